This is an optimization exercise on Yosys and OpenROAD, whose aim is small area, a short achievable clock period and few clock cycles per item, not a production implementation. At most, simulation tests tie the RTL to the original design; equivalence was not proved. The runs stand in the order in which they began. Some may have run side by side, so a run need not build on the results above it, and the first need not be the original design. Some runs may be left out. An edit can pass the tests and still lose a function that they never use. For runs 3 and 4, only the layout was checked, not whether the RTL still works. Power figures rest on the tool's default switching activity, not on a simulated workload.

## flow/config.mk

```make
export PLATFORM = sky130hd
export DESIGN_NAME = multi_dim_index_counter
export DESIGN_NICKNAME = multi_dim_index_counter
export VERILOG_FILES = /design/flow/design.v
export SDC_FILE = /design/flow/constraint.sdc
export NUM_CORES = 4
export LEC_CHECK = 0
export CAP_MARGIN = 20
export CORE_MARGIN = 2
export CORE_UTILIZATION = 40
export SLEW_MARGIN = 20
```

## flow/run.sh

```bash
#!/bin/bash
# synth_recipe.tcl (not shown) runs the flow's synth.tcl, then flattens the netlist and writes it again
# the make line also repeats each setting of config.mk as NAME=value (left out here)
make -C /OpenROAD-flow-scripts/flow DESIGN_CONFIG=/design/flow/config.mk WORK_HOME=/design/flow/orfs CLKGATE_MAP_FILE= SYNTH_SCRIPT=/design/flow/synth_recipe.tcl finish
```

## flow/design.v

```verilog
package mdic_pkg;
	localparam int PORT_DIMS = 4;
	localparam int SIZE_W    = 16;
	localparam int IDX_IN_W  = 17;
	localparam int DIMS_W    = 3;
	localparam int CFG_IDX_W = 3;
	localparam int CFG_DAT_W = 16;
	localparam int DEF_MAX_DIMS    = 4;
	localparam int DEF_INDEX_WIDTH = 16;
	localparam logic [CFG_IDX_W-1:0] CFG_SIZE_0 = 3'd0;
	localparam logic [CFG_IDX_W-1:0] CFG_SIZE_1 = 3'd1;
	localparam logic [CFG_IDX_W-1:0] CFG_SIZE_2 = 3'd2;
	localparam logic [CFG_IDX_W-1:0] CFG_SIZE_3 = 3'd3;
	localparam logic [CFG_IDX_W-1:0] CFG_DIMS   = 3'd4;
	localparam logic MODE_LOAD = 1'b0;
	localparam logic MODE_STEP = 1'b1;
	typedef struct packed {
		logic [PORT_DIMS-1:0][SIZE_W-1:0] size;
		logic [DIMS_W-1:0]                dims;
	} cfg_t;
	typedef struct packed {
		logic [PORT_DIMS-1:0][SIZE_W-1:0] pos;
		logic                             oor;
		logic                             err;
	} result_t;
endpackage
module mdic_cfg_regs (
	input  logic                 clk,
	input  logic                 arst_n,
	input  logic                 cfg_valid,
	output logic                 cfg_ready,
	input  logic [mdic_pkg::CFG_IDX_W-1:0] cfg_index,
	input  logic [mdic_pkg::CFG_DAT_W-1:0] cfg_data,
	output mdic_pkg::cfg_t                 cfg
);
	mdic_pkg::cfg_t cfg_q;
	assign cfg_ready = 1'b1;
	assign cfg        = cfg_q;
	always_ff @(posedge clk or negedge arst_n) begin
		if (!arst_n) begin
			for (int i = 0; i < mdic_pkg::PORT_DIMS; i++) begin
				cfg_q.size[i] <= mdic_pkg::SIZE_W'(1);
			end
			cfg_q.dims <= mdic_pkg::DIMS_W'(1);
		end else if (cfg_valid && cfg_ready) begin
			case (cfg_index)
				mdic_pkg::CFG_SIZE_0: begin
					cfg_q.size[0] <= cfg_data[mdic_pkg::SIZE_W-1:0];
				end
				mdic_pkg::CFG_SIZE_1: begin
					cfg_q.size[1] <= cfg_data[mdic_pkg::SIZE_W-1:0];
				end
				mdic_pkg::CFG_SIZE_2: begin
					cfg_q.size[2] <= cfg_data[mdic_pkg::SIZE_W-1:0];
				end
				mdic_pkg::CFG_SIZE_3: begin
					cfg_q.size[3] <= cfg_data[mdic_pkg::SIZE_W-1:0];
				end
				mdic_pkg::CFG_DIMS: begin
					cfg_q.dims <= cfg_data[mdic_pkg::DIMS_W-1:0];
				end
				default: begin
				end
			endcase
		end
	end
endmodule
module mdic_next_pos #(
	parameter int MAX_DIMS    = mdic_pkg::DEF_MAX_DIMS,
	parameter int INDEX_WIDTH = mdic_pkg::DEF_INDEX_WIDTH
) (
	input  mdic_pkg::cfg_t                                     cfg,
	input  logic                                     mode,
	input  logic [mdic_pkg::PORT_DIMS-1:0][mdic_pkg::IDX_IN_W-1:0]       index,
	input  logic [MAX_DIMS-1:0][INDEX_WIDTH-1:0]     pos_cur,
	output logic [MAX_DIMS-1:0][INDEX_WIDTH-1:0]     pos_nxt,
	output mdic_pkg::result_t                                  res
);
	localparam int LIM = (MAX_DIMS < mdic_pkg::PORT_DIMS) ? MAX_DIMS : mdic_pkg::PORT_DIMS;
	localparam int SW  = (INDEX_WIDTH > mdic_pkg::SIZE_W) ? INDEX_WIDTH : mdic_pkg::SIZE_W;
	localparam logic [mdic_pkg::DIMS_W-1:0] LIM_V = mdic_pkg::DIMS_W'(LIM);
	logic [mdic_pkg::DIMS_W-1:0]                  n_act;
	logic [MAX_DIMS-1:0]                act;
	logic [MAX_DIMS-1:0]                wrap;
	logic [MAX_DIMS-1:0]                carry;
	logic [MAX_DIMS-1:0]                is_out;
	logic [MAX_DIMS-1:0]                ld_bad;
	logic [MAX_DIMS-1:0]                nxt_out;
	logic [MAX_DIMS-1:0][INDEX_WIDTH-1:0] dsz;
	logic [MAX_DIMS-1:0][INDEX_WIDTH-1:0] ld_val;
	logic [MAX_DIMS-1:0][INDEX_WIDTH-1:0] stepped;
	logic                               at_end;
	logic                               ld_err;
	always_comb begin
		if (cfg.dims == '0) begin
			n_act = mdic_pkg::DIMS_W'(1);
		end else if (cfg.dims > LIM_V) begin
			n_act = LIM_V;
		end else begin
			n_act = cfg.dims;
		end
	end
	for (genvar d = 0; d < MAX_DIMS; d++) begin : g_dig
		logic [mdic_pkg::SIZE_W-1:0]      size_raw;
		logic [mdic_pkg::IDX_IN_W-1:0]    idx_raw;
		logic [SW-1:0]          sz_wide;
		logic [SW-1:0]          sz_back;
		logic [mdic_pkg::SIZE_W-1:0]      sz16;
		logic [mdic_pkg::IDX_IN_W:0]      sum;
		logic [mdic_pkg::SIZE_W-1:0]      ld16;
		logic [SW-1:0]          ld_wide;
		logic [INDEX_WIDTH:0]   inc;
		if (d < mdic_pkg::PORT_DIMS) begin : g_port
			assign size_raw = cfg.size[d];
			assign idx_raw  = index[d];
		end else begin : g_noport
			assign size_raw = '0;
			assign idx_raw  = '0;
		end
		assign act[d] = (mdic_pkg::DIMS_W'(d) < n_act);
		assign sz_wide = SW'(size_raw);
		assign dsz[d]  = sz_wide[INDEX_WIDTH-1:0];
		assign sz_back = SW'(dsz[d]);
		assign sz16    = sz_back[mdic_pkg::SIZE_W-1:0];
		assign sum       = {2'b00, sz16} + {idx_raw[mdic_pkg::IDX_IN_W-1], idx_raw};
		assign ld_bad[d] = act[d] & idx_raw[mdic_pkg::IDX_IN_W-1] & sum[mdic_pkg::IDX_IN_W];
		assign ld16      = idx_raw[mdic_pkg::IDX_IN_W-1] ? sum[mdic_pkg::SIZE_W-1:0] : idx_raw[mdic_pkg::SIZE_W-1:0];
		assign ld_wide   = SW'(ld16);
		assign ld_val[d] = ld_wide[INDEX_WIDTH-1:0];
		assign inc        = {1'b0, pos_cur[d]} + (INDEX_WIDTH+1)'(1);
		assign wrap[d]    = (inc == {1'b0, dsz[d]});
		assign stepped[d] = !carry[d] ? pos_cur[d] :
			(wrap[d] ? '0 : inc[INDEX_WIDTH-1:0]);
		assign is_out[d]  = act[d] & (pos_cur[d] >= dsz[d]);
	end
	always_comb begin
		carry[MAX_DIMS-1] = 1'b1;
		for (int d = MAX_DIMS - 2; d >= 0; d--) begin
			carry[d] = act[d+1] ? (carry[d+1] & wrap[d+1]) : 1'b1;
		end
	end
	assign at_end = (|is_out) | (carry[0] & wrap[0]);
	assign ld_err = (mode == mdic_pkg::MODE_LOAD) & (|ld_bad);
	always_comb begin
		for (int d = 0; d < MAX_DIMS; d++) begin
			if (mode == mdic_pkg::MODE_LOAD) begin
				if (ld_err) begin
					pos_nxt[d] = pos_cur[d];
				end else begin
					pos_nxt[d] = act[d] ? ld_val[d] : '0;
				end
			end else begin
				if (!act[d]) begin
					pos_nxt[d] = '0;
				end else if (at_end) begin
					pos_nxt[d] = dsz[d];
				end else begin
					pos_nxt[d] = stepped[d];
				end
			end
			nxt_out[d] = act[d] & (pos_nxt[d] >= dsz[d]);
		end
	end
	for (genvar k = 0; k < mdic_pkg::PORT_DIMS; k++) begin : g_out
		if (k < MAX_DIMS) begin : g_dig_out
			logic [SW-1:0] pw;
			assign pw         = SW'(pos_nxt[k]);
			assign res.pos[k] = act[k] ? pw[mdic_pkg::SIZE_W-1:0] : '0;
		end else begin : g_zero_out
			assign res.pos[k] = '0;
		end
	end
	assign res.oor = |nxt_out;
	assign res.err = ld_err;
endmodule
module multi_dim_index_counter #(
	parameter int MAX_DIMS    = mdic_pkg::DEF_MAX_DIMS,
	parameter int INDEX_WIDTH = mdic_pkg::DEF_INDEX_WIDTH
) (
	input  logic                       clk,
	input  logic                       arst_n,
	input  logic                       cfg_valid,
	output logic                       cfg_ready,
	input  logic [mdic_pkg::CFG_IDX_W-1:0]       cfg_index,
	input  logic [mdic_pkg::CFG_DAT_W-1:0]       cfg_data,
	input  logic                       in_valid,
	output logic                       in_ready,
	input  logic                       mode,
	input  logic signed [mdic_pkg::IDX_IN_W-1:0] index_0,
	input  logic signed [mdic_pkg::IDX_IN_W-1:0] index_1,
	input  logic signed [mdic_pkg::IDX_IN_W-1:0] index_2,
	input  logic signed [mdic_pkg::IDX_IN_W-1:0] index_3,
	output logic                       out_valid,
	input  logic                       out_ready,
	output logic [mdic_pkg::SIZE_W-1:0]          pos_0,
	output logic [mdic_pkg::SIZE_W-1:0]          pos_1,
	output logic [mdic_pkg::SIZE_W-1:0]          pos_2,
	output logic [mdic_pkg::SIZE_W-1:0]          pos_3,
	output logic                       overrun,
	output logic                       load_error
);
	mdic_pkg::cfg_t                                   cfg;
	logic                                   valid_s1;
	logic                                   mode_s1;
	logic [mdic_pkg::PORT_DIMS-1:0][mdic_pkg::IDX_IN_W-1:0]     index_s1;
	logic [MAX_DIMS-1:0][INDEX_WIDTH-1:0]   position_q;
	logic [MAX_DIMS-1:0][INDEX_WIDTH-1:0]   pos_nxt;
	mdic_pkg::result_t                                res;
	mdic_pkg::result_t                                res_s2;
	logic                                   valid_s2;
	logic                                   advance;
	logic                                   in_acc;
	mdic_cfg_regs u_cfg (
		.clk       (clk),
		.arst_n    (arst_n),
		.cfg_valid (cfg_valid),
		.cfg_ready (cfg_ready),
		.cfg_index (cfg_index),
		.cfg_data  (cfg_data),
		.cfg       (cfg)
	);
	assign advance  = !valid_s2 || out_ready;
	assign in_ready = !valid_s1 || advance;
	assign in_acc   = in_valid && in_ready;
	always_ff @(posedge clk or negedge arst_n) begin
		if (!arst_n) begin
			valid_s1 <= 1'b0;
		end else if (in_ready) begin
			valid_s1 <= in_valid;
		end
	end
	always_ff @(posedge clk) begin
		if (in_acc) begin
			mode_s1     <= mode;
			index_s1[0] <= index_0;
			index_s1[1] <= index_1;
			index_s1[2] <= index_2;
			index_s1[3] <= index_3;
		end
	end
	mdic_next_pos #(
		.MAX_DIMS    (MAX_DIMS),
		.INDEX_WIDTH (INDEX_WIDTH)
	) u_next (
		.cfg     (cfg),
		.mode    (mode_s1),
		.index   (index_s1),
		.pos_cur (position_q),
		.pos_nxt (pos_nxt),
		.res     (res)
	);
	always_ff @(posedge clk or negedge arst_n) begin
		if (!arst_n) begin
			position_q <= '0;
			valid_s2   <= 1'b0;
		end else if (advance) begin
			valid_s2 <= valid_s1;
			if (valid_s1) begin
				position_q <= pos_nxt;
			end
		end
	end
	always_ff @(posedge clk) begin
		if (advance && valid_s1) begin
			res_s2 <= res;
		end
	end
	assign out_valid  = valid_s2;
	assign pos_0      = res_s2.pos[0];
	assign pos_1      = res_s2.pos[1];
	assign pos_2      = res_s2.pos[2];
	assign pos_3      = res_s2.pos[3];
	assign overrun    = res_s2.oor;
	assign load_error = res_s2.err;
endmodule
```

## flow/constraint.sdc

```tcl
create_clock -name core_clock -period 6.5 [get_ports {clk}]
set_input_delay 1.3000 -clock core_clock [delete_from_list [all_inputs] [get_ports {clk}]]
set_output_delay 1.3000 -clock core_clock [all_outputs]
set_load 0.01 [all_outputs]
```

==> results.json, run 1 <==
{
  "status": "finished clean",
  "leakagePower_nw": 10.7,
  "pin_count": 162,
  "antenna_left": 0,
  "synth_comb_area_leader": "compound AO/OA/AOI/OAI gates",
  "maxCapViolations": 0,
  "cp_data_arrival_time_ns": 6.58,
  "final_nets": 2950,
  "synth_area_leaders": "edfxtp_1 18%, dfrtp_1 15%, ha_1 11%",
  "pre_cts_slack_ns": 0.0831,
  "clock-root-buffer": "clkbuf_16",
  "grt_pass1_vias": 20600,
  "synth-simple-area-share_pct": 16.5,
  "nFillCells": 5154,
  "path_max_fanout": 5,
  "grt_max_degree": 105,
  "synthAdderAreaFrac_pct": 11.5,
  "synth_top_area_share_pct": 18.5,
  "min_path_type": "flop to flop",
  "regArea_sq_um": 7390,
  "drt_iter0_drc": 1835,
  "hold_viol_final": 0,
  "slowest_stage": "or4_1",
  "synth_mux_area_share_pct": 4.92,
  "synth_edf_count": 135,
  "viasPerCell": 6.10,
  "drive_gt1_share_pct": 13.5,
  "fin_skew_ns": 0.0141,
  "p_total_mw": 11.6,
  "die_h_um": 238,
  "ys_types": 99,
  "gp_congestion": 0.948,
  "crit_chain": "ha_1 -> nand4_1 -> buf_4 -> or4_1 -> a221oi_1 -> o21ai_0 -> o31ai_2 -> a21oi_2 -> o41a_2 -> o211ai_1 -> o21ai_1 -> o22a_1 -> ha_1 -> nand2b_1 -> a21o_1 -> a21o_1 -> a21o_1 -> a21o_1 -> a21o_1 -> a2111oi_2 -> o21ai_0 -> a31oi_1 -> o211ai_1 -> or3_1",
  "grt_pass1_wl_um": 125000,
  "cts_buffers": 35,
  "crit_required_ns": 6.80,
  "syn_inst": 2450,
  "fin_crit_sh_pct": 96.6,
  "cpMostUsedCell": "a21o_1",
  "cts_sinks": 268,
  "setup_tns_ns": 0,
  "diodes": 0,
  "path_buf_inv": 1,
  "clk_pin_slew_worst_paths_ns": 0.06,
  "syn_nets": 2743,
  "slew_headroom_pct": 29.8,
  "synth.largest_area_cell": "edfxtp_1",
  "yosysWarningCount": 3,
  "grt_util_all_layers_pct": 28.9,
  "start_util_pct": 40.6,
  "path_delay_family": "compound AO/OA/AOI/OAI gates",
  "area_delta_synth_final_pct": 20.2,
  "core-area_sq_um": 54000,
  "synth-seq-area-share_pct": 33.7,
  "wire_per_inst_um": 24.5,
  "tightest_slew_ns": 1.05,
  "synth_common_cells": "218 x nand2_1, 196 x ha_1, 174 x o21ai_0, 172 x nor2_1, 168 x a21oi_1",
  "period_minus_slack_ns": 6.28,
  "globalRoute.totalOverflow": 0,
  "setup_viol": 0,
  "multiInputGateArea_sq_um": 13600,
  "synth_xor_area_share_pct": 4.96,
  "p_per_area_nw_per_um2": 440,
  "clk_path_buf_depth": 3,
  "port_buffers": 160,
  "drc": 0,
  "ir_drop_uv": 234,
  "mappedNetlistArea_sq_um": 21900,
  "ys_async_sr_fraction_pct": 49.6,
  "antenna_found_initial": 3,
  "slowest_delay_ns": 0.58,
  "crit_path_end_kind": "flop",
  "maxSlewViolCount": 0,
  "crit_type": "flop to flop",
  "wl_um": 82800,
  "row_count": 85,
  "ys.flop_type": "edfxtp_1",
  "timing.hold.ws_ns": 0.513,
  "setup_slack_ns": 0.220,
  "ys_ff_latch": 268,
  "dr_total_vias": 20600,
  "dieArea_sq_um": 56700,
  "synth.avg_cell_area_sq_um": 8.95,
  "cts_max_level": 2,
  "fp.dieW_um": 238,
  "synth.most_common_cell": "nand2_1",
  "start_kind": "flop",
  "hpwl_um": 61200,
  "timing.fmax_mhz": 159,
  "tritoncts": "built",
  "clk_latency_ns": 0.57,
  "synth-compound-area-share_pct": 23.4,
  "drt_first_pass_iters": 6
}
per-layer routing:
metal / vias to the layer above / GRT usage [%] / routed length, um
met5: - / 0 / 13
met4: 2 / 12.2 / 3470
met3: 191 / 3.84 / 5430
met2: 829 / 47.0 / 38100
met1: 10100 / 38.6 / 35700
li1: 9549 / - / -
cells in the final DEF (no fill, tap or decap), types with 12 or more instances in the layout:
cell,Yosys,final
a211oi_1,36,36
a21o_1,50,50
a21oi_1,168,167
a22oi_1,13,13
a31oi_1,26,26
and2_1,18,17
and3_1,22,22
buf_4,10,165
clkbuf_1,97,13
clkbuf_16,0,37
clkdlybuf4s50_1,0,159
dfrtp_1,128,127
edfxtp_1,135,135
ha_1,196,196
inv_1,100,99
mux2_2,63,63
mux2i_1,37,37
nand2_1,218,218
nand2b_1,32,32
nand3_1,54,53
nand4_1,18,18
nor2_1,172,168
nor2b_1,34,34
nor3_1,60,56
nor4_1,16,14
o211ai_1,26,26
o21a_1,25,25
o21ai_0,174,171
o21ai_1,27,29
o22ai_1,29,29
o31ai_1,31,29
o32ai_1,16,16
or3_1,13,12
xnor2_1,81,81
xor2_1,38,38
registers in the layout, indices dropped and copies added, names as in the netlist:
signal       count
res_s2          66
u_cfg.cfg_q     67
valid_s1         1
position_q      64
index_s1        68
mode_s1          1
valid_s2         1
what timing repair did:
item | CTS | global route
endpoints found under the setup margin | 0 | 1
hold buffers | 0 | 0
setup buffers | 0 | 6
resized for setup | 0 | 28
path summary, 6_finish.rpt:
| path | startpoint | to | slack, ns | cells past startpoint |
|---|---|---|---|---|
| max in group asynchronous | arst_n | position_q[50] | 4.18 | 2 |
| worst min register to register | valid_s1 | valid_s2 | 0.51 | 1 |
| worst min-delay path | valid_s1 | valid_s2 | 0.51 | 1 |
| worst max-delay path | position_q[33] | res_s2[1] | 0.22 | 24 |
| min in group asynchronous | arst_n | u_cfg.cfg_q[23] | 0.77 | 1 |
| worst max register to register | position_q[33] | res_s2[1] | 0.22 | 24 |
per-stage QoR:
| step | instances | instance area [sq um] | util, % |
|---|---|---|---|
| after floorplan | 2450 | 21900 | - |
| after global placement | 3310 | 25000 | 46.3 |
| after detailed placement | 3310 | 25000 | 46.3 |
| after CTS | 3373 | 26200 | 48.5 |
| after global routing | 3379 | 26400 | 48.8 |
| final | 3379 | 26400 | 48.8 |
where the power goes:
part           switching, mW  leakage, nW  internal (mW)
clock network          0.815        0.574           1.25
registers              0.553         2.93           2.27
logic                   3.86         7.21           2.85
cell type report:
type | instances | share of cell area, %
Clock buffer | 54 | 3.90
Clock inverter | 9 | 0.560
Inverter | 101 | 1.45
Multi-Input combinational cell | 1921 | 51.6
Sequential cell | 268 | 28.0
Tap cell | 696 | 3.30
Timing Repair Buffer | 330 | 11.1
kinds of logic (layout without fill, tap and decap cells):
kind of cell,count (synthesis),in the layout
adder cells (fa/ha/maj),200,200
AO/OA/AOI/OAI,776,776
multiplexers,100,100
AND/OR/NAND/NOR,723,723
flip-flops,268,268
other,1,1
XOR/XNOR,121,121
buffers and inverters,261,494
Testbench counts, summed over its fixed seeds: cycles 52,027, items 38,400.
==> run 2, diff against run 1 <==
==> flow/design.v (replaced) <==
package mdic_pkg;
	localparam int PORT_DIMS = 4;
	localparam int SIZE_W    = 16;
	localparam int IDX_IN_W  = 17;
	localparam int DIMS_W    = 3;
	localparam int CFG_IDX_W = 3;
	localparam int CFG_DAT_W = 16;
	localparam int DEF_MAX_DIMS    = 4;
	localparam int DEF_INDEX_WIDTH = 16;
	localparam logic [CFG_IDX_W-1:0] CFG_SIZE_0 = 3'd0;
	localparam logic [CFG_IDX_W-1:0] CFG_SIZE_1 = 3'd1;
	localparam logic [CFG_IDX_W-1:0] CFG_SIZE_2 = 3'd2;
	localparam logic [CFG_IDX_W-1:0] CFG_SIZE_3 = 3'd3;
	localparam logic [CFG_IDX_W-1:0] CFG_DIMS   = 3'd4;
	localparam logic MODE_LOAD = 1'b0;
	localparam logic MODE_STEP = 1'b1;
	typedef struct packed {
		logic [PORT_DIMS-1:0][SIZE_W-1:0] size;
		logic [DIMS_W-1:0]                dims;
	} cfg_t;
	typedef struct packed {
		logic [PORT_DIMS-1:0][SIZE_W-1:0] pos;
		logic                             oor;
		logic                             err;
	} result_t;
endpackage
module mdic_cfg_regs (
	input  logic                 clk,
	input  logic                 arst_n,
	input  logic                 cfg_valid,
	output logic                 cfg_ready,
	input  logic [mdic_pkg::CFG_IDX_W-1:0] cfg_index,
	input  logic [mdic_pkg::CFG_DAT_W-1:0] cfg_data,
	output logic [mdic_pkg::PORT_DIMS-1:0][mdic_pkg::SIZE_W-1:0] size,
	output logic [mdic_pkg::PORT_DIMS-1:0] act
);
	logic [mdic_pkg::PORT_DIMS-1:1] act_q;
	assign cfg_ready = 1'b1;
	assign act       = {act_q, 1'b1};
	always_ff @(posedge clk or negedge arst_n) begin
		if (!arst_n) begin
			for (int i = 0; i < mdic_pkg::PORT_DIMS; i++) begin
				size[i] <= mdic_pkg::SIZE_W'(1);
			end
			act_q <= '0;
		end else if (cfg_valid) begin
			case (cfg_index)
				mdic_pkg::CFG_SIZE_0: size[0] <= cfg_data;
				mdic_pkg::CFG_SIZE_1: size[1] <= cfg_data;
				mdic_pkg::CFG_SIZE_2: size[2] <= cfg_data;
				mdic_pkg::CFG_SIZE_3: size[3] <= cfg_data;
				mdic_pkg::CFG_DIMS: begin
					act_q[1] <= (cfg_data[2:0] >= 3'd2);
					act_q[2] <= (cfg_data[2:0] >= 3'd3);
					act_q[3] <= (cfg_data[2:0] >= 3'd4);
				end
				default: begin
				end
			endcase
		end
	end
endmodule
module mdic_next_pos (
	input  logic [mdic_pkg::PORT_DIMS-1:0][mdic_pkg::SIZE_W-1:0]   size,
	input  logic [mdic_pkg::PORT_DIMS-1:0]                         act,
	input  logic                                                   mode,
	input  logic [mdic_pkg::PORT_DIMS-1:0][mdic_pkg::IDX_IN_W-1:0] index,
	input  logic [mdic_pkg::PORT_DIMS-1:0][mdic_pkg::SIZE_W-1:0]   pos_cur,
	output logic [mdic_pkg::PORT_DIMS-1:0][mdic_pkg::SIZE_W-1:0]   pos_nxt,
	output logic                                                   oor,
	output logic                                                   err
);
	localparam int D = mdic_pkg::PORT_DIMS;
	localparam int W = mdic_pkg::SIZE_W;
	logic [D-1:0]        wrap;
	logic [D-1:0]        carry;
	logic [D-1:0]        is_out;
	logic [D-1:0]        ld_bad;
	logic [D-1:0]        ld_ovr;
	logic [D-1:0][W-1:0] ld_val;
	logic [D-1:0][W-1:0] stepped;
	logic                at_end;
	logic                ld_err;
	for (genvar d = 0; d < D; d++) begin : g_dig
		logic          neg;
		logic [W:0]    sum;
		logic [W:0]    inc;
		assign neg       = index[d][W];
		assign sum       = {1'b0, size[d]} + index[d];
		assign ld_bad[d] = act[d] & neg & sum[W];
		assign ld_val[d] = neg ? sum[W-1:0] : index[d][W-1:0];
		assign ld_ovr[d] = act[d] & !neg & (index[d][W-1:0] >= size[d]);
		assign inc        = {1'b0, pos_cur[d]} + (W+1)'(1);
		assign wrap[d]    = (inc == {1'b0, size[d]});
		assign stepped[d] = !carry[d] ? pos_cur[d] : (wrap[d] ? '0 : inc[W-1:0]);
		assign is_out[d]  = act[d] & (pos_cur[d] >= size[d]);
	end
	always_comb begin
		carry[D-1] = 1'b1;
		for (int d = D - 2; d >= 0; d--) begin
			carry[d] = act[d+1] ? (carry[d+1] & wrap[d+1]) : 1'b1;
		end
	end
	assign at_end = (|is_out) | (carry[0] & wrap[0]);
	assign ld_err = |ld_bad;
	always_comb begin
		for (int d = 0; d < D; d++) begin
			if (mode == mdic_pkg::MODE_LOAD) begin
				if (ld_err) begin
					pos_nxt[d] = pos_cur[d];
				end else begin
					pos_nxt[d] = act[d] ? ld_val[d] : '0;
				end
			end else begin
				if (!act[d]) begin
					pos_nxt[d] = '0;
				end else if (at_end) begin
					pos_nxt[d] = size[d];
				end else begin
					pos_nxt[d] = stepped[d];
				end
			end
		end
	end
	always_comb begin
		if (mode == mdic_pkg::MODE_LOAD) begin
			oor = ld_err ? (|is_out) : (|ld_ovr);
		end else begin
			oor = at_end;
		end
	end
	assign err = (mode == mdic_pkg::MODE_LOAD) & ld_err;
endmodule
module multi_dim_index_counter #(
	parameter int MAX_DIMS    = mdic_pkg::DEF_MAX_DIMS,
	parameter int INDEX_WIDTH = mdic_pkg::DEF_INDEX_WIDTH
) (
	input  logic                       clk,
	input  logic                       arst_n,
	input  logic                       cfg_valid,
	output logic                       cfg_ready,
	input  logic [mdic_pkg::CFG_IDX_W-1:0]       cfg_index,
	input  logic [mdic_pkg::CFG_DAT_W-1:0]       cfg_data,
	input  logic                       in_valid,
	output logic                       in_ready,
	input  logic                       mode,
	input  logic signed [mdic_pkg::IDX_IN_W-1:0] index_0,
	input  logic signed [mdic_pkg::IDX_IN_W-1:0] index_1,
	input  logic signed [mdic_pkg::IDX_IN_W-1:0] index_2,
	input  logic signed [mdic_pkg::IDX_IN_W-1:0] index_3,
	output logic                       out_valid,
	input  logic                       out_ready,
	output logic [mdic_pkg::SIZE_W-1:0]          pos_0,
	output logic [mdic_pkg::SIZE_W-1:0]          pos_1,
	output logic [mdic_pkg::SIZE_W-1:0]          pos_2,
	output logic [mdic_pkg::SIZE_W-1:0]          pos_3,
	output logic                       overrun,
	output logic                       load_error
);
	localparam int D = mdic_pkg::PORT_DIMS;
	localparam int W = mdic_pkg::SIZE_W;
	logic [D-1:0][W-1:0] size;
	logic [D-1:0]        act;
	logic [D-1:0][W-1:0] position_q;
	logic [D-1:0][W-1:0] pos_nxt;
	logic                oor_nxt;
	logic                err_nxt;
	logic                valid_q;
	logic                oor_q;
	logic                err_q;
	logic                advance;
	logic                in_acc;
	mdic_cfg_regs u_cfg (
		.clk       (clk),
		.arst_n    (arst_n),
		.cfg_valid (cfg_valid),
		.cfg_ready (cfg_ready),
		.cfg_index (cfg_index),
		.cfg_data  (cfg_data),
		.size      (size),
		.act       (act)
	);
	mdic_next_pos u_next (
		.size    (size),
		.act     (act),
		.mode    (mode),
		.index   ({index_3, index_2, index_1, index_0}),
		.pos_cur (position_q),
		.pos_nxt (pos_nxt),
		.oor     (oor_nxt),
		.err     (err_nxt)
	);
	assign advance  = !valid_q || out_ready;
	assign in_ready = advance;
	assign in_acc   = in_valid && advance;
	always_ff @(posedge clk or negedge arst_n) begin
		if (!arst_n) begin
			position_q <= '0;
			valid_q    <= 1'b0;
		end else begin
			if (advance) begin
				valid_q <= in_valid;
			end
			if (in_acc) begin
				position_q <= pos_nxt;
			end
		end
	end
	always_ff @(posedge clk) begin
		if (in_acc) begin
			oor_q <= oor_nxt;
			err_q <= err_nxt;
		end
	end
	assign out_valid  = valid_q;
	assign pos_0      = position_q[0];
	assign pos_1      = act[1] ? position_q[1] : '0;
	assign pos_2      = act[2] ? position_q[2] : '0;
	assign pos_3      = act[3] ? position_q[3] : '0;
	assign overrun    = oor_q;
	assign load_error = err_q;
endmodule
==> run 2 against run 1 <==
Effect of this change:
- still clean
- non-clock buffer count down 146
- clock skew down 0.0022 ns
- power down 42%
- combinational power down about 40%
- sequential cell count down 134
- clock-buffer cell count down 33
- die area down 28%
- sequential share of layout area down 9.5 points
- first-iteration DRC count down 32%
- hold slack better by 0.032 ns
- critical path depth down 8
- via count down 25%
- critical endpoint is now position_q[34]
==> results.json, run 2 <==
{
  "port_buffers": 160,
  "ir_drop_uv": 210,
  "status": "finished clean",
  "gp_congestion": 0.930,
  "die_h_um": 202,
  "start_kind": "input pin",
  "mappedNetlistArea_sq_um": 15700,
  "diodes": 0,
  "p_clk_share_pct": 14.3,
  "antenna_left": 0,
  "clk_path_buf_depth": 2,
  "dr_total_vias": 15500,
  "area_delta_synth_final_pct": 15.9,
  "synth_edf_count": 2,
  "crit_path_end_kind": "flop",
  "cts_hold_buf": 0,
  "post_cts_buffers": 0,
  "crit_type": "input pin to flop",
  "setup_tns_ns": 0,
  "nFillCells": 3877,
  "syn_inst": 1965,
  "placed_cell_area_sq_um": 17700,
  "timing.fmax_mhz": 181,
  "fin_crit_sh_pct": 84.9,
  "slew_headroom_pct": 35.6,
  "cts_sinks": 134,
  "leakagePower_nw": 7.62,
  "clk_latency_ns": 0.44,
  "synth_area_leaders": "dfrtp_1 20%, ha_1 16%, xnor2_1 5.1%",
  "antenna_found_initial": 3,
  "power.switching_mw": 3.35,
  "swShare_pct": 49.5,
  "design_area_sq_um": 18200,
  "globalRoute.totalOverflow": 0,
  "crit_start": "index_1[0]",
  "rr_startpoint": "position_q[3]",
  "final_nets": 2354,
  "power_frac_comb_pct": 59.5,
  "synth.largest_area_cell": "dfrtp_1",
  "min_path_type": "flop to flop",
  "row_count": 72,
  "dieArea_sq_um": 40900,
  "tritoncts": "built",
  "tightest_slew_ns": 0.959,
  "clock-root-buffer": "clkbuf_16",
  "grt_util_all_layers_pct": 27.1,
  "p_per_area_nw_per_um2": 372,
  "cts_max_level": 4,
  "synth.avg_cell_area_sq_um": 8.00,
  "cts_buffers": 17,
  "core-area_sq_um": 38700,
  "maxCapViolations": 0,
  "drt_first_pass_iters": 7,
  "clk_pin_slew_worst_paths_ns": 0.07,
  "hpwl_um": 43800,
  "synth_top_area_share_pct": 20.4,
  "fin_skew_ns": 0.0119,
  "path_max_fanout": 34,
  "yosysWarningCount": 3,
  "synth.most_common_cell": "ha_1",
  "post-route-util_pct": 47.0,
  "syn_nets": 2258,
  "grt_pass1_wl_um": 86800,
  "ys.flop_type": "dfrtp_1",
  "synth_common_cells": "196 x ha_1, 159 x nand2_1, 155 x nor2_1, 142 x inv_1, 135 x o21ai_0",
  "wire_per_inst_um": 21.8,
  "pin_count": 162,
  "maxSlewViolCount": 0,
  "cts_resized": 0,
  "grt_pass1_vias": 14700,
  "setup_viol": 0,
  "crit_required_ns": 6.87,
  "r2r_slack_ns": 1.51,
  "grt_max_degree": 80,
  "multiInputGateArea_sq_um": 11300,
  "pre_cts_slack_ns": 0.562,
  "reg_top3": "position_q x64, u_cfg.size x64, u_cfg.act_q x3",
  "regArea_sq_um": 3370,
  "viasPerCell": 5.99,
  "drt_iter0_drc": 1254,
  "min_from": "valid_q",
  "rsz0062_at_grt": "no",
  "start_util_pct": 40.6,
  "power.internal_mw": 3.42,
  "fp.dieW_um": 202,
  "ys_async_sr_fraction_pct": 98.5,
  "synth-seq-area-share_pct": 21.4,
  "ys_types": 87,
  "wl_um": 56500,
  "drc": 0,
  "period_minus_slack_ns": 5.52,
  "seq_power_share_pct": 26.2,
  "drive_gt1_share_pct": 5.69,
  "cp_data_arrival_time_ns": 5.89,
  "hold_viol_final": 0,
  "setup_slack_ns": 0.985,
  "p_total_mw": 6.77,
  "layout_commonest_cell": "ha_1",
  "ys_ff_latch": 134,
  "final_cell_mix": "196 x ha_1, 159 x nand2_1, 158 x clkdlybuf4s50_1"
}
run 2: cell count changes in the layout (fill, tap and decap cells not counted), moves of 22 or more:
cell	delta
and2_1	+28
edfxtp_1	-133
o21ai_1	-26
mux2_2	-31
o21ai_0	-37
buf_4	-141
mux2i_1	-25
a221o_1	+22
nand2_1	-59
inv_1	+43
a21o_1	-29
a21oi_1	-46
run 2: cell type report:
cell class                 count  area share, %
clock buffer                  21           2.53
clock inverter                11          0.556
inverter                     145           2.99
multi-input combinational   1579           62.1
sequential                   134           18.5
tap                          518           3.56
timing repair buffer         184           9.76
run 2: worst max-delay path: stages:
cell             delay, ns
clkdlybuf4s50_1       0.50
ha_1                  0.17
inv_1                 0.05
fa_1                  0.40
o21ba_2               0.21
o21ai_0               0.39
a21oi_1               0.16
a21oi_1               0.17
buf_4                 0.15
o21ai_0               0.20
o41ai_1               0.51
o311ai_2              0.20
buf_4                 0.27
a31o_2                0.46
a2111oi_0             0.53
a221o_1               0.19
run 2: path summary, 6_finish.rpt:
path	endpoint	cells after the start
max	position_q[34]	16
min	valid_q	2
max reg2reg	position_q[51]	12
min reg2reg	valid_q	2
max in group asynchronous	u_cfg.act_q[1]	2
min in group asynchronous	position_q[52]	1
run 2: metrics by stage:
stage | hold WS (ns) | cells
floorplan | 0.523 | 1965
global placement | 0.537 | 2560
detailed placement | 0.543 | 2560
CTS | 0.556 | 2592
global route | 0.596 | 2592
finish | 0.546 | 2592
run 2: cell families (layout without fill, tap and decap cells):
group	after synthesis	after routing	share of synthesized area [%]
simple gates	617	617	19.5
compound gates	571	571	24.6
buf+inv	252	361	6.71
fa+ha+maj	200	200	16.1
xor+xnor	146	146	8.57
flops	134	134	21.4
mux	44	44	3.06
other cells	1	1	0.0238
run 2: power groups by stage:
| stage | combinational (mW) | sequential, mW | clock [mW] |
|---|---|---|---|
| after detailed placement | 3.96 | 1.77 | 0 |
| after global placement | 3.89 | 1.77 | 0 |
| after global routing | 4.42 | 1.82 | 1.01 |
| after CTS | 3.98 | 1.76 | 0.972 |
| final | 4.03 | 1.77 | 0.968 |
| after floorplan | 2.98 | 1.39 | 0 |
run 2: layer usage:
layer	share of wire [%]	vias up	GRT usage (%)
met5	0	-	0
met4	3.1	0	8.42
met3	6.1	97	2.95
met2	47	592	44.6
met1	44	7517	37.3
li1	-	7315	-
Testbench counts for the RTL of run 2, summed over its fixed seeds: cycles 51,868, items 38,400.
==> run 3, diff against run 2 <==
--- a/flow/design.v
+++ b/flow/design.v
@@ -67,8 +67,8 @@
 	input  logic [mdic_pkg::PORT_DIMS-1:0][mdic_pkg::IDX_IN_W-1:0] index,
 	input  logic [mdic_pkg::PORT_DIMS-1:0][mdic_pkg::SIZE_W-1:0]   pos_cur,
 	output logic [mdic_pkg::PORT_DIMS-1:0][mdic_pkg::SIZE_W-1:0]   pos_nxt,
-	output logic                                                   oor,
-	output logic                                                   err
+	output logic                                                   err,
+	output logic                                                   oor_cur
 );
 	localparam int D = mdic_pkg::PORT_DIMS;
 	localparam int W = mdic_pkg::SIZE_W;
@@ -76,24 +76,28 @@
 	logic [D-1:0]        carry;
 	logic [D-1:0]        is_out;
 	logic [D-1:0]        ld_bad;
-	logic [D-1:0]        ld_ovr;
 	logic [D-1:0][W-1:0] ld_val;
-	logic [D-1:0][W-1:0] stepped;
+	logic [D-1:0][W-1:0] inc;
 	logic                at_end;
 	logic                ld_err;
 	for (genvar d = 0; d < D; d++) begin : g_dig
 		logic          neg;
 		logic [W:0]    sum;
-		logic [W:0]    inc;
+		logic [W:0]    ones;    
+		logic [W:0]    ge_p;    
 		assign neg       = index[d][W];
-		assign sum       = {1'b0, size[d]} + index[d];
-		assign ld_bad[d] = act[d] & neg & sum[W];
+		assign sum       = {1'b0, size[d]} + {1'b0, index[d][W-1:0]};
+		assign ld_bad[d] = act[d] & neg & !sum[W];
 		assign ld_val[d] = neg ? sum[W-1:0] : index[d][W-1:0];
-		assign ld_ovr[d] = act[d] & !neg & (index[d][W-1:0] >= size[d]);
-		assign inc        = {1'b0, pos_cur[d]} + (W+1)'(1);
-		assign wrap[d]    = (inc == {1'b0, size[d]});
-		assign stepped[d] = !carry[d] ? pos_cur[d] : (wrap[d] ? '0 : inc[W-1:0]);
-		assign is_out[d]  = act[d] & (pos_cur[d] >= size[d]);
+		assign ones[0] = 1'b1;
+		assign ge_p[0] = 1'b1;
+		for (genvar j = 0; j < W; j++) begin : g_bit
+			assign ones[j+1] = ones[j] & pos_cur[d][j];
+			assign inc[d][j] = pos_cur[d][j] ^ ones[j];
+			assign ge_p[j+1] = (pos_cur[d][j] & !size[d][j]) | (!(pos_cur[d][j] ^ size[d][j]) & ge_p[j]);
+		end
+		assign wrap[d]   = !ones[W] & (inc[d] == size[d]);
+		assign is_out[d] = act[d] & ge_p[W];
 	end
 	always_comb begin
 		carry[D-1] = 1'b1;
@@ -116,19 +120,17 @@
 					pos_nxt[d] = '0;
 				end else if (at_end) begin
 					pos_nxt[d] = size[d];
+				end else if (!carry[d]) begin
+					pos_nxt[d] = pos_cur[d];
+				end else if (wrap[d]) begin
+					pos_nxt[d] = '0;
 				end else begin
-					pos_nxt[d] = stepped[d];
-				end
-			end
-		end
-	end
-	always_comb begin
-		if (mode == mdic_pkg::MODE_LOAD) begin
-			oor = ld_err ? (|is_out) : (|ld_ovr);
-		end else begin
-			oor = at_end;
-		end
-	end
+					pos_nxt[d] = inc[d];
+				end
+			end
+		end
+	end
+	assign oor_cur = |is_out;
 	assign err = (mode == mdic_pkg::MODE_LOAD) & ld_err;
 endmodule
 module multi_dim_index_counter #(
@@ -163,10 +165,9 @@
 	logic [D-1:0]        act;
 	logic [D-1:0][W-1:0] position_q;
 	logic [D-1:0][W-1:0] pos_nxt;
-	logic                oor_nxt;
+	logic                oor_cur;
 	logic                err_nxt;
 	logic                valid_q;
-	logic                oor_q;
 	logic                err_q;
 	logic                advance;
 	logic                in_acc;
@@ -187,8 +188,8 @@
 		.index   ({index_3, index_2, index_1, index_0}),
 		.pos_cur (position_q),
 		.pos_nxt (pos_nxt),
-		.oor     (oor_nxt),
-		.err     (err_nxt)
+		.err     (err_nxt),
+		.oor_cur (oor_cur)
 	);
 	assign advance  = !valid_q || out_ready;
 	assign in_ready = advance;
@@ -208,7 +209,6 @@
 	end
 	always_ff @(posedge clk) begin
 		if (in_acc) begin
-			oor_q <= oor_nxt;
 			err_q <= err_nxt;
 		end
 	end
@@ -217,6 +217,6 @@
 	assign pos_1      = act[1] ? position_q[1] : '0;
 	assign pos_2      = act[2] ? position_q[2] : '0;
 	assign pos_3      = act[3] ? position_q[3] : '0;
-	assign overrun    = oor_q;
+	assign overrun    = oor_cur;
 	assign load_error = err_q;
 endmodule
--- a/flow/config.mk
+++ b/flow/config.mk
@@ -8,4 +8,5 @@
 export CAP_MARGIN = 20
 export CORE_MARGIN = 2
 export CORE_UTILIZATION = 40
+export SETUP_SLACK_MARGIN = 3.0
 export SLEW_MARGIN = 20
==> run 3 against run 2 <==
Effect of this change:
- area after synthesis decreased by 16%
- combinational power grew 22%
- register-to-register slack worse by 0.09 ns
- clock-buffer cell count stayed put
- critical endpoint is now position_q[27]
==> results.json, run 3 <==
{
  "period_minus_slack_ns": 5.08,
  "synth.largest_area_cell": "dfrtp_1",
  "final_nets": 2040,
  "cts_hold_buf": 0,
  "dr_wl_met3_um": 2830,
  "ff2ff_path_depth": 25,
  "synth_top_area_share_pct": 24.2,
  "maxCapViolations": 0,
  "syn_nets": 1822,
  "synth.avg_cell_area_sq_um": 8.62,
  "wl_um": 48600,
  "rr_startpoint": "position_q[17]",
  "syn_inst": 1537,
  "drt_iter0_drc": 952,
  "area_delta_synth_final_pct": 37.9,
  "synth_common_cells": "188 x ha_1, 153 x nand2_1, 128 x dfrtp_1, 98 x o21ai_0, 91 x inv_1",
  "synth_area_leaders": "dfrtp_1 24%, ha_1 18%, xnor2_1 5.7%",
  "start_kind": "flop",
  "crit_required_ns": 6.88,
  "slowest_stage": "or4_4",
  "ys_async_sr_fraction_pct": 99.2,
  "min_from": "valid_q",
  "cp.depth": 25,
  "grt_pass1_vias": 13100,
  "drt-met1-wl_um": 21000,
  "crit_path_end_kind": "flop",
  "fin_crit_sh_pct": 78.2,
  "cts_buffers": 17,
  "pin_count": 162,
  "port_buffers": 160,
  "viasPerCell": 5.85,
  "grt_util_all_layers_pct": 28.0,
  "tritoncts": "built",
  "cpMostUsedCell": "ha_4",
  "pre_cts_slack_ns": 0.754,
  "timing.fmax_mhz": 197,
  "synth.most_common_cell": "ha_1",
  "synth_edf_count": 1,
  "cp_data_arrival_time_ns": 5.46,
  "hold_viol_final": 0,
  "path_delay_family": "adder cells",
  "min_path_type": "flop to flop",
  "setup_slack_ns": 1.42,
  "slew_headroom_pct": 39.4,
  "die_h_um": 186,
  "yosysWarningCount": 3,
  "diodes": 0,
  "fp.dieW_um": 186,
  "route.met2.wl_um": 22700,
  "clk_path_buf_depth": 2,
  "clk_pin_slew_worst_paths_ns": 0.07,
  "slowest_delay_ns": 0.61,
  "drive_gt1_share_pct": 25.4,
  "antenna_left": 0,
  "p_per_area_nw_per_um2": 413,
  "dr_total_vias": 12900,
  "ir_drop_uv": 229,
  "crit_start": "position_q[17]",
  "setup_tns_ns": 0,
  "clk_latency_ns": 0.44,
  "cts_max_level": 4,
  "globalRoute.totalOverflow": 0,
  "cts_sinks": 133,
  "grt_max_degree": 82,
  "maxSlewViolCount": 0,
  "holdPathStages": 2,
  "post-route-util_pct": 56.1,
  "mappedNetlistArea_sq_um": 13300,
  "status": "finished clean",
  "drc": 0,
  "gp_congestion": 0.904,
  "ys_ff_latch": 133,
  "dieArea_sq_um": 34600,
  "fin_skew_ns": 0.0168,
  "path_buf_inv": 1,
  "start_util_pct": 40.6,
  "leakagePower_nw": 7.48,
  "rsz0062_at_grt": "yes",
  "grt_pass1_wl_um": 73800,
  "ys.flop_type": "dfrtp_1",
  "routed.top_layer": "met4",
  "wire_per_inst_um": 22.0,
  "setup_viol": 0,
  "synth-seq-area-share_pct": 25.2,
  "r2r_slack_ns": 1.42,
  "clock-root-buffer": "clkbuf_16",
  "row_count": 66,
  "hpwl_um": 32800,
  "tightest_slew_ns": 0.909,
  "antenna_found_initial": 0,
  "path_max_fanout": 6,
  "reg_top3": "position_q x64, u_cfg.size x64, u_cfg.act_q x3",
  "ys_types": 76,
  "drt_first_pass_iters": 5,
  "final_cell_mix": "150 x nand2_1, 148 x clkdlybuf4s50_1, 110 x ha_1",
  "crit_type": "flop to flop",
  "core-area_sq_um": 32600,
  "layout_commonest_cell": "nand2_1"
}
## run 3: final timing paths
check,to
worst max-delay path,position_q[27]
worst min-delay path,valid_q
worst max register to register,position_q[27]
worst min register to register,valid_q
max in group asynchronous,u_cfg.size[41]
min in group asynchronous,position_q[55]
## run 3: worst min-delay path: stages (launching register included)
cell and delay [ns]:
dfrtp_1 0.35, nand2b_1 0.08, nand2b_1 0.07
## run 3: where the power goes
part           internal, mW  switching (mW)
registers              1.12           0.457
clock network         0.636           0.412
logic                  2.49            2.44
## run 3: stage by stage
stage / hold WS, ns / power [mW] / std cells / area, sq um
finish: 0.541 / 7.55 / 2210 / 18300
global route: 0.577 / 8.02 / 2210 / 18300
CTS: 0.544 / 7.14 / 2192 / 17800
detailed placement: 0.521 / 5.21 / 2069 / 15700
global placement: 0.513 / 5.14 / 2069 / 15700
floorplan: 0.489 / 4.11 / 1537 / 13900
## run 3: metal layers
layer  GRT usage (%)  vias to the layer above
li1                -                     6053
met1            36.0                     6319
met2            46.4                      438
met3            4.73                      119
met4            11.4                        0
met5               0                        -
## run 3: layout make-up
type / count / area, sq um
repair buffers: 284 / 2710
fillers: 2869 / 14300
multi-input cells: 1224 / 10600
inverters: 95 / 368
well taps: 442 / 553
clock inverters: 11 / 149
flip-flops and latches: 133 / 3390
clock buffers: 21 / 470
## run 3: cells by family (layout without fill, tap and decap cells)
| family | after synthesis | count (layout) | synth area share, % |
|---|---|---|---|
| fa+ha+maj | 192 | 192 | 18.3 |
| buf+inv | 184 | 411 | 6.04 |
| mux | 81 | 81 | 6.73 |
| compound gates | 409 | 412 | 20.7 |
| flops | 133 | 133 | 25.2 |
| xor+xnor | 98 | 98 | 6.47 |
| simple gates | 439 | 440 | 16.5 |
| other cells | 1 | 1 | 0.0283 |
## run 3: what timing repair did
| action | in CTS | in global routing |
|---|---|---|
| setup buffers | 85 | 16 |
| gates cloned | 6 | 2 |
| gates resized for setup | 195 | 53 |
| setup endpoints to repair | 70 | 68 |
| pin swaps | 70 | 52 |
==> run 4, diff against run 3 <==
--- a/flow/config.mk
+++ b/flow/config.mk
@@ -8,5 +8,5 @@
 export CAP_MARGIN = 20
 export CORE_MARGIN = 2
 export CORE_UTILIZATION = 40
-export SETUP_SLACK_MARGIN = 3.0
+export SETUP_SLACK_MARGIN = 3.5
 export SLEW_MARGIN = 20
==> run 4 against run 3 <==
Effect of this change:
- first-iteration DRC count up 5.4%
- area after synthesis unchanged
- critical path type unchanged
- highest routed layer unchanged
- clock power down 5%
- combinational power up 5.1%
- fmax down 2.6%
- design area up 1.1%
- still clean
- register-to-register slack worse by 0.14 ns
==> results.json, run 4 <==
{
  "cts_hold_buf": 0,
  "fin_crit_sh_pct": 80.3,
  "fin_skew_ns": 0.0174,
  "timing.fmax_mhz": 192,
  "ys_types": 76,
  "status": "finished clean",
  "ys_async_sr_fraction_pct": 99.2,
  "rsz0062_at_grt": "yes",
  "p_total_mw": 7.81,
  "setup_tns_ns": 0,
  "slew_headroom_pct": 44.4,
  "layout_commonest_cell": "nand2_1",
  "timing.hold.ws_ns": 0.544,
  "grt_util_all_layers_pct": 27.1,
  "port_buffers": 160,
  "crit_path_end_kind": "flop",
  "ys_ff_latch": 133,
  "path_buf_inv": 2,
  "maxCapViolations": 0,
  "start_kind": "flop",
  "hold_viol_final": 0,
  "pre_cts_slack_ns": 0.819,
  "antenna_found_initial": 0,
  "clk_latency_ns": 0.44,
  "diodes": 0,
  "design_area_sq_um": 18500,
  "synth_area_leaders": "dfrtp_1 24%, ha_1 18%, xnor2_1 5.7%",
  "yosysWarningCount": 3,
  "pin_count": 162,
  "slowest_delay_ns": 0.61,
  "post-route-util_pct": 56.7,
  "syn_nets": 1822,
  "synth.avg_cell_area_sq_um": 8.62,
  "drt_first_pass_iters": 7,
  "antenna_left": 0,
  "cts_sinks": 133,
  "cpMostUsedCell": "ha_4",
  "reg_top3": "position_q x64, u_cfg.size x64, u_cfg.act_q x3",
  "grt_pass1_vias": 12300,
  "dieArea_sq_um": 34600,
  "crit_type": "flop to flop",
  "period_minus_slack_ns": 5.22,
  "path_max_fanout": 8,
  "viasPerCell": 5.89,
  "synth_common_cells": "188 x ha_1, 153 x nand2_1, 128 x dfrtp_1, 98 x o21ai_0, 91 x inv_1",
  "row_count": 66,
  "leakagePower_nw": 7.86,
  "core-area_sq_um": 32600,
  "path_delay_family": "adder cells",
  "globalRoute.totalOverflow": 0,
  "crit_required_ns": 6.81,
  "p_per_area_nw_per_um2": 423,
  "cts_max_level": 4,
  "clk_pin_slew_worst_paths_ns": 0.06,
  "min_path_type": "flop to flop",
  "ys.flop_type": "dfrtp_1",
  "drt_iter0_drc": 1003,
  "synth.largest_area_cell": "dfrtp_1",
  "dr_total_vias": 12800,
  "mappedNetlistArea_sq_um": 13300,
  "synth-seq-area-share_pct": 25.2,
  "synth_top_area_share_pct": 24.2,
  "start_util_pct": 40.6,
  "clk_path_buf_depth": 2,
  "grt_pass1_wl_um": 70800,
  "grt_max_degree": 78,
  "drive_gt1_share_pct": 25.6,
  "instances_no_fill": 2178,
  "tightest_slew_ns": 0.827,
  "area_delta_synth_final_pct": 39.4,
  "place.detailed.instances": 2068,
  "cp_data_arrival_time_ns": 5.53,
  "final_nets": 2009,
  "gp_congestion": 0.912,
  "ir_drop_uv": 243,
  "wl_um": 47900,
  "setup_viol": 0,
  "placed_cell_area_sq_um": 15800,
  "final_cell_mix": "142 x nand2_1, 112 x dfrtp_1, 105 x ha_1",
  "fp.dieW_um": 186,
  "wire_per_inst_um": 22.0,
  "tritoncts": "built",
  "slowest_stage": "or4_4",
  "syn_inst": 1537,
  "setup_slack_ns": 1.28,
  "synth.most_common_cell": "ha_1",
  "drc": 0,
  "clock-root-buffer": "clkbuf_16",
  "synth_edf_count": 1,
  "die_h_um": 186,
  "maxSlewViolCount": 0,
  "cts_buffers": 17,
  "hpwl_um": 32900
}
==> run 4: cell families (layout without fill, tap and decap cells) <==
family | count (synthesis) | in the layout | synth area share (%)
AND/OR/NAND/NOR | 439 | 440 | 16.5
other | 1 | 1 | 0.0283
multiplexers | 81 | 81 | 6.73
flip-flops | 133 | 133 | 25.2
AO/OA/AOI/OAI | 409 | 410 | 20.7
buffers and inverters | 184 | 381 | 6.04
adder cells (fa/ha/maj) | 192 | 192 | 18.3
XOR/XNOR | 98 | 98 | 6.47
==> run 4: final timing paths <==
check                               start        endpoint  slack [ns]  cells after the start
max                        position_q[16]  position_q[38]        1.28                     25
min                        position_q[48]  position_q[48]        0.54                      2
max reg2reg                position_q[16]  position_q[38]        1.28                     25
min reg2reg                position_q[48]  position_q[48]        0.54                      2
max in group asynchronous          arst_n  u_cfg.act_q[1]        4.24                      2
min in group asynchronous          arst_n  position_q[55]        0.91                      1
==> run 4: worst register-to-register path, cell delays in order, from the launching register on <==
cell and delay (ns):
dfrtp_1 0.39, ha_2 0.21, ha_4 0.16, ha_4 0.16, ha_4 0.16, ha_4 0.16
ha_4 0.15, ha_4 0.16, ha_4 0.16, ha_4 0.15, ha_4 0.15, ha_4 0.16
ha_4 0.16, ha_4 0.16, ha_4 0.16, ha_4 0.27, xnor2_2 0.10, nand4_1 0.09
or4_4 0.61, a211oi_4 0.26, o21bai_4 0.12, buf_4 0.15, buf_6 0.11, nor4b_4 0.14
nand2b_4 0.24, mux2_4 0.36
==> run 4: timing repair <==
action | in CTS | in global routing
pin swaps | 76 | 72
setup endpoints to repair | 116 | 89
gates cloned | 8 | 1
resized for setup | 219 | 152
setup buffers | 52 | 18
==> run 4: final cells by class <==
cell class | count | area, sq um
clock buffers | 20 | 457
repair buffers | 255 | 2680
fillers | 2862 | 14100
inverters | 95 | 383
clock inverters | 11 | 126
well taps | 442 | 553
multi-input cells | 1222 | 10900
flip-flops and latches | 133 | 3370
==> run 4: per-layer routing <==
metal  track usage [%]  vias up  part of all wire, %
li1                  -     5999                    -
met1              36.2     6279                   44
met2              44.1      447                   47
met3              3.93       97                  5.6
met4              10.5        0                  3.4
met5                 0        -                    0
==> run 4: power breakdown <==
group | switching (mW) | leakage [nW] | internal [mW]
clock network | 0.414 | 0.275 | 0.585
logic | 2.48 | 5.97 | 2.70
registers | 0.517 | 1.61 | 1.11
==> run 5, diff against run 4 <==
--- a/flow/design.v
+++ b/flow/design.v
@@ -67,8 +67,8 @@
 	input  logic [mdic_pkg::PORT_DIMS-1:0][mdic_pkg::IDX_IN_W-1:0] index,
 	input  logic [mdic_pkg::PORT_DIMS-1:0][mdic_pkg::SIZE_W-1:0]   pos_cur,
 	output logic [mdic_pkg::PORT_DIMS-1:0][mdic_pkg::SIZE_W-1:0]   pos_nxt,
-	output logic                                                   err,
-	output logic                                                   oor_cur
+	output logic                                                   oor,
+	output logic                                                   err
 );
 	localparam int D = mdic_pkg::PORT_DIMS;
 	localparam int W = mdic_pkg::SIZE_W;
@@ -76,6 +76,7 @@
 	logic [D-1:0]        carry;
 	logic [D-1:0]        is_out;
 	logic [D-1:0]        ld_bad;
+	logic [D-1:0]        ld_ovr;
 	logic [D-1:0][W-1:0] ld_val;
 	logic [D-1:0][W-1:0] inc;
 	logic                at_end;
@@ -83,21 +84,21 @@
 	for (genvar d = 0; d < D; d++) begin : g_dig
 		logic          neg;
 		logic [W:0]    sum;
-		logic [W:0]    ones;    
-		logic [W:0]    ge_p;    
+		logic [W-1:0]  e;
+		logic [W-1:0]  ok;
 		assign neg       = index[d][W];
 		assign sum       = {1'b0, size[d]} + {1'b0, index[d][W-1:0]};
 		assign ld_bad[d] = act[d] & neg & !sum[W];
 		assign ld_val[d] = neg ? sum[W-1:0] : index[d][W-1:0];
-		assign ones[0] = 1'b1;
-		assign ge_p[0] = 1'b1;
-		for (genvar j = 0; j < W; j++) begin : g_bit
-			assign ones[j+1] = ones[j] & pos_cur[d][j];
-			assign inc[d][j] = pos_cur[d][j] ^ ones[j];
-			assign ge_p[j+1] = (pos_cur[d][j] & !size[d][j]) | (!(pos_cur[d][j] ^ size[d][j]) & ge_p[j]);
-		end
-		assign wrap[d]   = !ones[W] & (inc[d] == size[d]);
-		assign is_out[d] = act[d] & ge_p[W];
+		assign ld_ovr[d] = act[d] & !neg & (index[d][W-1:0] >= size[d]);
+		assign e     = ~(pos_cur[d] ^ size[d]);
+		assign ok[0] = !e[0];
+		for (genvar j = 1; j < W; j++) begin : g_ok
+			assign ok[j] = (e[j] == (size[d][j-1] | e[j-1]));
+		end
+		assign wrap[d]   = (&ok) & (size[d][W-1] | e[W-1]);
+		assign inc[d]    = pos_cur[d] + 1'b1;
+		assign is_out[d] = act[d] & (pos_cur[d] >= size[d]);
 	end
 	always_comb begin
 		carry[D-1] = 1'b1;
@@ -130,7 +131,13 @@
 			end
 		end
 	end
-	assign oor_cur = |is_out;
+	always_comb begin
+		if (mode == mdic_pkg::MODE_LOAD) begin
+			oor = ld_err ? (|is_out) : (|ld_ovr);
+		end else begin
+			oor = at_end;
+		end
+	end
 	assign err = (mode == mdic_pkg::MODE_LOAD) & ld_err;
 endmodule
 module multi_dim_index_counter #(
@@ -165,9 +172,10 @@
 	logic [D-1:0]        act;
 	logic [D-1:0][W-1:0] position_q;
 	logic [D-1:0][W-1:0] pos_nxt;
-	logic                oor_cur;
+	logic                oor_nxt;
 	logic                err_nxt;
 	logic                valid_q;
+	logic                oor_q;
 	logic                err_q;
 	logic                advance;
 	logic                in_acc;
@@ -188,8 +196,8 @@
 		.index   ({index_3, index_2, index_1, index_0}),
 		.pos_cur (position_q),
 		.pos_nxt (pos_nxt),
-		.err     (err_nxt),
-		.oor_cur (oor_cur)
+		.oor     (oor_nxt),
+		.err     (err_nxt)
 	);
 	assign advance  = !valid_q || out_ready;
 	assign in_ready = advance;
@@ -209,6 +217,7 @@
 	end
 	always_ff @(posedge clk) begin
 		if (in_acc) begin
+			oor_q <= oor_nxt;
 			err_q <= err_nxt;
 		end
 	end
@@ -217,6 +226,6 @@
 	assign pos_1      = act[1] ? position_q[1] : '0;
 	assign pos_2      = act[2] ? position_q[2] : '0;
 	assign pos_3      = act[3] ? position_q[3] : '0;
-	assign overrun    = oor_cur;
+	assign overrun    = oor_q;
 	assign load_error = err_q;
 endmodule
--- a/flow/config.mk
+++ b/flow/config.mk
@@ -8,5 +8,5 @@
 export CAP_MARGIN = 20
 export CORE_MARGIN = 2
 export CORE_UTILIZATION = 40
-export SETUP_SLACK_MARGIN = 3.5
+export SETUP_SLACK_MARGIN = 3.0
 export SLEW_MARGIN = 20
==> run 5 against run 4 <==
Effect of this change:
- wire length is 19% higher
- design area is 8.8% higher
- clock-buffer cell count is 2 lower
- non-clock buffer count is 6 higher
- sequential share of layout area is 1.4 points lower
- clock power hardly changed
- final cell count is 20% higher
- utilization is 4.3 points lower
- sequential cell count is 1 higher
- critical endpoint is now position_q[46]
==> results.json, run 5 <==
{
  "seq_power_share_pct": 22.0,
  "area_delta_synth_final_pct": 30.0,
  "final_cell_mix": "193 x ha_1, 160 x nand2_1, 135 x nor2_1",
  "port_buffers": 160,
  "power.switching_mw": 3.56,
  "gp_congestion": 0.917,
  "cts_sinks": 134,
  "dieArea_sq_um": 40200,
  "syn_inst": 1895,
  "diodes": 0,
  "drt_first_pass_iters": 6,
  "start_util_pct": 40.3,
  "clk_pin_slew_worst_paths_ns": 0.06,
  "path_delay_family": "compound AO/OA/AOI/OAI gates",
  "crit_type": "input pin to flop",
  "core-area_sq_um": 38400,
  "drive_gt1_share_pct": 16.7,
  "instances_no_fill": 2622,
  "die_h_um": 201,
  "design_area_sq_um": 20100,
  "grt_util_all_layers_pct": 27.5,
  "period_minus_slack_ns": 3.84,
  "maxCapViolations": 0,
  "layout_commonest_cell": "ha_1",
  "start_kind": "input pin",
  "synth_common_cells": "249 x ha_1, 161 x nand2_1, 147 x nor2_1, 135 x inv_1, 135 x o21ai_0",
  "cp.depth": 15,
  "setup_tns_ns": 0,
  "r2r_end": "position_q[30]",
  "clk_path_buf_depth": 2,
  "path_buf_inv": 3,
  "fp.dieW_um": 201,
  "drt_iter0_drc": 1178,
  "r2r_slack_ns": 2.85,
  "clk_latency_ns": 0.45,
  "ys.flop_type": "dfrtp_1",
  "pin_count": 162,
  "drc": 0,
  "slew_headroom_pct": 35.5,
  "rsz0062_at_grt": "yes",
  "row_count": 72,
  "viasPerCell": 5.83,
  "grt_max_degree": 69,
  "synth_edf_count": 2,
  "yosysWarningCount": 3,
  "fin_skew_ns": 0.0104,
  "crit_path_end_kind": "flop",
  "setup_viol": 0,
  "grt_pass1_vias": 15100,
  "mappedNetlistArea_sq_um": 15500,
  "crit_chain": "buf_8 -> ha_4 -> fa_2 -> nor2b_4 -> o21ai_2 -> nand4b_1 -> a311oi_2 -> o31a_1 -> o21ai_2 -> a41o_4 -> buf_8 -> o211ai_1 -> buf_4 -> o21ai_1 -> o21ai_1",
  "synth_top_area_share_pct": 20.7,
  "synth_area_leaders": "dfrtp_1 21%, ha_1 20%, xor2_1 4.4%",
  "min_path_type": "flop to flop",
  "timing.fmax_mhz": 261,
  "syn_nets": 2248,
  "slowest_stage": "fa_2",
  "crit_required_ns": 6.87,
  "p_clk_share_pct": 13.8,
  "tritoncts": "built",
  "globalRoute.totalOverflow": 0,
  "cp_data_arrival_time_ns": 4.21,
  "hold_viol_final": 0,
  "ys_types": 88,
  "synth.largest_area_cell": "dfrtp_1",
  "p_total_mw": 7.45,
  "slowest_delay_ns": 0.34,
  "antenna_left": 0,
  "ys_async_sr_fraction_pct": 98.5,
  "hpwl_um": 39700,
  "pre_cts_slack_ns": 1.01,
  "ir_drop_uv": 170,
  "rr_startpoint": "u_cfg.size[1]",
  "ys_ff_latch": 134,
  "power.internal_mw": 3.89,
  "post-route-util_pct": 52.4,
  "p_per_area_nw_per_um2": 371,
  "wire_per_inst_um": 21.7,
  "clock-root-buffer": "clkbuf_16",
  "power_frac_comb_pct": 64.2,
  "critPathCapture": "position_q[46]",
  "wl_um": 57000,
  "final_nets": 2444,
  "timing.hold.ws_ns": 0.537,
  "swShare_pct": 47.8,
  "synth.most_common_cell": "ha_1",
  "synth.avg_cell_area_sq_um": 8.16,
  "maxSlewViolCount": 0,
  "place.detailed.instances": 2504,
  "placed_cell_area_sq_um": 17600,
  "ff2ff_path_depth": 14,
  "tightest_slew_ns": 0.968,
  "crit_start": "index_3[0]",
  "cts_hold_buf": 0,
  "cts_buffers": 17,
  "fin_crit_sh_pct": 59.0,
  "dr_total_vias": 15300,
  "path_max_fanout": 8,
  "status": "finished clean",
  "grt_pass1_wl_um": 86700,
  "leakagePower_nw": 8.51,
  "synth-seq-area-share_pct": 21.8,
  "antenna_found_initial": 0,
  "reg_top3": "position_q x64, u_cfg.size x64, u_cfg.act_q x3",
  "cts_max_level": 4,
  "setup_slack_ns": 2.66
}
run 5: changes by cell type after synthesis, sizes merged, moves of 25 or more:
cell,change
xnor2,-29
nor2,+70
o21ai,+54
xor2,+66
a21oi,+39
nand3,+25
mux2,-41
inv,+43
ha,+61
run 5: timing repair:
item | 4_1_cts | 5_1_grt
gates cloned | 6 | 4
resized for setup | 258 | 73
endpoints found under the setup margin | 78 | 69
pin swaps | 57 | 29
setup buffers | 51 | 25
run 5: worst reg2reg max path: cells and delay by family, from the launching register on:
family	cells	cell delay, ns
AO/OA/AOI/OAI	6	1.41
adder cells (fa/ha/maj)	1	0.30
flip-flops	1	0.45
AND/OR/NAND/NOR	4	0.80
buffers and inverters	3	0.63
run 5: how the worst min path moves through the flow:
stage | startpoint | to | slack, ns | cells past startpoint
after floorplan | position_q[63] | position_q[63] | 0.50 | 2
after global placement | valid_q | valid_q | 0.51 | 2
after detailed placement | valid_q | valid_q | 0.53 | 2
after CTS | valid_q | valid_q | 0.55 | 2
after global routing | valid_q | valid_q | 0.58 | 2
final | valid_q | valid_q | 0.54 | 2
run 5: final cells by class:
cell class	count	area, sq um
tap	518	648
clock inverter	14	159
multi-input combinational	1540	12400
fill	3628	18300
clock buffer	18	429
inverter	137	534
sequential	134	3380
timing repair buffer	261	2540
run 5: power by group through the flow:
stage,logic (mW),registers [mW],clock network (mW)
3_5_place_dp,3.83,1.62,0
4_1_cts,4.44,1.62,1.04
5_1_grt,5.20,1.69,1.08
6_report,4.78,1.64,1.03
3_3_place_gp,3.76,1.62,0
2_1_floorplan,2.84,1.44,0
run 5: logic make-up after synthesis:
kind of cell	share of synthesized area, %
and+or+nand+nor	19.2
AOI/OAI and AO/OA	21.3
adders and majority gates	21.6
buffers and inverters	6.28
xor gates and xnor gates	7.65
DFF	21.8
muxes	2.20
other	0.0243
run 5: layer usage:
layer	share of wire (%)	up-vias	track usage, %
li1	-	7131	-
met1	44	7445	37.8
met2	46	616	43.7
met3	6.8	95	4.40
met4	3.6	0	10.1
met5	0	-	0
Testbench counts for the RTL of run 5, summed over its fixed seeds: cycles 51,868, items 38,400.
==> run 6, diff against run 5 <==
==> flow/flow/run.sh (new file) <==
#!/bin/bash
# Own layout flow: the standard layout (standard.sh, ORFS from synthesis to
# finish, with the standard synthesis unchanged), except that the port buffers
# are plain sky130_fd_sc_hd__buf_2 cells instead of the delay cells ORFS picks
# by default. Every input and output port still gets its own buffer.
set -euo pipefail
bash standard.sh "BUFFER_PORTS_ARGS=-buffer_cell sky130_fd_sc_hd__buf_2" finish > standard_make.log 2>&1
test -f out/final.def
==> flow/standard.sh (new file) <==
#!/bin/bash
# synth_recipe.tcl (not shown) runs the flow's synth.tcl, then flattens the netlist and writes it again
# the make line also repeats each setting of config.mk as NAME=value (left out here)
make -C /OpenROAD-flow-scripts/flow DESIGN_CONFIG=/design/flow/config.mk WORK_HOME=/design/flow/orfs CLKGATE_MAP_FILE= SYNTH_SCRIPT=/design/flow/synth_recipe.tcl "${@:-finish}"
removed: flow/run.sh
==> run 6 against run 5 <==
Effect of this change:
- hold slack better by 0.0060 ns
- critical endpoint is now position_q[9]
- die area stayed put
- power is 4.1% lower
- still clean on timing, DRC and antenna
- clock skew up 0.0047 ns
==> results.json, run 6 <==
{
  "status": "finished clean",
  "final_cell_mix": "236 x ha_1, 154 x buf_2, 150 x nand2_1",
  "routed.top_layer": "met5",
  "area_delta_synth_final_pct": 21.8,
  "start_kind": "input pin",
  "drc": 0,
  "crit_required_ns": 6.84,
  "path_max_fanout": 7,
  "setup_viol": 0,
  "grt_util_all_layers_pct": 27.0,
  "drt-met1-wl_um": 25200,
  "nFillCells": 3703,
  "tightest_slew_ns": 1.10,
  "cp_data_arrival_time_ns": 4.10,
  "cts_max_level": 4,
  "mappedNetlistArea_sq_um": 15500,
  "hold_viol_final": 0,
  "design_area_sq_um": 18800,
  "power.switching_mw": 3.52,
  "synth_area_leaders": "dfrtp_1 21%, ha_1 20%, xor2_1 4.4%",
  "pin_count": 162,
  "synth_top_area_share_pct": 20.7,
  "crit_type": "input pin to flop",
  "synth-seq-area-share_pct": 21.8,
  "drive_gt1_share_pct": 21.3,
  "cts_hold_buf": 0,
  "maxSlewViolCount": 0,
  "fp.dieW_um": 201,
  "synth.avg_cell_area_sq_um": 8.16,
  "ys.flop_type": "dfrtp_1",
  "start_util_pct": 40.3,
  "fin_skew_ns": 0.0151,
  "cts_buffers": 17,
  "route.met2.wl_um": 26100,
  "viasPerCell": 5.80,
  "path_delay_family": "compound AO/OA/AOI/OAI gates",
  "grt_pass1_vias": 14900,
  "power.internal_mw": 3.62,
  "dieArea_sq_um": 40200,
  "setup_tns_ns": 0,
  "leakagePower_nw": 8.51,
  "multiInputGateArea_sq_um": 12000,
  "final_nets": 2430,
  "core-area_sq_um": 38400,
  "gp_congestion": 0.927,
  "p_per_area_nw_per_um2": 380,
  "crit_chain": "buf_8 -> ha_4 -> fa_2 -> nor2b_4 -> o21ai_2 -> nand4b_1 -> a311oi_2 -> o31a_1 -> o21ai_2 -> a41o_4 -> inv_6 -> buf_6 -> nor3b_4 -> buf_4 -> buf_6 -> a22o_1",
  "min_path_type": "flop to flop",
  "synth_edf_count": 2,
  "synth_common_cells": "249 x ha_1, 161 x nand2_1, 147 x nor2_1, 135 x inv_1, 135 x o21ai_0",
  "clk_latency_ns": 0.45,
  "path_buf_inv": 5,
  "globalRoute.totalOverflow": 0,
  "drt_iter0_drc": 1157,
  "rr_startpoint": "u_cfg.size[10]",
  "crit_start": "index_3[0]",
  "tritoncts": "built",
  "dr_wl_met3_um": 3220,
  "slew_headroom_pct": 26.4,
  "clk_path_buf_depth": 2,
  "reg_top3": "position_q x64, u_cfg.size x64, u_cfg.act_q x3",
  "clock-root-buffer": "clkbuf_16",
  "grt_max_degree": 81,
  "antenna_left": 0,
  "drt_first_pass_iters": 5,
  "maxCapViolations": 0,
  "slowest_stage": "a311oi_2",
  "row_count": 72,
  "synth.largest_area_cell": "dfrtp_1",
  "die_h_um": 201,
  "syn_nets": 2248,
  "wire_per_inst_um": 21.6,
  "hpwl_um": 39600,
  "antenna_found_initial": 5,
  "period_minus_slack_ns": 3.76,
  "synth.most_common_cell": "ha_1",
  "fin_crit_sh_pct": 57.9,
  "placed_cell_area_sq_um": 16700,
  "timing.fmax_mhz": 266,
  "syn_inst": 1895,
  "min_from": "valid_q",
  "rsz0062_at_grt": "yes",
  "swShare_pct": 49.3,
  "ys_async_sr_fraction_pct": 98.5,
  "wl_um": 56300,
  "yosysWarningCount": 3,
  "port_buffers": 160,
  "p_clk_share_pct": 14.7,
  "regArea_sq_um": 3380,
  "slowest_delay_ns": 0.36,
  "cts_sinks": 134,
  "crit_path_end_kind": "flop",
  "seq_power_share_pct": 22.7,
  "ys_types": 88,
  "power_frac_comb_pct": 62.5,
  "ir_drop_uv": 234,
  "grt_pass1_wl_um": 85400,
  "layout_commonest_cell": "ha_1",
  "ys_ff_latch": 134,
  "dr_total_vias": 15100,
  "clk_pin_slew_worst_paths_ns": 0.07
}
-- run 6: cell types whose count changed in the layout (fill, tap and decap cells not counted), moves of 10 or more --
cell / before / now
buf_6: 9 / 25
ha_1: 193 / 236
ha_4: 45 / 10
clkdlybuf4s50_1: 109 / 0
buf_2: 6 / 154
buf_4: 78 / 58
o21ai_2: 7 / 18
dlygate4sd2_1: 32 / 0
nand2_1: 160 / 150
-- run 6: per-stage QoR --
stage	setup slack [ns]	cells	power [mW]	hold WS [ns]	util [%]
after global routing	2.63	2610	7.64	0.584	49.0
after detailed placement	1.42	2499	5.31	0.525	43.6
after floorplan	2.72	1895	4.28	0.503	-
after global placement	1.48	2498	5.24	0.500	43.5
final	2.74	2612	7.15	0.543	49.1
after CTS	2.80	2576	6.72	0.551	47.2
-- run 6: layout make-up --
class	count	share of cell area (%)
multi-input combinational	1541	63.7
sequential	134	17.9
timing repair buffer	246	8.85
tap	518	3.44
inverter	137	2.78
clock buffer	18	2.28
clock inverter	14	0.937
antenna	4	0.0532
-- run 6: path summary, 6_finish.rpt --
check                                 end  slack [ns]  depth (start not counted)
hold / removal                    valid_q        0.54                          2
setup reg to reg           position_q[62]        2.82                         15
hold reg to reg                   valid_q        0.54                          2
max in group asynchronous  u_cfg.act_q[2]        4.14                          2
min in group asynchronous  u_cfg.size[18]        0.88                          1
setup / recovery            position_q[9]        2.74                         16
-- run 6: cells by family after synthesis --
| logic type | synth area share (%) |
|---|---|
| multiplexers | 2.20 |
| AO/OA/AOI/OAI | 21.3 |
| XOR/XNOR | 7.65 |
| adder cells (fa/ha/maj) | 21.6 |
| other | 0.0243 |
| buffers and inverters | 6.28 |
| flip-flops | 21.8 |
| AND/OR/NAND/NOR | 19.2 |
-- run 6: power by group through the flow --
stage	Clock [mW]	Sequential (mW)	Combinational, mW
after detailed placement	0	1.61	3.70
after floorplan	0	1.44	2.84
after global placement	0	1.60	3.63
after global routing	1.09	1.68	4.87
after CTS	1.06	1.60	4.06
final	1.05	1.63	4.47
-- run 6: routing by layer --
metal / vias up / GRT usage [%]
met5: - / 0
met4: 2 / 9.68
met3: 93 / 4.29
met2: 497 / 44.3
met1: 7418 / 35.9
li1: 7130 / -
-- run 6: what timing repair did --
item                                    CTS  global route
pin swaps                                25            43
cloned                                    5             2
setup buffers                            40            30
gates resized for setup                  85           109
endpoints found under the setup margin   67            65
-- run 6: worst reg2reg max path: cells and delay by family (launching register included) --
kind,cells,cell delay [ns]
fa+ha+maj,2,0.65
simple gates,4,1.12
compound gates,4,0.71
flops,1,0.42
buf+inv,5,0.64
==> run 7, diff against run 6 <==
--- a/flow/config.mk
+++ b/flow/config.mk
@@ -7,6 +7,8 @@
 export LEC_CHECK = 0
 export CAP_MARGIN = 20
 export CORE_MARGIN = 2
-export CORE_UTILIZATION = 40
+export CORE_UTILIZATION = 65
+export CTS_BUF_LIST = sky130_fd_sc_hd__clkbuf_4 sky130_fd_sc_hd__clkbuf_8
+export PLACE_DENSITY = 0.75
 export SETUP_SLACK_MARGIN = 3.0
 export SLEW_MARGIN = 20
==> run 7 against run 6 <==
Effect of this change:
- sequential share of layout area up 0.25 points
- utilization rose by 30 points
- still clean on timing, DRC and antenna
- critical path depth down 2
- wire length fell by 5.7%
- design area shrank 1.3%
- largest power group unchanged
- clock-buffer cell count is 4 higher
==> results.json, run 7 <==
{
  "clk_pin_slew_worst_paths_ns": 0.09,
  "syn_nets": 2248,
  "synth-compound-area-share_pct": 21.3,
  "layout_commonest_cell": "ha_1",
  "die_h_um": 158,
  "core-area_sq_um": 23400,
  "ys_types": 88,
  "gp_congestion": 0.969,
  "clock-root-buffer": "clkbuf_8",
  "grt_pass1_vias": 14500,
  "ys_ff_latch": 134,
  "cp_data_arrival_time_ns": 4.05,
  "cts_sinks": 134,
  "synth_mux_area_share_pct": 2.20,
  "timing.fmax_mhz": 271,
  "maxSlewViolCount": 0,
  "antenna_found_initial": 1,
  "setup_viol": 0,
  "dieArea_sq_um": 25000,
  "tightest_slew_ns": 1.18,
  "synth-simple-area-share_pct": 19.2,
  "fin_crit_sh_pct": 56.8,
  "synth_comb_area_leader": "adder cells",
  "fin_skew_ns": 0.0350,
  "p_clk_share_pct": 11.4,
  "drt_first_pass_iters": 8,
  "wl_um": 53200,
  "grt_pass1_wl_um": 78700,
  "mappedNetlistArea_sq_um": 15500,
  "dr_total_vias": 15800,
  "path_max_fanout": 7,
  "wire_per_inst_um": 22.0,
  "hold_viol_final": 0,
  "synth_area_leaders": "dfrtp_1 21%, ha_1 20%, xor2_1 4.4%",
  "drc": 0,
  "row_count": 56,
  "grt_max_degree": 68,
  "period_minus_slack_ns": 3.69,
  "power.internal_mw": 3.51,
  "leakagePower_nw": 8.54,
  "pin_count": 162,
  "p_per_area_nw_per_um2": 379,
  "status": "finished clean",
  "clk_latency_ns": 0.49,
  "ys.flop_type": "dfrtp_1",
  "crit_required_ns": 6.86,
  "swShare_pct": 50.2,
  "synth_common_cells": "249 x ha_1, 161 x nand2_1, 147 x nor2_1, 135 x inv_1, 135 x o21ai_0",
  "reg_top3": "position_q x64, u_cfg.size x64, u_cfg.act_q x3",
  "holdPathStages": 2,
  "synth_xor_area_share_pct": 7.65,
  "crit_path_end_kind": "flop",
  "ff2ff_path_depth": 15,
  "rsz0062_at_grt": "yes",
  "synth_edf_count": 2,
  "final_nets": 2434,
  "final_cell_mix": "234 x ha_1, 155 x buf_2, 147 x nand2_1",
  "start_kind": "input pin",
  "min_path_type": "flop to flop",
  "clk_path_buf_depth": 2,
  "tritoncts": "built",
  "antenna_left": 0,
  "globalRoute.totalOverflow": 0,
  "slew_headroom_pct": 21.0,
  "hpwl_um": 35300,
  "synth-seq-area-share_pct": 21.8,
  "port_buffers": 160,
  "grt_util_all_layers_pct": 40.7,
  "synth.most_common_cell": "ha_1",
  "seq_power_share_pct": 23.2,
  "post-route-util_pct": 79.4,
  "ys_async_sr_fraction_pct": 98.5,
  "start_util_pct": 66.1,
  "area_delta_synth_final_pct": 20.2,
  "synthAdderAreaFrac_pct": 21.6,
  "fp.dieW_um": 158,
  "drt_iter0_drc": 1787,
  "syn_inst": 1895,
  "cts_max_level": 4,
  "crit_type": "input pin to flop",
  "drive_gt1_share_pct": 22.3,
  "synth.avg_cell_area_sq_um": 8.16,
  "synth_top_area_share_pct": 20.7,
  "viasPerCell": 6.54,
  "yosysWarningCount": 3,
  "nFillCells": 1664,
  "ir_drop_uv": 267,
  "power_frac_comb_pct": 65.4,
  "maxCapViolations": 0,
  "power.switching_mw": 3.54,
  "synth.largest_area_cell": "dfrtp_1",
  "cts_buffers": 17,
  "setup_tns_ns": 0
}
[run 7: cell counts after synthesis]
Identical to the previous run, type by type.
[run 7: per-layer routing]
metal	vias to the layer above	track usage [%]	wire length (um)
met1	7489	55.4	21300
met2	995	64.7	23800
met5	-	0	0
li1	7115	-	-
met4	0	16.4	2630
met3	212	6.35	5520
[run 7: final timing paths]
path / slack, ns / start / endpoint
worst max-delay path: 2.81 / index_0[0] / position_q[1]
worst min-delay path: 0.54 / valid_q / valid_q
worst max register to register: 2.84 / u_cfg.size[31] / position_q[3]
worst min register to register: 0.54 / valid_q / valid_q
max in group asynchronous: 4.23 / arst_n / u_cfg.act_q[2]
min in group asynchronous: 0.80 / arst_n / position_q[34]
[run 7: logic make-up after synthesis]
group / after synthesis
other: 1
AO/OA/AOI/OAI: 514
buffers and inverters: 226
adder cells (fa/ha/maj): 260
XOR/XNOR: 135
multiplexers: 31
AND/OR/NAND/NOR: 594
flip-flops: 134
[run 7: power groups by stage]
stage	clock [mW]	combinational [mW]	sequential (mW)
final	0.806	4.61	1.63
after global placement	0	3.55	1.58
after detailed placement	0	3.62	1.60
after CTS	0.798	4.02	1.59
after floorplan	0	2.84	1.44
after global routing	0.832	4.97	1.68
[run 7: what timing repair did]
action                                  4_1_cts  5_1_grt
hold buffers                                  0        0
resized for setup                            75      130
endpoints found under the setup margin       65       65
cloned                                        6        2
setup buffers                                36       39
pin swaps                                    34       35
[run 7: worst max-delay path: stages]
cell	delay (ns)
buf_8	0.07
ha_4	0.12
fa_2	0.22
nor2b_4	0.18
o221ai_4	0.13
a211oi_4	0.37
a211oi_4	0.13
o221ai_2	0.19
o311a_1	0.23
a41o_4	0.32
inv_6	0.06
nor3b_4	0.24
buf_6	0.19
mux2_4	0.30
[run 7: stage by stage]
stage | setup WS, ns | power, mW | instance area (sq um) | hold slack [ns] | std cells
after global placement | 1.65 | 5.13 | 16500 | 0.500 | 2298
final | 2.81 | 7.05 | 18600 | 0.540 | 2416
after detailed placement | 1.52 | 5.22 | 16500 | 0.517 | 2298
after global routing | 2.74 | 7.48 | 18600 | 0.584 | 2414
after CTS | 2.90 | 6.42 | 17600 | 0.543 | 2372
after floorplan | 2.72 | 4.28 | 15600 | 0.503 | 1895
[run 7: final cells by class]
type	count	area, sq um	share of cell area (%)
antenna	3	7.51	0.0404
clock buffer	22	284	1.53
clock inverter	10	146	0.788
inverter	137	531	2.85
multi-input combinational	1541	12100	65.0
sequential	134	3380	18.2
tap	319	399	2.15
timing repair buffer	250	1760	9.47
==> run 8, diff against run 7 <==
--- a/flow/design.v
+++ b/flow/design.v
@@ -67,6 +67,7 @@
 	input  logic [mdic_pkg::PORT_DIMS-1:0][mdic_pkg::IDX_IN_W-1:0] index,
 	input  logic [mdic_pkg::PORT_DIMS-1:0][mdic_pkg::SIZE_W-1:0]   pos_cur,
 	output logic [mdic_pkg::PORT_DIMS-1:0][mdic_pkg::SIZE_W-1:0]   pos_nxt,
+	output logic [mdic_pkg::PORT_DIMS-1:0]                         pos_upd,
 	output logic                                                   oor,
 	output logic                                                   err
 );
@@ -111,18 +112,14 @@
 	always_comb begin
 		for (int d = 0; d < D; d++) begin
 			if (mode == mdic_pkg::MODE_LOAD) begin
-				if (ld_err) begin
-					pos_nxt[d] = pos_cur[d];
-				end else begin
-					pos_nxt[d] = act[d] ? ld_val[d] : '0;
-				end
+				pos_upd[d] = !ld_err;
+				pos_nxt[d] = act[d] ? ld_val[d] : '0;
 			end else begin
+				pos_upd[d] = !act[d] | at_end | carry[d];
 				if (!act[d]) begin
 					pos_nxt[d] = '0;
 				end else if (at_end) begin
 					pos_nxt[d] = size[d];
-				end else if (!carry[d]) begin
-					pos_nxt[d] = pos_cur[d];
 				end else if (wrap[d]) begin
 					pos_nxt[d] = '0;
 				end else begin
@@ -172,6 +169,7 @@
 	logic [D-1:0]        act;
 	logic [D-1:0][W-1:0] position_q;
 	logic [D-1:0][W-1:0] pos_nxt;
+	logic [D-1:0]        pos_upd;
 	logic                oor_nxt;
 	logic                err_nxt;
 	logic                valid_q;
@@ -196,6 +194,7 @@
 		.index   ({index_3, index_2, index_1, index_0}),
 		.pos_cur (position_q),
 		.pos_nxt (pos_nxt),
+		.pos_upd (pos_upd),
 		.oor     (oor_nxt),
 		.err     (err_nxt)
 	);
@@ -210,8 +209,10 @@
 			if (advance) begin
 				valid_q <= in_valid;
 			end
-			if (in_acc) begin
-				position_q <= pos_nxt;
+			for (int d = 0; d < D; d++) begin
+				if (in_acc && pos_upd[d]) begin
+					position_q[d] <= pos_nxt[d];
+				end
 			end
 		end
 	end
==> run 8 against run 7 <==
Effect of this change:
- sequential cell count unchanged
- via count down 2.4%
- non-clock buffer count down 41
- power down 6.8%
- sequential power up 3%
- wire length about the same
- final cell count down 2.5%
==> results.json, run 8 <==
{
  "status": "finished clean",
  "clk_path_buf_depth": 2,
  "drive_gt1_share_pct": 20.0,
  "ir_drop_uv": 269,
  "core-area_sq_um": 23500,
  "instances_no_fill": 2356,
  "drt_first_pass_iters": 6,
  "dieArea_sq_um": 25100,
  "drt_iter0_drc": 1742,
  "grt_util_all_layers_pct": 41.7,
  "critPathCapture": "position_q[30]",
  "crit_required_ns": 6.86,
  "ys_types": 89,
  "design_area_sq_um": 18000,
  "antenna_left": 0,
  "cts_hold_buf": 0,
  "start_kind": "input pin",
  "r2r_end": "position_q[47]",
  "final_cell_mix": "228 x ha_1, 155 x buf_2, 146 x nor2_1",
  "clk_pin_slew_worst_paths_ns": 0.08,
  "row_count": 56,
  "synth.avg_cell_area_sq_um": 8.24,
  "fin_crit_sh_pct": 55.6,
  "syn_inst": 1882,
  "ff2ff_path_depth": 12,
  "slowest_stage": "or4_4",
  "maxSlewViolCount": 0,
  "area_delta_synth_final_pct": 15.8,
  "pin_count": 162,
  "reg_top3": "position_q x64, u_cfg.size x64, u_cfg.act_q x3",
  "start_util_pct": 66.1,
  "ys.flop_type": "dfrtp_1",
  "synth.most_common_cell": "ha_1",
  "period_minus_slack_ns": 3.62,
  "mappedNetlistArea_sq_um": 15500,
  "post-route-util_pct": 76.5,
  "crit_start": "index_1[0]",
  "layout_commonest_cell": "ha_1",
  "crit_path_end_kind": "flop",
  "pre_cts_slack_ns": 1.50,
  "setup_slack_ns": 2.88,
  "cts_max_level": 4,
  "clock-root-buffer": "clkbuf_8",
  "path_max_fanout": 7,
  "wl_um": 53100,
  "die_h_um": 158,
  "ys_ff_latch": 134,
  "cp_data_arrival_time_ns": 3.98,
  "cts_sinks": 134,
  "timing.fmax_mhz": 276,
  "p_per_area_nw_per_um2": 365,
  "maxCapViolations": 0,
  "synth-seq-area-share_pct": 21.7,
  "grt_pass1_vias": 14200,
  "setup_viol": 0,
  "crit_type": "input pin to flop",
  "synth_area_leaders": "dfrtp_1 21%, ha_1 20%, xor2_1 4.9%",
  "rsz0062_at_grt": "yes",
  "cts_buffers": 17,
  "final_nets": 2377,
  "synth.largest_area_cell": "dfrtp_1",
  "slew_headroom_pct": 19.1,
  "hold_viol_final": 0,
  "r2r_slack_ns": 2.94,
  "crit_chain": "buf_8 -> ha_4 -> fa_2 -> nor2b_4 -> o21ai_4 -> a31oi_4 -> a211oi_4 -> or4_4 -> o31ai_4 -> buf_6 -> buf_4 -> nand3_4 -> nand2_1 -> o31ai_2",
  "viasPerCell": 6.55,
  "slowest_delay_ns": 0.56,
  "yosysWarningCount": 3,
  "setup_tns_ns": 0,
  "tritoncts": "built",
  "synth_common_cells": "249 x ha_1, 154 x nor2_1, 141 x nand2_1, 128 x dfrtp_1, 125 x inv_1",
  "grt_pass1_wl_um": 79800,
  "syn_nets": 2235,
  "p_total_mw": 6.56,
  "placed_cell_area_sq_um": 16600,
  "timing.hold.ws_ns": 0.536,
  "hpwl_um": 37200,
  "fin_skew_ns": 0.0172,
  "synth_edf_count": 2,
  "rr_startpoint": "u_cfg.size[23]",
  "wire_per_inst_um": 22.5,
  "drc": 0,
  "tightest_slew_ns": 1.21,
  "place.detailed.instances": 2279,
  "diodes": 0,
  "dr_total_vias": 15400,
  "clk_latency_ns": 0.49,
  "leakagePower_nw": 8.17,
  "grt_max_degree": 83,
  "port_buffers": 160,
  "gp_congestion": 0.944,
  "fp.dieW_um": 158,
  "synth_top_area_share_pct": 20.7,
  "globalRoute.totalOverflow": 0,
  "antenna_found_initial": 3,
  "min_path_type": "flop to flop",
  "ys_async_sr_fraction_pct": 98.5
}
run 8: worst min-delay path by stage:
stage | start | to | slack, ns | depth (start not counted)
finish | valid_q | valid_q | 0.54 | 2
floorplan | position_q[47] | position_q[47] | 0.51 | 1
global placement | valid_q | valid_q | 0.50 | 2
detailed placement | valid_q | valid_q | 0.52 | 2
CTS | valid_q | valid_q | 0.54 | 2
global route | u_cfg.size[32] | u_cfg.size[32] | 0.60 | 2
run 8: layout make-up:
class	count	area (sq um)
Clock buffer	19	255
Sequential cell	134	3370
Fill cell	1746	5510
Timing Repair Buffer	209	1260
Inverter	127	480
Clock inverter	13	98.8
Multi-Input combinational cell	1535	12100
Tap cell	319	399
run 8: logic make-up after synthesis:
family / after synthesis / share of synthesized area (%)
simple gates: 613 / 19.7
compound gates: 470 / 20.0
fa+ha+maj: 260 / 21.5
flops: 134 / 21.7
buf+inv: 219 / 6.11
xor+xnor: 148 / 8.36
other cells: 1 / 0.0242
mux: 37 / 2.63
run 8: critical path, delay by kind of cell:
family	cells	cell delay, ns
adders and majority gates	2	0.33
AOI/OAI and AO/OA	5	0.77
buffers and inverters	3	0.44
and+or+nand+nor	4	1.10
run 8: where the power goes:
group | leakage [nW] | switching (mW) | internal (mW)
registers | 1.62 | 0.573 | 1.11
logic | 6.38 | 2.43 | 1.77
clock network | 0.165 | 0.407 | 0.281
run 8: routing by layer:
metal / global-route usage, % / vias to the layer above / share of wire [%]
met5: 0 / - / 0.024
met4: 21.7 / 2 / 5.8
met3: 7.35 / 202 / 9.3
met2: 64.6 / 867 / 44
met1: 55.8 / 7381 / 41
li1: - / 6986 / -
run 8: timing repair:
item,4_1_cts,5_1_grt
setup buffers,24,14
setup endpoints to repair,67,67
gates resized for setup,70,78
pin swaps,27,22
cloned,6,1
Testbench counts for the RTL of run 8, summed over its fixed seeds: cycles 51,868, items 38,400.

-- afterwards: timing with drivers on the ports --
In the flow no input, the clock included, has a driving cell. The finished layouts below were timed again as built, in two steps. Step 1 sets driving cells, clkbuf_16 on the clock port and buf_2 on the other inputs (assumed; they add their load-dependent delay and slew). Step 2 times the ports against the registers' clock, not the clock port: input delays grow and output delays shrink by t, the midpoint of the rising clock arrivals with the driver on. Slacks: ideal / step 1 / step 2; pairs: ideal / step 1.
| run | t, ns | slack for setup (ns) | worst hold slack (ns) | clock arrival spread, ns | cell pins on the clock port's net |
|---|---|---|---|---|---|
| run 1 | 0.615 | 0.220 / 0.220 / 0.220 | 0.513 / 0.513 / 0.513 | 0.014 / 0.014 | 1 |
| run 2 | 0.488 | 0.985 / 1.012 / 0.524 | 0.546 / 0.546 / 0.546 | 0.012 / 0.012 | 1 |
| run 3 | 0.489 | 1.417 / 1.417 / 1.417 | 0.541 / 0.541 / 0.541 | 0.017 / 0.016 | 1 |
| run 4 | 0.484 | 1.279 / 1.279 / 1.279 | 0.544 / 0.544 / 0.544 | 0.018 / 0.018 | 1 |
| run 5 | 0.496 | 2.662 / 2.675 / 2.178 | 0.537 / 0.537 / 0.537 | 0.010 / 0.011 | 1 |
| run 6 | 0.493 | 2.739 / 2.743 / 2.250 | 0.543 / 0.543 / 0.543 | 0.016 / 0.015 | 1 |
| run 7 | 0.514 | 2.810 / 2.802 / 2.289 | 0.540 / 0.540 / 0.540 | 0.035 / 0.035 | 1 |
| run 8 | 0.536 | 2.883 / 2.879 / 2.344 | 0.536 / 0.536 / 0.536 | 0.018 / 0.017 | 1 |
After both steps every run listed still meets setup and hold. For run 8, which loses most, drivers alone change the setup slack by -0.004 ns; drivers and shift together by -0.539 ns.
